Source: an optimization exercise on an open RTL-to-GDS flow (aim: small area). Production flows keep margins and buffers that such runs may drop. Only simulation tests tie the RTL to the original design; equivalence was not proved. The runs stand in the order in which they began. Some may have run side by side, so a run need not build on the results above it, and the first need not be the original design. Some runs may be left out. An edit can pass the tests and still lose a function that they never use. Power figures rest on the tool's default switching activity, not on a simulated workload.

==> run.sh <==
#!/bin/bash
# synth_recipe.tcl (not shown) runs the flow's synth.tcl, then flattens the netlist and writes it again
# the make line also repeats each setting of config.mk as NAME=value (left out here)
make -C /OpenROAD-flow-scripts/flow DESIGN_CONFIG=/design/flow/config.mk WORK_HOME=/design/flow/orfs CLKGATE_MAP_FILE= SYNTH_SCRIPT=/design/flow/synth_recipe.tcl finish
==> config.mk <==
export PLATFORM = sky130hd
export DESIGN_NAME = regfile_mp
export DESIGN_NICKNAME = regfile_mp
export VERILOG_FILES = /design/flow/design.v
export SDC_FILE = /design/flow/constraint.sdc
export NUM_CORES = 4
export LEC_CHECK = 0
export CAP_MARGIN = 20
export CORE_MARGIN = 2
export CORE_UTILIZATION = 40
export SLEW_MARGIN = 20
==> constraint.sdc <==
create_clock -name core_clock -period 6.0 [get_ports {clk}]
set_input_delay 1.2000 -clock core_clock [delete_from_list [all_inputs] [get_ports {clk}]]
set_output_delay 1.2000 -clock core_clock [all_outputs]
set_load 0.01 [all_outputs]
==> design.v <==
module regfile_mp_rport #(
  parameter int XLEN     = 32,
  parameter int DEPTH    = 32,
  parameter int AW       = 5,
  parameter int READ_REG = 0,
  parameter int ZERO_R0  = 1
) (
  input  logic                        clk,
  input  logic                        rst,
  input  logic [DEPTH-1:0][XLEN-1:0]  mem,
  input  logic [AW-1:0]               raddr,
  input  logic                        wr_ok,
  input  logic [AW-1:0]               waddr,
  input  logic [XLEN-1:0]             wdata,
  output logic [XLEN-1:0]             rdata
);
  logic [XLEN-1:0] rd_d;
  logic [XLEN-1:0] rd_q;
  always_comb begin
    if (ZERO_R0 != 0 && raddr == '0)
      rd_d = '0;
    else if (wr_ok && waddr == raddr)
      rd_d = wdata;
    else
      rd_d = mem[raddr];
  end
  always_ff @(posedge clk) begin
    if (rst) rd_q <= '0;
    else     rd_q <= rd_d;
  end
  assign rdata = (READ_REG != 0) ? rd_q : rd_d;
endmodule
module regfile_mp #(
  parameter int XLEN     = 32,
  parameter int DEPTH    = 32,
  parameter int NUM_RD   = 2,
  parameter int READ_REG = 0,
  parameter int ZERO_R0  = 1,
  parameter int AW       = (DEPTH > 1) ? $clog2(DEPTH) : 1
) (
  input  logic                   clk,
  input  logic                   rst,
  input  logic                   we,
  input  logic [AW-1:0]          waddr,
  input  logic [XLEN-1:0]        wdata,
  input  logic [NUM_RD*AW-1:0]   raddr,
  output logic [NUM_RD*XLEN-1:0] rdata,
  input  logic                   clr_req,
  output logic                   clr_busy,
  output logic                   clr_done
);
  localparam logic [AW-1:0] LAST = AW'(DEPTH - 1);
  typedef enum logic {IDLE, CLEAR} state_t;
  state_t                      state, state_nxt;
  logic [AW-1:0]               ptr;
  logic [DEPTH-1:0][XLEN-1:0]  mem;
  logic                        wr_ok;
  logic [NUM_RD-1:0][AW-1:0]   ra_lane;
  logic [NUM_RD-1:0][XLEN-1:0] rd_lane;
  assign wr_ok = we && !(ZERO_R0 != 0 && waddr == '0);
  always_ff @(posedge clk) begin
    if (rst) begin
      state <= IDLE;
      ptr   <= '0;
    end else begin
      state <= state_nxt;
      ptr   <= (state == CLEAR) ? ptr + 1'b1 : '0;
    end
  end
  always_comb begin
    state_nxt = state;
    case (state)
      IDLE:    if (clr_req)  state_nxt = CLEAR;
      CLEAR:   if (ptr == LAST)  state_nxt = IDLE;
      default: state_nxt = IDLE;
    endcase
  end
  always_comb begin
    clr_busy = (state == CLEAR);
    clr_done = (state == CLEAR) && (ptr == LAST);
  end
  always_ff @(posedge clk) begin
    if (rst) begin
      mem <= '0;
    end else begin
      if (wr_ok)           mem[waddr] <= wdata;
      if (state == CLEAR)  mem[ptr]       <= '0;
    end
  end
  assign ra_lane   = raddr;
  assign rdata = rd_lane;
  for (genvar i = 0; i < NUM_RD; i++) begin : g_rd
    regfile_mp_rport #(
      .XLEN(XLEN), .DEPTH(DEPTH), .AW(AW),
      .READ_REG(READ_REG), .ZERO_R0(ZERO_R0)
    ) u_rport (
      .clk   (clk),
      .rst   (rst),
      .mem   (mem),
      .raddr (ra_lane[i]),
      .wr_ok (wr_ok),
      .waddr (waddr),
      .wdata (wdata),
      .rdata (rd_lane[i])
    );
  end
endmodule
==> results of run 1 <==
-- logic make-up (layout without fill, tap and decap cells) --
group / after synthesis / count (layout) / share of synthesized area, %
flip-flops: 1030 / 1030 / 37.40
XOR/XNOR: 14 / 14 / 0.2224
AO/OA/AOI/OAI: 1470 / 1470 / 15.46
buffers and inverters: 688 / 619 / 6.118
other: 0 / 6 / 0
multiplexers: 870 / 870 / 25.81
adder cells (fa/ha/maj): 6 / 6 / 0.1362
AND/OR/NAND/NOR: 1876 / 1876 / 14.85
-- routing by layer --
metal	wire [µm]	track usage [%]
met2	105000	50.12
met5	126	0
met1	88870	43.28
met3	39650	13.41
met4	18350	21.63
-- critical path: stages --
cell             delay [ns]
clkdlybuf4s50_1        0.48
inv_1                  0.14
ha_1                   0.26
nor3b_1                0.21
ha_1                   0.20
nor2b_1                0.07
nand4_1                0.27
o21ai_2                0.13
nor2_4                 0.81
a221o_1                0.36
clkdlybuf4s50_1        0.57
-- registers in the layout, summed over array words and instances, names as in the netlist --
register  flops
state         1
mem        1024
ptr           5
-- metrics by stage --
| stage | hold slack (ns) | util [%] | TNS [ns] | power, mW |
|---|---|---|---|---|
| global route | 0.4813 | 45.29 | -0.04574 | 16.34 |
| CTS | 0.4666 | 45.29 | 0 | 15.96 |
| floorplan | 0.4418 | - | 0 | 8.119 |
| finish | 0.4672 | 45.30 | 0 | 16.09 |
| detailed placement | 0.4582 | 42.60 | -0.07449 | 8.981 |
| global placement | 0.4487 | 42.59 | -0.05780 | 8.974 |
-- layout by cell type (no fill, tap or decap), drive strengths merged, types with 26 or more instances in the layout --
| cell type | synthesis | final |
|---|---|---|
| nor3 | 35 | 35 |
| nor2b | 53 | 53 |
| a221oi | 88 | 88 |
| nor2 | 234 | 234 |
| buf | 324 | 293 |
| clkdlybuf4s50 | 0 | 107 |
| o21bai | 35 | 35 |
| mux4 | 441 | 441 |
| mux2i | 425 | 425 |
| a211oi | 51 | 51 |
| dfxtp | 1030 | 1030 |
| o21ai | 280 | 280 |
| nand2 | 1182 | 1182 |
| a221o | 48 | 48 |
| and2 | 41 | 41 |
| clkbuf | 343 | 167 |
| nand3 | 257 | 257 |
| a21oi | 852 | 852 |
| a22oi | 26 | 26 |
-- synth_stat cells, types with 11 or more instances --
| master | instances |
|---|---|
| inv_1 | 20 |
| nand3_1 | 250 |
| mux2i_1 | 425 |
| nor2b_1 | 53 |
| buf_4 | 57 |
| xnor2_1 | 12 |
| a211oi_1 | 51 |
| buf_1 | 44 |
| nor3_2 | 11 |
| a21oi_1 | 851 |
| a22oi_1 | 26 |
| clkbuf_1 | 333 |
| o21bai_1 | 35 |
| a22o_1 | 19 |
| mux4_2 | 441 |
| buf_6 | 44 |
| a221o_1 | 48 |
| a31oi_1 | 12 |
| o21ai_1 | 24 |
| nand2b_1 | 18 |
| nor2_1 | 233 |
| and2_1 | 40 |
| nand2_1 | 1179 |
| buf_2 | 178 |
| o21ai_0 | 255 |
| dfxtp_1 | 1030 |
| a221oi_1 | 88 |
| nor3_1 | 21 |
-- power by group --
group,total (mW),internal [mW],switching [mW]
clock,7.16,4.10,3.06
combinational,2.00,0.576,1.42
sequential,6.94,6.89,0.0429
-- cell type report --
type	instances	area, µm²
timing repair buffer	400	3706
fill	12990	75020
inverter	21	78.83
multi-input combinational	4236	31780
tap	1794	2245
sequential	1030	20620
clock inverter	31	327.8
antenna	6	15.01
clock buffer	167	3368
-- worst paths after layout --
check / endpoint
worst max-delay path: rdata[0]
worst min-delay path: mem[587]
worst max register to register: mem[682]
worst min register to register: mem[587]
-- what timing repair did --
item,CTS,global route
resized for setup,1,3
pin swaps,0,1
setup buffers,0,0
setup endpoints to repair,1,3
==> impl_metrics.json, run 1 <==
{
  "final_nets": 5855,
  "portBuffers": 116,
  "cts_sinks": 1030,
  "synth-async-reset-ratio_pct": 0,
  "cts_hold_buf": 0,
  "cp-end-kind": "primary output",
  "ys_warn_count": 2,
  "synth.cell_area_um2": 55130,
  "synth-seq-cells": 1030,
  "antenna_found_initial": 13,
  "num_vias": 51750,
  "drv_cap": 0,
  "reg2reg_from": "ptr[0]",
  "synth_enable_flop_cells": 0,
  "finalNonFillerCells": 7685,
  "postRouteAntennaNets": 0,
  "slew_violations": 0,
  "worstPathMaxFanout": 19,
  "synthCells": 5954,
  "coreArea_um2": 137200,
  "r2r_slack_ns": 1.52,
  "critPathArrivalTime_ns": 4.73,
  "p_per_area_nw_per_um2": 258.9,
  "dr.pass1.iters": 9,
  "r2r_cells": 9,
  "min_path_cells": 2,
  "slew_headroom_pct": 15.74,
  "cp.required_ns": 4.80,
  "fin_crit_sh_pct": 98.83,
  "tightest_slew_ns": 1.261,
  "synth_nets": 6011,
  "grt_pass1_wl_um": 353900,
  "htree_levels": 3,
  "final_area_um2": 62140,
  "cts_buffers": 109,
  "avgSynthCellArea_um2": 9.260,
  "worstHoldStart": "mem[587]",
  "routed_wl_um": 252000,
  "die_area_um2": 140800,
  "layout-drive-gt1-share_pct": 17.72,
  "fp.dieH_um": 375.3,
  "synth_cell_types": 81,
  "ys_top_cells_by_area": "dfxtp_1 37%, mux4_2 18%, nand2_1 8.0%",
  "via_per_inst": 6.733,
  "clk_pin_slew_ns": 0.06,
  "first_global_vias": 48640,
  "hold_viol": 0,
  "initial_core_util_pct": 40.20,
  "synth_top_area_cell": "dfxtp_1",
  "ir_drop_mv": 0.2339,
  "dpl_worst_slack_ns": -0.07449,
  "crit_path_start": "waddr[0]",
  "die_w_um": 375.3,
  "min_path_type": "reg2reg",
  "globalRouteOverflowTotal": 0,
  "status": "no timing/DRC/antenna violations",
  "clk_path_buf_depth": 3,
  "setup_slack_ns": 0.06998,
  "leakage_nw": 21.05,
  "layout_min_cycle_time_ns": 5.930,
  "cts-root-buf": "clkbuf_16",
  "max_freq_ghz": 0.1686,
  "first_iter_violations": 7856,
  "wl_per_cell_um": 32.79,
  "crit_type": "in2out",
  "dp_cells": 7481,
  "ioPinCount": 117,
  "synth_ff_type": "dfxtp_1",
  "hpwl_um": 148900,
  "rsz0062_at_grt": "true",
  "insertion_delay_ns": 0.77,
  "grt_usage_pct": 34.67,
  "placed_area_um2": 58420,
  "place.gp.congestion": 0.9487,
  "grt_start_max_net_pins": 129,
  "fin_worst_skew_ns": 0.05042,
  "yosysTopAreaCellShare_pct": 37.40,
  "drc_errors": 0,
  "area_growth_pct": 12.70,
  "cp-start-kind": "input port",
  "fp-row-count": 136,
  "synth_seq_area_share_pct": 37.40,
  "setup_viol": 0,
  "cts_tree": "built"
}
==> run 2: changes to the inputs <==
==> design.v (replaced) <==
module regfile_mp_aoi222 (
  input  logic a0, b0, a1, b1, a2, b2,
  output logic y
);
  assign y = ~((a0 & b0) | (a1 & b1) | (a2 & b2));
endmodule
module regfile_mp_aoi22 (
  input  logic a0, b0, a1, b1,
  output logic y
);
  assign y = ~((a0 & b0) | (a1 & b1));
endmodule
module regfile_mp_nand4 (
  input  logic a, b, c, d,
  output logic y
);
  assign y = ~(a & b & c & d);
endmodule
module regfile_mp_nand3 (
  input  logic a, b, c,
  output logic y
);
  assign y = ~(a & b & c);
endmodule
module regfile_mp_or3 (
  input  logic a, b, c,
  output logic y
);
  assign y = a | b | c;
endmodule
module regfile_mp_hold (
  input  logic ws, nws, w, q,
  output logic d
);
  assign d = (ws & w) | (nws & q);
endmodule
module regfile_mp_rbit (
  input  logic [31:0] s,
  input  logic [31:0] d,
  output logic        y
);
  logic [10:0] n;
  logic [2:0]  o;
  for (genvar k = 0; k < 10; k++) begin : g_aoi
    regfile_mp_aoi222 u (
      .a0(s[3*k]),   .b0(d[3*k]),
      .a1(s[3*k+1]), .b1(d[3*k+1]),
      .a2(s[3*k+2]), .b2(d[3*k+2]),
      .y(n[k]));
  end
  regfile_mp_aoi22 u_aoi_last (.a0(s[30]), .b0(d[30]), .a1(s[31]), .b1(d[31]), .y(n[10]));
  regfile_mp_nand4 u_n0 (.a(n[0]), .b(n[1]), .c(n[2]),  .d(n[3]), .y(o[0]));
  regfile_mp_nand4 u_n1 (.a(n[4]), .b(n[5]), .c(n[6]),  .d(n[7]), .y(o[1]));
  regfile_mp_nand3 u_n2 (.a(n[8]), .b(n[9]), .c(n[10]),           .y(o[2]));
  regfile_mp_or3   u_o  (.a(o[0]), .b(o[1]), .c(o[2]), .y(y));
endmodule
module regfile_mp #(
  parameter int XLEN     = 32,
  parameter int DEPTH    = 32,
  parameter int NUM_RD   = 2,
  parameter int READ_REG = 0,
  parameter int ZERO_R0  = 1,
  parameter int AW       = (DEPTH > 1) ? $clog2(DEPTH) : 1
) (
  input  logic                   clk,
  input  logic                   rst,
  input  logic                   we,
  input  logic [AW-1:0]          waddr,
  input  logic [XLEN-1:0]        wdata,
  input  logic [NUM_RD*AW-1:0]   raddr,
  output logic [NUM_RD*XLEN-1:0] rdata,
  input  logic                   clr_req,
  output logic                   clr_busy,
  output logic                   clr_done
);
  logic          busy;
  logic [AW-1:0] ptr;
  always_ff @(posedge clk) begin
    if (rst) begin
      busy <= 1'b0;
      ptr  <= '0;
    end else begin
      if (busy) begin
        ptr <= ptr + 1'b1;
        if (ptr == AW'(DEPTH - 1)) busy <= 1'b0;
      end else if (clr_req) begin
        busy <= 1'b1;
      end
    end
  end
  assign clr_busy = busy;
  assign clr_done = busy && (ptr == AW'(DEPTH - 1));
  logic [DEPTH-1:0] wsel;    
  logic [DEPTH-1:0] csel;    
  always_comb begin
    for (int r = 0; r < DEPTH; r++) begin
      wsel[r] = we && (waddr == AW'(r)) && (r != 0);
      csel[r] = busy && (ptr == AW'(r));
    end
  end
  logic [DEPTH-1:1][XLEN-1:0] mem;
  logic [DEPTH-1:1]           clrd;    
  for (genvar r = 1; r < DEPTH; r++) begin : g_ent
    logic            nws;
    logic [XLEN-1:0] mem_d;
    assign nws = !wsel[r];
    for (genvar b = 0; b < XLEN; b++) begin : g_bit
      regfile_mp_hold u_hold (.ws(wsel[r]), .nws(nws), .w(wdata[b]), .q(mem[r][b]), .d(mem_d[b]));
    end
    always_ff @(posedge clk) begin
      mem[r] <= mem_d;
    end
    always_ff @(posedge clk) begin
      if (rst || csel[r]) clrd[r] <= 1'b1;
      else if (wsel[r])   clrd[r] <= 1'b0;
    end
  end
  for (genvar i = 0; i < NUM_RD; i++) begin : g_rd
    logic [AW-1:0] ra;
    logic          byp;
    logic [31:0]   sel;    
    assign ra  = raddr[i*AW +: AW];
    assign byp = |(wsel & (DEPTH'(1) << ra));
    always_comb begin
      sel[0] = byp;
      for (int r = 1; r < DEPTH; r++)
        sel[r] = (ra == AW'(r)) && !clrd[r] && !byp;
    end
    for (genvar b = 0; b < XLEN; b++) begin : g_bit
      logic [31:0] dv;
      assign dv[0] = wdata[b];
      for (genvar r = 1; r < DEPTH; r++) begin : g_dv
        assign dv[r] = mem[r][b];
      end
      regfile_mp_rbit u_rbit (.s(sel), .d(dv), .y(rdata[i*XLEN + b]));
    end
  end
endmodule
==> run 2 against run 1 <==
Net effect: now fails the layout checks on negative setup slack; synthesized cell count shrank 33%; final cell count shrank 15%; fmax shrank 2.6%; critical path type unchanged.
==> impl_metrics.json, run 2 <==
{
  "status": "failed layout checks",
  "failed_checks": "negative setup slack",
  "coreArea_um2": 121900,
  "setup_slack_ns": -0.08898,
  "die_w_um": 354.7,
  "postRouteAntennaNets": 0,
  "place.gp.congestion": 1.056,
  "crit_path_start": "raddr[1]",
  "cp-end-kind": "primary output",
  "final_cell_mix": "992 x edfxtp_1, 766 x buf_4, 307 x a22oi_1",
  "via_per_inst": 7.544,
  "r2r-end": "clrd[20]",
  "fp-row-count": 128,
  "r2r_cells": 3,
  "cts_hold_buf": 0,
  "dr.pass1.iters": 10,
  "drc_errors": 0,
  "insertion_delay_ns": 0.78,
  "htree_levels": 3,
  "ir_drop_mv": 0.3331,
  "first_global_vias": 44970,
  "grt_usage_pct": 50.61,
  "globalRouteOverflowTotal": 0,
  "initial_core_util_pct": 40.37,
  "synth.cell_area_um2": 49200,
  "reg2reg_from": "clrd[20]",
  "synth_seq_area_share_pct": 62.05,
  "ys_warn_count": 1,
  "crit_type": "in2out",
  "hold_slack_ns": 0.5414,
  "synth_top_area_cell": "edfxtp_1",
  "r2r_slack_ns": 3.16,
  "final_area_um2": 64870,
  "max_freq_ghz": 0.1642,
  "synth.most_common_cell": "edfxtp_1",
  "fin_crit_sh_pct": 101.5,
  "placed_area_um2": 59450,
  "layout_min_cycle_time_ns": 6.089,
  "synth_cell_types": 90,
  "critPathArrivalTime_ns": 4.89,
  "synthTopCellsByCount": "992 x edfxtp_1, 310 x a22oi_1, 259 x clkbuf_1",
  "antenna_found_initial": 42,
  "endpoint": "rdata[19]",
  "first_iter_violations": 10330,
  "cts_sinks": 1029,
  "setup_viol": 9,
  "min_path_type": "reg2reg",
  "p_per_area_nw_per_um2": 252.6,
  "synth-async-reset-ratio_pct": 0,
  "leakage_nw": 21.98,
  "yosysTopAreaCellShare_pct": 60.54,
  "portBuffers": 116,
  "fin_worst_skew_ns": 0.03858,
  "ioPinCount": 117,
  "cts_buffers": 111,
  "final_nets": 4839,
  "cts_tree": "built",
  "layout-drive-gt1-share_pct": 28.05,
  "clk_path_buf_depth": 3,
  "hold_viol": 0,
  "slew_violations": 0,
  "final_common_cell": "edfxtp_1",
  "worstPathMaxFanout": 8,
  "num_vias": 49160,
  "drv_cap": 0,
  "cp.required_ns": 4.80,
  "wl_per_cell_um": 50.28,
  "cts-root-buf": "clkbuf_16",
  "seq_area_um2": 30530,
  "slew_headroom_pct": 14.94,
  "grt_start_max_net_pins": 46,
  "synth_enable_flop_cells": 992,
  "die_area_um2": 125800,
  "fp.dieH_um": 354.7,
  "avgSynthCellArea_um2": 12.37,
  "hpwl_um": 230400,
  "ys_top_cells_by_area": "edfxtp_1 61%, a22oi_1 4.7%, clkbuf_1 2.0%",
  "fillers": 10570,
  "synth_nets": 4036,
  "total_power_mw": 16.38,
  "synth_ff_type": "edfxtp_1",
  "clk_pin_slew_ns": 0.07,
  "synthCells": 3979,
  "grt_pass1_wl_um": 421100,
  "synth-seq-cells": 1029,
  "postLayoutCoreUtil_pct": 53.22,
  "tightest_slew_ns": 1.274,
  "area_growth_pct": 31.83,
  "routed_wl_um": 327700,
  "cp-start-kind": "input port",
  "multi_input_area_um2": 18120
}
## run 2: cell count changes in the layout (fill, tap and decap cells not counted), sizes merged, moves of 396 or more
| cell | before | now |
|---|---|---|
| mux2i | 425 | 29 |
| buf | 293 | 951 |
| nand2 | 1182 | 246 |
| mux4 | 441 | 0 |
| dfxtp | 1030 | 37 |
| a21oi | 852 | 117 |
| edfxtp | 0 | 992 |
## run 2: how the worst min path moves through the flow
| stage | slack, ns | endpoint | from | cells past startpoint |
|---|---|---|---|---|
| 2_1_floorplan | 0.45 | clrd[6] | clrd[6] | 2 |
| 3_3_place_gp | 0.48 | clrd[24] | clrd[24] | 2 |
| 3_5_place_dp | 0.50 | clrd[24] | clrd[24] | 2 |
| 4_1_cts | 0.53 | clrd[24] | clrd[24] | 2 |
| 5_1_grt | 0.54 | clrd[24] | clrd[24] | 2 |
| 6_report | 0.54 | clrd[24] | clrd[24] | 2 |
## run 2: routing by layer
layer	GRT usage (%)	vias to the layer above	wire [µm]
met4	32.15	38	26220
met5	0	-	278
met1	65.61	24480	118500
li1	-	17920	-
met3	24.15	1349	56210
met2	67.13	5382	126500
## run 2: kinds of logic after synthesis
logic type      after synthesis  share of synthesized area (%)
compound gates             1299                          20.44
simple gates               1159                          12.53
flops                      1029                          62.05
buf+inv                     445                          4.003
mux                          35                         0.7273
xor+xnor                      6                         0.1068
fa+ha+maj                     6                         0.1526
## run 2: cell type report
type                            count  area share (%)
Inverter                           70          0.4186
Antenna cell                       18         0.06944
Clock buffer                      139           4.591
Sequential cell                  1029           47.07
Multi-Input combinational cell   2505           27.93
Tap cell                         1625           3.134
Clock inverter                     66           1.105
Timing Repair Buffer             1065           15.69
## run 2: repair_timing
action	CTS	global route
resized for setup	246	91
gates cloned	5	2
setup endpoints to repair	64	50
setup buffers	51	24
pin swaps	59	46
## run 2: power breakdown
| group | switching [mW] | internal [mW] | total (mW) |
|---|---|---|---|
| logic | 0.785 | 0.348 | 1.13 |
| clock network | 3.12 | 4.11 | 7.23 |
| registers | 0.0614 | 7.96 | 8.02 |
| total | 3.97 | 12.4 | 16.4 |
## run 2: worst max-delay path: stages
cell and delay [ns]:
dlygate4sd2_1 0.24, buf_6 0.14, buf_4 0.17, or3b_4 0.43, nor4_4 0.37, a31oi_4 0.13
buf_6 0.21, and2_4 0.20, nand4_1 0.12, buf_6 0.13, buf_6 0.12, buf_8 0.14
buf_6 0.13, nor2_1 0.05, a21oi_1 0.11, nand4_1 0.50, buf_4 0.33, buf_2 0.14
## run 2: metrics by stage
step | setup WS [ns] | cells | TNS [ns]
floorplan | 0.0009197 | 3979 | 0
global placement | -0.9338 | 6213 | -34.30
detailed placement | -0.9104 | 6216 | -33.40
CTS | -0.06005 | 6474 | -0.06005
global route | -0.01785 | 6499 | -0.08449
finish | -0.08898 | 6517 | -0.2684
==> run 3: changes to the inputs <==
==> design.v (replaced) <==
module regfile_mp_aoi222 (
  input  logic a0, b0, a1, b1, a2, b2,
  output logic y
);
  assign y = ~((a0 & b0) | (a1 & b1) | (a2 & b2));
endmodule
module regfile_mp_nand4 (
  input  logic a, b, c, d,
  output logic y
);
  assign y = ~(a & b & c & d);
endmodule
module regfile_mp_or3 (
  input  logic a, b, c,
  output logic y
);
  assign y = a | b | c;
endmodule
module regfile_mp_hold (
  input  logic ws, nws, w, q,
  output logic d
);
  assign d = (ws & w) | (nws & q);
endmodule
module regfile_mp_nand2 (
  input  logic a, b,
  output logic y
);
  assign y = ~(a & b);
endmodule
module regfile_mp_inv (
  input  logic a,
  output logic y
);
  assign y = ~a;
endmodule
module regfile_mp_ao221 (
  input  logic a0, b0, a1, b1, c,
  output logic y
);
  assign y = (a0 & b0) | (a1 & b1) | c;
endmodule
module regfile_mp_and4 (
  input  logic a, b, c, d,
  output logic y
);
  assign y = a & b & c & d;
endmodule
module regfile_mp_oa21 (
  input  logic a0, a1, b,
  output logic y
);
  assign y = (a0 | a1) & b;
endmodule
module regfile_mp_rbit (
  input  logic [31:0] s,
  input  logic [31:0] d,
  output logic        y
);
  logic [9:0] n;
  logic [2:0] o;
  logic       m;
  for (genvar k = 0; k < 10; k++) begin : g_aoi
    regfile_mp_aoi222 u (
      .a0(s[3*k]),   .b0(d[3*k]),
      .a1(s[3*k+1]), .b1(d[3*k+1]),
      .a2(s[3*k+2]), .b2(d[3*k+2]),
      .y(n[k]));
  end
  regfile_mp_nand4 u_n0 (.a(n[0]), .b(n[1]), .c(n[2]), .d(n[3]), .y(o[0]));
  regfile_mp_nand4 u_n1 (.a(n[4]), .b(n[5]), .c(n[6]), .d(n[7]), .y(o[1]));
  regfile_mp_nand2 u_n2 (.a(n[8]), .b(n[9]), .y(m));
  regfile_mp_ao221 u_a2 (.a0(s[30]), .b0(d[30]), .a1(s[31]), .b1(d[31]), .c(m), .y(o[2]));
  regfile_mp_or3   u_o  (.a(o[0]), .b(o[1]), .c(o[2]), .y(y));
endmodule
module regfile_mp #(
  parameter int XLEN     = 32,
  parameter int DEPTH    = 32,
  parameter int NUM_RD   = 2,
  parameter int READ_REG = 0,
  parameter int ZERO_R0  = 1,
  parameter int AW       = (DEPTH > 1) ? $clog2(DEPTH) : 1
) (
  input  logic                   clk,
  input  logic                   rst,
  input  logic                   we,
  input  logic [AW-1:0]          waddr,
  input  logic [XLEN-1:0]        wdata,
  input  logic [NUM_RD*AW-1:0]   raddr,
  output logic [NUM_RD*XLEN-1:0] rdata,
  input  logic                   clr_req,
  output logic                   clr_busy,
  output logic                   clr_done
);
  logic       busy;
  logic [4:0] ptr;
  always_ff @(posedge clk) begin
    if (rst) begin
      busy <= 1'b0;
      ptr  <= '0;
    end else begin
      if (busy) begin
        ptr <= ptr + 1'b1;
        if (ptr == 5'd31) busy <= 1'b0;
      end else if (clr_req) begin
        busy <= 1'b1;
      end
    end
  end
  assign clr_busy = busy;
  assign clr_done = busy && (ptr == 5'd31);
  logic [3:0] wl, cl;
  logic [7:0] wh, ch;
  always_comb begin
    for (int k = 0; k < 4; k++) begin
      wl[k] = we && (waddr[1:0] == 2'(k));
      cl[k] = rst || (busy && (ptr[1:0] == 2'(k)));
    end
    for (int j = 0; j < 8; j++) begin
      wh[j] = (waddr[4:2] == 3'(j));
      ch[j] = rst || (ptr[4:2] == 3'(j));
    end
  end
  logic [31:1][31:0] mem;
  logic [31:1]       valid;   
  logic [31:1]       ws, nws;
  for (genvar r = 1; r < 32; r++) begin : g_ent
    logic [31:0] mem_d;
    logic        ncs, valid_d;
    regfile_mp_nand2 u_nws (.a(wl[r % 4]), .b(wh[r / 4]), .y(nws[r]));
    regfile_mp_inv   u_ws  (.a(nws[r]), .y(ws[r]));
    for (genvar b = 0; b < 32; b++) begin : g_bit
      regfile_mp_hold u_hold (.ws(ws[r]), .nws(nws[r]), .w(wdata[b]), .q(mem[r][b]), .d(mem_d[b]));
    end
    always_ff @(posedge clk) begin
      mem[r] <= mem_d;
    end
    regfile_mp_nand2 u_ncs   (.a(cl[r % 4]), .b(ch[r / 4]), .y(ncs));
    regfile_mp_oa21  u_valid (.a0(valid[r]), .a1(ws[r]), .b(ncs), .y(valid_d));
    always_ff @(posedge clk) begin
      valid[r] <= valid_d;
    end
  end
  logic wr_ok;
  assign wr_ok = we && (waddr != 5'd0);
  for (genvar i = 0; i < 2; i++) begin : g_rd
    logic [4:0]  ra;
    logic        byp;
    logic [3:0]  rl;
    logic [7:0]  rh;
    logic [31:0] sel;    
    assign ra  = raddr[i*5 +: 5];
    assign byp = wr_ok && (waddr == ra);
    always_comb begin
      for (int k = 0; k < 4; k++) rl[k] = (ra[1:0] == 2'(k));
      for (int j = 0; j < 8; j++) rh[j] = (ra[4:2] == 3'(j));
    end
    assign sel[0] = byp;
    for (genvar r = 1; r < 32; r++) begin : g_sel
      regfile_mp_and4 u_sel (.a(rl[r % 4]), .b(rh[r / 4]), .c(valid[r]), .d(nws[r]), .y(sel[r]));
    end
    for (genvar b = 0; b < 32; b++) begin : g_bit
      logic [31:0] dv;
      assign dv[0] = wdata[b];
      for (genvar r = 1; r < 32; r++) begin : g_dv
        assign dv[r] = mem[r][b];
      end
      regfile_mp_rbit u_rbit (.s(sel), .d(dv), .y(rdata[i*32 + b]));
    end
  end
endmodule
==> flow/run.sh (new file) <==
#!/bin/bash
set -euo pipefail
export BUFFER_PORTS_ARGS="-buffer_cell sky130_fd_sc_hd__buf_1"
export CTS_ARGS="-sink_clustering_enable -repair_clock_nets -dont_use_dummy_load -buf_list {sky130_fd_sc_hd__clkbuf_4 sky130_fd_sc_hd__clkbuf_8}"
bash standard.sh > standard.log 2>&1
==> standard.sh (new file) <==
#!/bin/bash
# synth_recipe.tcl (not shown) runs the flow's synth.tcl, then flattens the netlist and writes it again
# the make line also repeats each setting of config.mk as NAME=value (left out here)
make -C /OpenROAD-flow-scripts/flow DESIGN_CONFIG=/design/flow/config.mk WORK_HOME=/design/flow/orfs CLKGATE_MAP_FILE= SYNTH_SCRIPT=/design/flow/synth_recipe.tcl "${@:-finish}"
--- a/config.mk
+++ b/config.mk
@@ -8,4 +8,6 @@
 export CAP_MARGIN = 20
 export CORE_MARGIN = 2
-export CORE_UTILIZATION = 40
+export CORE_UTILIZATION = 42
+export GPL_TIMING_DRIVEN = 0
 export SLEW_MARGIN = 20
+export SYNTH_HIERARCHICAL = 1
removed: run.sh
==> run 3 against run 2 <==
Net effect: the layout still fails its checks (negative setup slack); via count decreased by 20%; non-clock buffer count fell by 782; critical path depth down 9; clock-buffer cell count grew 29; register-to-register slack better by 0.93 ns; flip-flop and latch count unchanged; synthesized cell count fell by 18%; area after synthesis decreased by 19%; critical path type unchanged; largest power group unchanged.
==> impl_metrics.json, run 3 <==
{
  "r2r_cells": 4,
  "placed_area_um2": 45360,
  "drc_errors": 0,
  "critPathArrivalTime_ns": 4.88,
  "clk_path_buf_depth": 3,
  "finalSetupTns_ns": -0.1174,
  "path_cells": "buf_6 -> nor3b_4 -> nand2_4 -> and4_2 -> buf_16 -> a222oi_1 -> nand4_1 -> or3_1 -> buf_1",
  "cp_num_buf_inv": 3,
  "yosys.area_share.xor_xnor_pct": 0.2872,
  "grt_usage_pct": 37.24,
  "max_freq_ghz": 0.1645,
  "worstPathMaxFanout": 19,
  "muxShareOfSynthArea_pct": 0.07575,
  "die_area_um2": 96860,
  "yosysTopAreaCellShare_pct": 51.96,
  "synthTopCellsByCount": "1029 x dfxtp_1, 992 x a22o_1, 640 x a222oi_1",
  "wl_per_cell_um": 38.00,
  "fillers": 8240,
  "slew_violations": 0,
  "critPathTopFamily": "simple AND/OR/NAND/NOR gates",
  "cp.required_ns": 4.80,
  "htree_levels": 4,
  "final_area_um2": 47840,
  "drv_cap": 0,
  "ys_warn_count": 7,
  "min_path_cells": 1,
  "dr.pass1.iters": 12,
  "via_per_inst": 7.904,
  "first_iter_violations": 8725,
  "fin_crit_sh_pct": 101.3,
  "layout-drive-gt1-share_pct": 13.79,
  "grt_pass1_wl_um": 266700,
  "area_growth_pct": 20.67,
  "synth_comb_area_leader": "compound AO/OA/AOI/OAI gates",
  "first_global_vias": 37190,
  "reg2reg_from": "ptr[3]",
  "routed_wl_um": 189600,
  "synth_enable_flop_cells": 0,
  "clk_pin_slew_ns": 0.05,
  "portBuffers": 104,
  "slew_headroom_pct": 30.90,
  "reg_top3": "mem (992), valid (31), ptr (5)",
  "fp-row-count": 112,
  "hpwl_um": 120400,
  "synth_seq_area_share_pct": 51.96,
  "fin_worst_skew_ns": 0.01295,
  "grt_start_max_net_pins": 34,
  "status": "failed layout checks",
  "worstHoldStart": "valid[4]",
  "final_cell_mix": "1029 x dfxtp_1, 992 x a22o_1, 640 x a222oi_1",
  "total_power_mw": 15.84,
  "avgSynthCellArea_um2": 12.08,
  "failed_checks": "negative setup slack",
  "synthSimpleGateAreaFrac_pct": 6.574,
  "synthCells": 3281,
  "synth_nets": 3337,
  "die_w_um": 311.2,
  "hold_viol": 0,
  "synthAdderAreaFrac_pct": 0.1578,
  "largest_register_ffs": 992,
  "synth-seq-cells": 1029,
  "num_vias": 39420,
  "min_path_type": "reg2reg",
  "ys_top_cells_by_area": "dfxtp_1 52%, a22o_1 22%, a222oi_1 16%",
  "insertion_delay_ns": 0.83,
  "globalRouteOverflowTotal": 0,
  "setup_slack_ns": -0.07948,
  "r2r_slack_ns": 4.09,
  "cpMaxStageDelayCell": "nand4_1",
  "synth.most_common_cell": "dfxtp_1",
  "crit_path_max_incr_delay_ns": 0.70,
  "initial_core_util_pct": 42.41,
  "postLayoutCoreUtil_pct": 51.18,
  "final_common_cell": "dfxtp_1",
  "r2r-end": "valid[15]",
  "cp-start-kind": "input port",
  "place.gp.congestion": 0.9049,
  "min_to": "valid[4]",
  "tightest_slew_ns": 1.034,
  "coreArea_um2": 93470,
  "antenna_found_initial": 18,
  "cts_hold_buf": 0,
  "cts_buffers": 168,
  "synth_top_area_cell": "dfxtp_1",
  "crit_type": "in2out",
  "cts-root-buf": "clkbuf_8",
  "postRouteAntennaNets": 0,
  "layout_min_cycle_time_ns": 6.079,
  "ir_drop_mv": 0.1664,
  "setup_viol": 2,
  "synth-async-reset-ratio_pct": 0,
  "dp_cells": 4799,
  "synth_ff_type": "dfxtp_1",
  "fp.dieH_um": 311.2,
  "largest-register": "mem",
  "cts_sinks": 1029,
  "cp-end-kind": "primary output",
  "cts_tree": "built",
  "leakage_nw": 19.54,
  "finalNonFillerCells": 4988,
  "synth_cell_types": 34,
  "p_per_area_nw_per_um2": 331.1,
  "synth.cell_area_um2": 39640,
  "ioPinCount": 117,
  "final_nets": 3777,
  "synth_compound_area_share_pct": 40.38
}
run 3: cells by family (layout without fill, tap and decap cells):
logic type / after synthesis / count (layout)
flops: 1029 / 1029
xor+xnor: 13 / 13
buf+inv: 50 / 488
compound gates: 1733 / 1733
mux: 3 / 3
simple gates: 448 / 448
fa+ha+maj: 5 / 5
other cells: 0 / 15
run 3: Yosys stat by module (local to each module, per instance), a selection:
| module | cells inside | copies in the design |
|---|---|---|
| regfile_mp | 1143 | 1 |
| regfile_mp_and4 | 1 | 62 |
| regfile_mp_ao221 | 1 | 64 |
| regfile_mp_aoi222 | 1 | 640 |
| regfile_mp_hold | 1 | 992 |
| regfile_mp_inv | 1 | 31 |
| regfile_mp_nand2 | 1 | 126 |
| regfile_mp_nand4 | 1 | 128 |
| regfile_mp_oa21 | 1 | 31 |
| regfile_mp_or3 | 1 | 64 |
run 3: metrics by stage:
stage	hold WS [ns]	setup slack (ns)
floorplan	0.4353	0.2559
global placement	0.4433	-4.231
detailed placement	0.4522	-0.5033
CTS	0.4651	0.08654
global route	0.4849	-0.01545
finish	0.4692	-0.07948
run 3: final cells by class:
cell class | instances | area, µm² | share of cell area (%)
sequential | 1029 | 20600 | 43.06
antenna | 15 | 37.54 | 0.07846
inverter | 37 | 138.9 | 0.2903
multi-input combinational | 2202 | 19080 | 39.89
tap | 1254 | 1569 | 3.280
clock buffer | 168 | 2312 | 4.833
timing repair buffer | 270 | 4016 | 8.396
buffer | 13 | 83.83 | 0.1752
run 3: layer usage:
layer / vias to the layer above / global-route usage (%) / share of wire, %
li1: 16070 / - / -
met1: 19110 / 48.09 / 37
met2: 3468 / 53.03 / 41
met3: 761 / 11.84 / 15
met4: 10 / 24.71 / 7.6
met5: - / 0.3953 / 0.056
run 3: worst max-delay path by stage:
| stage | endpoint | from | depth (start not counted) | slack, ns |
|---|---|---|---|---|
| after CTS | rdata[55] | we | 10 | 0.09 |
| after global placement | rdata[46] | raddr[9] | 7 | -4.23 |
| after global routing | rdata[21] | waddr[3] | 9 | -0.02 |
| after floorplan | rdata[0] | waddr[2] | 7 | 0.26 |
| after detailed placement | rdata[41] | we | 10 | -0.50 |
| final | rdata[21] | waddr[3] | 9 | -0.08 |
run 3: what timing repair did:
item                                    in CTS  in global routing
resized for setup                           12                  7
pin swaps                                    0                  5
setup buffers                                0                  6
endpoints found under the setup margin      64                 38
run 3: power breakdown:
part | internal, mW | switching (mW) | total [mW]
combinational | 0.960 | 0.623 | 1.58
sequential | 8.17 | 1.02 | 9.19
clock | 2.46 | 2.61 | 5.07
total | 11.6 | 4.25 | 15.8
==> run 4: changes to the inputs <==
==> flow/run.sh (replaced) <==
#!/bin/bash
set -euo pipefail
export BUFFER_PORTS_ARGS="-buffer_cell sky130_fd_sc_hd__buf_1"
export DONT_USE_CELLS="sky130_fd_sc_hd__buf_12 sky130_fd_sc_hd__buf_16"
export CTS_ARGS="-sink_clustering_enable -repair_clock_nets -dont_use_dummy_load -buf_list sky130_fd_sc_hd__clkbuf_16 -sink_clustering_size 24 -sink_clustering_max_diameter 80"
bash standard.sh > standard.log 2>&1
--- a/config.mk
+++ b/config.mk
@@ -9,5 +9,5 @@
 export CORE_MARGIN = 2
 export CORE_UTILIZATION = 42
-export GPL_TIMING_DRIVEN = 0
+export SETUP_SLACK_MARGIN = 0.2
 export SLEW_MARGIN = 20
 export SYNTH_HIERARCHICAL = 1
==> run 4 against run 3 <==
Net effect: the run now finishes clean; synthesized cell count unchanged; cell area decreased by 7.7%; worst hold slack better by 0.0080 ns; largest cell class unchanged; critical path depth up 1; setup slack improved by 0.30 ns; total power down 8.3%; clock power fell by 25%; via count is 0.28% lower; core utilization shrank 3.9 points; final cell count fell by 2.9%; clock skew increased by 0.0090 ns; register-to-register slack improved by 0.08 ns.
==> impl_metrics.json, run 4 <==
{
  "met3_usage_pct": 12.21,
  "placed_area_um2": 42830,
  "slew_violations": 0,
  "synth_seq_area_share_pct": 51.96,
  "rsz0062_at_grt": "false",
  "final_cell_mix": "1029 x dfxtp_1, 992 x a22o_1, 640 x a222oi_1",
  "drc_errors": 0,
  "hpwl_um": 112000,
  "synth_compound_area_share_pct": 40.38,
  "critPathArrivalTime_ns": 4.58,
  "synthCells": 3281,
  "fp-row-count": 112,
  "yosysTopAreaCellShare_pct": 51.96,
  "clk_path_buf_depth": 3,
  "crit_type": "in2out",
  "grt.met2_usage_pct": 50.87,
  "layout-drive-gt1-share_pct": 8.154,
  "drv_cap": 0,
  "hold_viol": 0,
  "synth-async-reset-ratio_pct": 0,
  "synth_enable_flop_cells": 0,
  "ioPinCount": 117,
  "post_cts_resized": 0,
  "wl_per_cell_um": 39.63,
  "setup_slack_ns": 0.2170,
  "synth-seq-cells": 1029,
  "cts_buffers": 51,
  "globalRouteOverflowTotal": 0,
  "max_freq_ghz": 0.1729,
  "ir_drop_mv": 0.2179,
  "clk_pin_slew_ns": 0.10,
  "grt_use_met1_pct": 51.33,
  "cts-root-buf": "clkbuf_16",
  "cts_hold_buf": 0,
  "ys_top_cells_by_area": "dfxtp_1 52%, a22o_1 22%, a222oi_1 16%",
  "avgSynthCellArea_um2": 12.08,
  "die_area_um2": 96860,
  "synth_comb_area_leader": "compound AO/OA/AOI/OAI gates",
  "cp-start-kind": "input port",
  "final_common_cell": "dfxtp_1",
  "cp_num_buf_inv": 4,
  "portBuffers": 116,
  "muxShareOfSynthArea_pct": 0.07575,
  "reg_top3": "mem (992), valid (31), ptr (5)",
  "fp.dieH_um": 311.2,
  "first_iter_violations": 9686,
  "first_global_vias": 36150,
  "synthTopCellsByCount": "1029 x dfxtp_1, 992 x a22o_1, 640 x a222oi_1",
  "layout_min_cycle_time_ns": 5.783,
  "grt_start_max_net_pins": 34,
  "fin_worst_skew_ns": 0.02196,
  "initial_core_util_pct": 42.41,
  "setup_viol": 0,
  "coreArea_um2": 93470,
  "final_nets": 3639,
  "routed_wl_um": 191900,
  "synth_ff_type": "dfxtp_1",
  "critPathTopFamily": "simple AND/OR/NAND/NOR gates",
  "cts_sinks": 1029,
  "dr.pass1.iters": 15,
  "area_growth_pct": 11.37,
  "grt_pass1_wl_um": 268400,
  "antenna_found_initial": 19,
  "largest-register": "mem",
  "htree_levels": 2,
  "synth.most_common_cell": "dfxtp_1",
  "fin_crit_sh_pct": 96.38,
  "post_cts_buffers": 0,
  "synth_nets": 3337,
  "fillers": 8550,
  "worstPathMaxFanout": 32,
  "place.gp.congestion": 0.9381,
  "dpl_worst_slack_ns": 0.3178,
  "synthSimpleGateAreaFrac_pct": 6.574,
  "multi_input_area_um2": 18920,
  "num_vias": 39320,
  "cts_tree": "built",
  "crit_path_max_incr_delay_ns": 0.62,
  "finalSetupTns_ns": 0,
  "top_usage_layer": "met1",
  "synth_top_area_cell": "dfxtp_1",
  "grt_usage_pct": 37.34,
  "die_w_um": 311.2,
  "seq_area_um2": 20600,
  "largest_register_ffs": 992,
  "insertion_delay_ns": 0.66,
  "synthAdderAreaFrac_pct": 0.1578,
  "path_cells": "buf_1 -> and3b_2 -> nand2_1 -> buf_4 -> and4_1 -> buf_4 -> a222oi_1 -> nand4_1 -> or3_1 -> buf_1",
  "synth_cell_types": 34,
  "postRouteAntennaNets": 0,
  "via_per_inst": 8.121,
  "cp.required_ns": 4.80,
  "final_area_um2": 44150,
  "p_per_area_nw_per_um2": 329.1,
  "synth.cell_area_um2": 39640,
  "cp-end-kind": "primary output",
  "slew_headroom_pct": 12.67,
  "leakage_nw": 17.95,
  "status": "no timing/DRC/antenna violations",
  "tightest_slew_ns": 1.310,
  "cpMaxStageDelayCell": "or3_1",
  "ys_warn_count": 7,
  "yosys.area_share.xor_xnor_pct": 0.2872,
  "total_power_mw": 14.53,
  "min_path_type": "reg2reg"
}
[run 4: cell counts after synthesis]
No cell type changed its count.
[run 4: path summary, 6_finish.rpt]
check                  from        end  slack, ns  depth (start not counted)
hold reg to reg   valid[24]  valid[24]       0.48                          1
setup / recovery   waddr[1]   rdata[3]       0.22                         10
hold / removal    valid[24]  valid[24]       0.48                          1
setup reg to reg     ptr[3]  valid[12]       4.17                          4
[run 4: worst reg2reg max path, cell delays in order, from the launching register on]
cell and delay [ns]:
dfxtp_1 0.44, inv_1 0.15, o31ai_1 0.88, nand2_1 0.13, o21a_1 0.15
[run 4: layout make-up]
cell class              instances  share of cell area, %
diodes                          6                0.03401
clock buffers                  51                  2.890
inverters                      37                 0.3146
multi-input cells            2202                  42.85
flip-flops and latches       1029                  46.66
well taps                    1254                  3.554
repair buffers                262                  3.701
[run 4: power by group]
part / switching [mW] / internal, mW / total [mW]
sequential: 1.06 / 8.15 / 9.21
clock: 2.27 / 1.52 / 3.79
combinational: 0.627 / 0.908 / 1.54
total: 3.95 / 10.6 / 14.5
[run 4: per-layer routing]
layer  routed length, µm  vias to the layer above
met5                  59                        -
met4               12530                       10
met3               30450                      605
li1                    -                    15760
met1               73390                    19330
met2               75430                     3610
[run 4: logic make-up after synthesis]
group,count (synthesis)
compound gates,1733
xor+xnor,13
fa+ha+maj,5
buf+inv,50
flops,1029
mux,3
simple gates,448
[run 4: per-stage QoR]
stage	hold WS, ns	utilization [%]	cells
6_report	0.4772	47.24	4841
5_1_grt	0.4956	47.23	4837
4_1_cts	0.4739	47.19	4834
3_5_place_dp	0.4535	45.83	4783
3_3_place_gp	0.4421	45.83	4783
2_1_floorplan	0.4353	-	3281
[run 4: per-module statistics from Yosys (local to each module, per instance), excerpt]
module | flip-flops and latches | area [µm²] | cells | times used
regfile_mp_and4 | 0 | 8.758 | 1 | 62
regfile_mp_or3 | 0 | 6.256 | 1 | 64
regfile_mp_inv | 0 | 3.754 | 1 | 31
regfile_mp_aoi222 | 0 | 10.01 | 1 | 640
regfile_mp_hold | 0 | 8.758 | 1 | 992
regfile_mp_ao221 | 0 | 10.01 | 1 | 64
regfile_mp_nand2 | 0 | 3.754 | 1 | 126
regfile_mp_oa21 | 0 | 7.507 | 1 | 31
regfile_mp | 1029 | 21340 | 1143 | 1
regfile_mp_nand4 | 0 | 6.256 | 1 | 128
==> run 5: changes to the inputs <==
==> flow/run.sh (replaced) <==
#!/bin/bash
set -euo pipefail
export BUFFER_PORTS_ARGS="-buffer_cell sky130_fd_sc_hd__buf_1"
export DONT_USE_CELLS="sky130_fd_sc_hd__buf_12 sky130_fd_sc_hd__buf_16"
export CTS_ARGS="-sink_clustering_enable -repair_clock_nets -dont_use_dummy_load -buf_list sky130_fd_sc_hd__clkbuf_16 -sink_clustering_size 20 -sink_clustering_max_diameter 70"
bash standard.sh > standard.log 2>&1
--- a/config.mk
+++ b/config.mk
@@ -9,5 +9,5 @@
 export CORE_MARGIN = 2
 export CORE_UTILIZATION = 42
-export SETUP_SLACK_MARGIN = 0.2
+export SETUP_SLACK_MARGIN = 0.35
 export SLEW_MARGIN = 20
 export SYNTH_HIERARCHICAL = 1
==> run 5 against run 4 <==
Net effect: total power increased by 2.2%; critical path depth decreased by 3; clock skew increased by 0.059 ns; sequential share of layout area decreased by 0.26 points; global-route usage increased by 0.12 points; non-clock buffer count increased by 2; sequential power about the same; core utilization increased by 0.27 points; largest cell class unchanged; largest power group unchanged; highest routed layer unchanged.
==> impl_metrics.json, run 5 <==
{
  "critPathArrivalTime_ns": 4.54,
  "status": "no timing/DRC/antenna violations",
  "first_global_vias": 36390,
  "finalNonFillerCells": 4854,
  "synth_nets": 3337,
  "synth_cell_types": 34,
  "htree_levels": 2,
  "cts_tree": "built",
  "largest_register_ffs": 992,
  "antenna_found_initial": 26,
  "area_growth_pct": 12.01,
  "ys_warn_count": 7,
  "synthCells": 3281,
  "setup_viol": 0,
  "final_nets": 3650,
  "worstPathMaxFanout": 32,
  "grt_start_max_net_pins": 34,
  "dpl_worst_slack_ns": 0.3178,
  "layout-drive-gt1-share_pct": 8.519,
  "max_freq_ghz": 0.1741,
  "crit_type": "in2out",
  "p_per_area_nw_per_um2": 334.3,
  "cp.required_ns": 4.80,
  "clk_path_buf_depth": 3,
  "dr.pass1.iters": 14,
  "cp-end-kind": "primary output",
  "final_common_cell": "dfxtp_1",
  "synth_enable_flop_cells": 0,
  "rsz0062_at_grt": "true",
  "drc_errors": 0,
  "synth-seq-cells": 1029,
  "first_iter_violations": 8983,
  "via_per_inst": 8.101,
  "clk_pin_slew_ns": 0.08,
  "grt_pass1_wl_um": 269500,
  "cts_buffers": 60,
  "drv_cap": 0,
  "reg_top3": "mem (992), valid (31), ptr (5)",
  "place.gp.congestion": 0.9381,
  "fillers": 8544,
  "slew_headroom_pct": 15.70,
  "synth_seq_area_share_pct": 51.96,
  "die_area_um2": 96860,
  "synth_ff_type": "dfxtp_1",
  "layout_min_cycle_time_ns": 5.743,
  "synth.most_common_cell": "dfxtp_1",
  "ys_top_cells_by_area": "dfxtp_1 52%, a22o_1 22%, a222oi_1 16%",
  "synth_top_area_cell": "dfxtp_1",
  "cts_sinks": 1029,
  "dp_cells": 4783,
  "tightest_slew_ns": 1.265,
  "cp-start-kind": "input port",
  "hold_slack_ns": 0.4759,
  "min_path_type": "reg2reg",
  "hold_viol": 0,
  "synth.cell_area_um2": 39640,
  "coreArea_um2": 93470,
  "die_w_um": 311.2,
  "finalSetupTns_ns": 0,
  "setup_slack_ns": 0.2570,
  "yosysTopAreaCellShare_pct": 51.96,
  "fin_worst_skew_ns": 0.08101,
  "synth-async-reset-ratio_pct": 0,
  "synthTopCellsByCount": "1029 x dfxtp_1, 992 x a22o_1, 640 x a222oi_1",
  "fin_crit_sh_pct": 95.72,
  "ioPinCount": 117,
  "largest-register": "mem",
  "grt_usage_pct": 37.46,
  "fp.dieH_um": 311.2,
  "routed_wl_um": 192100,
  "globalRouteOverflowTotal": 0,
  "postRouteAntennaNets": 0,
  "avgSynthCellArea_um2": 12.08,
  "cts-root-buf": "clkbuf_16",
  "insertion_delay_ns": 0.70,
  "leakage_nw": 18.08,
  "num_vias": 39320,
  "hpwl_um": 112000,
  "final_cell_mix": "1029 x dfxtp_1, 992 x a22o_1, 640 x a222oi_1",
  "fp-row-count": 112,
  "portBuffers": 116,
  "initial_core_util_pct": 42.41,
  "slew_violations": 0,
  "wl_per_cell_um": 39.58,
  "ir_drop_mv": 0.2274
}
run 5: Yosys stat by module, one instance, submodules excluded, a selection:
module,cell area [µm²],times used,cells inside,flip-flops and latches
regfile_mp_oa21,7.507,31,1,0
regfile_mp_nand4,6.256,128,1,0
regfile_mp_and4,8.758,62,1,0
regfile_mp_or3,6.256,64,1,0
regfile_mp_nand2,3.754,126,1,0
regfile_mp_ao221,10.01,64,1,0
regfile_mp_hold,8.758,992,1,0
regfile_mp,21340,1,1143,1029
regfile_mp_inv,3.754,31,1,0
regfile_mp_aoi222,10.01,640,1,0
run 5: kinds of logic after synthesis:
| family | after synthesis | share of synthesized area (%) |
|---|---|---|
| xor gates and xnor gates | 13 | 0.2872 |
| DFF | 1029 | 51.96 |
| adders and majority gates | 5 | 0.1578 |
| buffers and inverters | 50 | 0.5618 |
| muxes | 3 | 0.07575 |
| and+or+nand+nor | 448 | 6.574 |
| AOI/OAI and AO/OA | 1733 | 40.38 |
run 5: cell type report:
type,instances,area (µm²),share of cell area (%)
antenna,8,20.02,0.04508
clock buffer,60,1501,3.381
inverter,37,138.9,0.3128
multi-input combinational,2202,18930,42.63
sequential,1029,20600,46.39
tap,1254,1569,3.533
timing repair buffer,264,1647,3.708
run 5: per-layer routing:
layer / share of wire (%) / track usage [%]
met3: 16 / 12.96
met5: 0.066 / 0.2964
met2: 39 / 50.44
met1: 38 / 51.02
met4: 6.9 / 22.60
run 5: path summary, 6_finish.rpt:
| path | start | to | slack, ns | cells after the start |
|---|---|---|---|---|
| worst max-delay path | raddr[9] | rdata[39] | 0.26 | 7 |
| worst min-delay path | valid[29] | valid[29] | 0.48 | 1 |
| worst max register to register | ptr[2] | valid[12] | 4.09 | 4 |
| worst min register to register | valid[29] | valid[29] | 0.48 | 1 |
run 5: repair_timing:
action	4_1_cts	5_1_grt
gates resized for setup	2	7
pin swaps	0	6
hold buffers	0	0
setup endpoints to repair	7	37
cloned	0	0
setup buffers	0	3
run 5: power breakdown:
part           switching [mW]  leakage, nW  internal, mW
clock                    2.34        0.739          1.76
sequential               1.05         8.56          8.15
combinational           0.628         8.78         0.909
total                    4.02         18.1          10.8
run 5: metrics by stage:
stage	util [%]	power [mW]	area, µm²
floorplan	-	10.12	39640
global placement	45.83	10.71	42830
detailed placement	45.83	10.78	42830
CTS	47.44	14.77	44340
global route	47.50	15.34	44400
finish	47.51	14.85	44400
run 5: critical path, stage by stage:
cell      delay, ns
buf_1          0.46
nor3b_1        0.56
and4_2         1.19
a222oi_1       0.30
nand4_1        0.40
or3_1          0.24
buf_1          0.17
==> run 6: changes to the inputs <==
--- a/design.v
+++ b/design.v
@@ -18,8 +18,8 @@
 endmodule
 module regfile_mp_hold (
-  input  logic ws, nws, w, q,
+  input  logic ws, hs, w, q,
   output logic d
 );
-  assign d = (ws & w) | (nws & q);
+  assign d = (ws & w) | (hs & q);
 endmodule
 module regfile_mp_nand2 (
@@ -41,15 +41,15 @@
   assign y = (a0 & b0) | (a1 & b1) | c;
 endmodule
-module regfile_mp_and4 (
-  input  logic a, b, c, d,
+module regfile_mp_and3 (
+  input  logic a, b, c,
   output logic y
 );
-  assign y = a & b & c & d;
+  assign y = a & b & c;
 endmodule
-module regfile_mp_oa21 (
-  input  logic a0, a1, b,
+module regfile_mp_and2 (
+  input  logic a, b,
   output logic y
 );
-  assign y = (a0 | a1) & b;
+  assign y = a & b;
 endmodule
 module regfile_mp_rbit (
@@ -123,21 +123,17 @@
   end
   logic [31:1][31:0] mem;
-  logic [31:1]       valid;   
-  logic [31:1]       ws, nws;
+  logic [31:1]       nws;    
   for (genvar r = 1; r < 32; r++) begin : g_ent
     logic [31:0] mem_d;
-    logic        ncs, valid_d;
+    logic        ncl, ws, hs;
     regfile_mp_nand2 u_nws (.a(wl[r % 4]), .b(wh[r / 4]), .y(nws[r]));
-    regfile_mp_inv   u_ws  (.a(nws[r]), .y(ws[r]));
+    regfile_mp_nand2 u_ncl (.a(cl[r % 4]), .b(ch[r / 4]), .y(ncl));
+    regfile_mp_and3  u_ws  (.a(wl[r % 4]), .b(wh[r / 4]), .c(ncl), .y(ws));
+    regfile_mp_and2  u_hs  (.a(nws[r]), .b(ncl), .y(hs));
     for (genvar b = 0; b < 32; b++) begin : g_bit
-      regfile_mp_hold u_hold (.ws(ws[r]), .nws(nws[r]), .w(wdata[b]), .q(mem[r][b]), .d(mem_d[b]));
+      regfile_mp_hold u_hold (.ws(ws), .hs(hs), .w(wdata[b]), .q(mem[r][b]), .d(mem_d[b]));
     end
     always_ff @(posedge clk) begin
       mem[r] <= mem_d;
-    end
-    regfile_mp_nand2 u_ncs   (.a(cl[r % 4]), .b(ch[r / 4]), .y(ncs));
-    regfile_mp_oa21  u_valid (.a0(valid[r]), .a1(ws[r]), .b(ncs), .y(valid_d));
-    always_ff @(posedge clk) begin
-      valid[r] <= valid_d;
     end
   end
@@ -158,5 +154,5 @@
     assign sel[0] = byp;
     for (genvar r = 1; r < 32; r++) begin : g_sel
-      regfile_mp_and4 u_sel (.a(rl[r % 4]), .b(rh[r / 4]), .c(valid[r]), .d(nws[r]), .y(sel[r]));
+      regfile_mp_and3 u_sel (.a(rl[r % 4]), .b(rh[r / 4]), .c(nws[r]), .y(sel[r]));
     end
     for (genvar b = 0; b < 32; b++) begin : g_bit
==> flow/run.sh (replaced) <==
#!/bin/bash
set -euo pipefail
export BUFFER_PORTS_ARGS="-buffer_cell sky130_fd_sc_hd__buf_1"
export DONT_USE_CELLS="sky130_fd_sc_hd__buf_12 sky130_fd_sc_hd__buf_16"
export CTS_ARGS="-sink_clustering_enable -repair_clock_nets -dont_use_dummy_load -buf_list sky130_fd_sc_hd__clkbuf_16 -sink_clustering_size 24 -sink_clustering_max_diameter 80"
bash standard.sh > standard.log 2>&1
--- a/config.mk
+++ b/config.mk
@@ -9,5 +9,5 @@
 export CORE_MARGIN = 2
 export CORE_UTILIZATION = 42
-export SETUP_SLACK_MARGIN = 0.35
+export SETUP_SLACK_MARGIN = 0.2
 export SLEW_MARGIN = 20
 export SYNTH_HIERARCHICAL = 1
==> run 6 against run 5 <==
Net effect: largest cell class unchanged; highest routed layer unchanged; via count grew 2.3%; clock-buffer cell count shrank 9; total power shrank 22%; critical path depth grew 2; sequential power shrank 25%.
==> impl_metrics.json, run 6 <==
{
  "layout_min_cycle_time_ns": 5.837,
  "synthTopCellsByCount": "998 x dfxtp_1, 992 x a22o_1, 640 x a222oi_1",
  "fin_worst_skew_ns": 0.08810,
  "hold_viol": 0,
  "reg_top3": "mem (992), ptr (5), busy (1)",
  "portBuffers": 116,
  "ioPinCount": 117,
  "first_iter_violations": 9570,
  "place.gp.congestion": 0.9155,
  "synth-async-reset-ratio_pct": 0,
  "tightest_slew_ns": 1.343,
  "clk_pin_slew_ns": 0.05,
  "final_area_um2": 43290,
  "die_area_um2": 95090,
  "yosysTopAreaCellShare_pct": 51.35,
  "synth_enable_flop_cells": 0,
  "cts_buffers": 51,
  "drc_errors": 0,
  "grt_start_max_net_pins": 34,
  "placed_area_um2": 41920,
  "ys_top_cells_by_area": "dfxtp_1 51%, a22o_1 22%, a222oi_1 16%",
  "synth_cell_types": 32,
  "layout-drive-gt1-share_pct": 7.803,
  "routed_wl_um": 195400,
  "globalRouteOverflowTotal": 0,
  "htree_levels": 2,
  "cts_tree": "built",
  "synth_ff_type": "dfxtp_1",
  "cp-start-kind": "input port",
  "area_growth_pct": 11.27,
  "postRouteAntennaNets": 0,
  "fin_crit_sh_pct": 97.28,
  "slew_headroom_pct": 10.44,
  "p_per_area_nw_per_um2": 266.4,
  "min_path_type": "reg2reg",
  "total_power_mw": 11.53,
  "final_nets": 3595,
  "grt_usage_pct": 39.22,
  "hpwl_um": 109200,
  "drv_cap": 0,
  "setup_viol": 0,
  "rsz0062_at_grt": "true",
  "crit_type": "in2out",
  "post_cts_buffers": 0,
  "num_vias": 40240,
  "antenna_found_initial": 11,
  "critPathArrivalTime_ns": 4.64,
  "synth_seq_area_share_pct": 51.35,
  "cts-root-buf": "clkbuf_16",
  "insertion_delay_ns": 0.69,
  "grt_pass1_wl_um": 275100,
  "slew_violations": 0,
  "r2r_slack_ns": 3.31,
  "synthCells": 3250,
  "ys_warn_count": 7,
  "dr.pass1.iters": 13,
  "first_global_vias": 39170,
  "avgSynthCellArea_um2": 11.97,
  "largest-register": "mem",
  "leakage_nw": 16.08,
  "cts_sinks": 998,
  "final_common_cell": "dfxtp_1",
  "synth.cell_area_um2": 38910,
  "fp.dieH_um": 308.4,
  "die_w_um": 308.4,
  "status": "no timing/DRC/antenna violations",
  "synth.most_common_cell": "dfxtp_1",
  "cp.required_ns": 4.80,
  "synth_top_area_cell": "dfxtp_1",
  "final_cell_mix": "998 x dfxtp_1, 992 x a22o_1, 640 x a222oi_1",
  "largest_register_ffs": 992,
  "via_per_inst": 8.408,
  "coreArea_um2": 91800,
  "wl_per_cell_um": 40.82,
  "ir_drop_mv": 0.2176,
  "fp-row-count": 111,
  "cp-end-kind": "primary output",
  "finalSetupTns_ns": 0,
  "worstPathMaxFanout": 32,
  "synth-seq-cells": 998,
  "synth_nets": 3306,
  "initial_core_util_pct": 42.38,
  "max_freq_ghz": 0.1713,
  "clk_path_buf_depth": 3
}
## run 6: what timing repair did
action	4_1_cts	5_1_grt
setup endpoints to repair	0	8
hold buffers	0	0
gates resized for setup	0	8
## run 6: modules after synthesis, one instance, submodules excluded, excerpt
module,flops+latches,cell area (µm²),copies in the design
regfile_mp,998,20720,1
regfile_mp_ao221,0,10.01,64
regfile_mp_aoi222,0,10.01,640
regfile_mp_hold,0,8.758,992
regfile_mp_and2,0,6.256,31
regfile_mp_and3,0,6.256,93
regfile_mp_nand4,0,6.256,128
regfile_mp_or3,0,6.256,64
regfile_mp_nand2,0,3.754,126
## run 6: layer usage
layer / wire, µm / up-vias / part of all wire (%) / track usage [%]
li1: - / 15610 / - / -
met5: 104 / - / 0.053 / 0.2584
met4: 17740 / 16 / 9.1 / 29.17
met1: 69350 / 19580 / 35 / 49.48
met2: 76920 / 4056 / 39 / 54.59
met3: 31250 / 987 / 16 / 14.05
## run 6: logic make-up (layout without fill, tap and decap cells)
logic type                 Yosys count  count (layout)  synth area share (%)
xor gates and xnor gates            13              13                0.2926
DFF                                998             998                 51.35
AOI/OAI and AO/OA                 1702            1702                 40.55
adders and majority gates            5               5                0.1608
muxes                                3               3               0.07718
and+or+nand+nor                    510             510                 7.297
buffers and inverters               19             306                0.2733
other                                0               6                     0
## run 6: layout make-up
cell class	instances	area, µm²
fill	8230	48510
sequential	998	19980
multi-input combinational	2233	18950
tap	1243	1555
timing repair buffer	249	1496
clock buffer	51	1276
inverter	6	22.52
antenna	6	15.01
## run 6: final timing paths
path                                  end     start  cells after the start
worst min-delay path             mem[689]  mem[689]                      1
worst min register to register   mem[689]  mem[689]                      1
worst max-delay path            rdata[32]  waddr[4]                      9
worst max register to register   mem[359]    ptr[0]                      7
## run 6: report_power, final
group | leakage (nW) | total, mW | switching (mW) | internal (mW)
Clock | 0.629 | 3.74 | 2.22 | 1.51
Combinational | 7.40 | 0.932 | 0.727 | 0.205
Sequential | 8.06 | 6.86 | 0.111 | 6.75
## run 6: through the flow
step                      worst slack (ns)  hold slack, ns  instances  util [%]
after global placement              0.4520          0.4723       4728     45.66
after global routing                0.1744          0.5145       4780     47.14
after CTS                           0.3756          0.4980       4779     47.05
after floorplan                     0.2443          0.4599       3250         -
after detailed placement            0.3871          0.4765       4728     45.66
final                               0.1635          0.4994       4786     47.16
## run 6: worst max-delay path: stages
cell and delay [ns]:
buf_1 0.42, nor3b_1 0.33, buf_4 0.21, nand2_1 0.08, and3_2 0.65, a222oi_1 0.92
nand4_1 0.21, or3_1 0.43, buf_1 0.15
==> run 7: changes to the inputs <==
==> flow/run.sh (replaced) <==
#!/bin/bash
set -euo pipefail
export BUFFER_PORTS_ARGS="-buffer_cell sky130_fd_sc_hd__buf_1"
export DONT_USE_CELLS="sky130_fd_sc_hd__buf_12 sky130_fd_sc_hd__buf_16"
export CTS_ARGS="-sink_clustering_enable -repair_clock_nets -dont_use_dummy_load -buf_list sky130_fd_sc_hd__clkbuf_16 -sink_clustering_size 26 -sink_clustering_max_diameter 90"
bash standard.sh > standard.log 2>&1
--- a/config.mk
+++ b/config.mk
@@ -9,5 +9,5 @@
 export CORE_MARGIN = 2
 export CORE_UTILIZATION = 42
-export SETUP_SLACK_MARGIN = 0.2
+export SETUP_SLACK_MARGIN = 0.1
 export SLEW_MARGIN = 20
 export SYNTH_HIERARCHICAL = 1
==> run 7 against run 6 <==
Net effect: clock skew down 0.041 ns; largest cell class unchanged; critical path depth unchanged; synthesized cell count unchanged; sequential share of layout area up 0.10 points; combinational power up 0.4%.
==> impl_metrics.json, run 7 <==
{
  "power_switching_mw": 3.020,
  "comb_power_share_pct": 8.2,
  "postRouteAntennaNets": 0,
  "setup_slack_ns": 0.1919,
  "clk_path_buf_depth": 3,
  "dpl_worst_slack_ns": 0.3871,
  "synth_enable_flop_cells": 0,
  "final_common_cell": "dfxtp_1",
  "r2r_slack_ns": 3.32,
  "synth_ff_type": "dfxtp_1",
  "yosys.area_share.xor_xnor_pct": 0.2926,
  "grt_pass1_wl_um": 275100,
  "route.met2.wl_um": 77280,
  "p_per_area_nw_per_um2": 263.6,
  "critPathTopFamily": "simple AND/OR/NAND/NOR gates",
  "cts_hold_buf": 0,
  "synth.cell_area_um2": 38910,
  "synthTopCellsByCount": "998 x dfxtp_1, 992 x a22o_1, 640 x a222oi_1",
  "ir_drop_mv": 0.2750,
  "synthSimpleGateAreaFrac_pct": 7.297,
  "globalRouteOverflowTotal": 0,
  "cts_sinks": 998,
  "crit_type": "in2out",
  "dp_cells": 4728,
  "antenna_found_initial": 13,
  "synth-async-reset-ratio_pct": 0,
  "synthCells": 3250,
  "synth-seq-cells": 998,
  "htree_levels": 2,
  "r2r-end": "mem[389]",
  "place.gp.congestion": 0.9155,
  "num_vias": 40220,
  "rsz0062_at_grt": "false",
  "synth_nets": 3306,
  "placed_area_um2": 41920,
  "first_global_vias": 39210,
  "synth_cell_types": 32,
  "cts-root-buf": "clkbuf_16",
  "synth_seq_area_share_pct": 51.35,
  "fin_worst_skew_ns": 0.04705,
  "ys_warn_count": 7,
  "grt_start_max_net_pins": 34,
  "tightest_slew_ns": 1.329,
  "drv_cap": 0,
  "coreArea_um2": 91800,
  "top_layer_used": "met5",
  "synth.most_common_cell": "dfxtp_1",
  "clk_pin_slew_ns": 0.08,
  "cp-start-kind": "input port",
  "grt_usage_pct": 39.18,
  "reg2reg_from": "ptr[1]",
  "cts_buffers": 47,
  "p_clk_share_pct": 31.5,
  "portBuffers": 116,
  "status": "no timing/DRC/antenna violations",
  "cp-end-kind": "primary output",
  "avgSynthCellArea_um2": 11.97,
  "reg_top3": "mem (992), ptr (5), busy (1)",
  "finalSetupTns_ns": 0,
  "fin_crit_sh_pct": 96.80,
  "initial_core_util_pct": 42.38,
  "hpwl_um": 109200,
  "cts_tree": "built",
  "largest-register": "mem",
  "crit_path_max_incr_delay_ns": 0.84,
  "die_w_um": 308.4,
  "wl_per_cell_um": 40.80,
  "synthAdderAreaFrac_pct": 0.1608,
  "layout-drive-gt1-share_pct": 7.555,
  "insertion_delay_ns": 0.63,
  "max_freq_ghz": 0.1722,
  "p_sw_share_pct": 26.52,
  "met1Wirelength_um": 69410,
  "final_area_um2": 43200,
  "cpMaxStageDelayCell": "a222oi_1",
  "largest_register_ffs": 992,
  "route.met3.wl_um": 31320,
  "cp_num_buf_inv": 3,
  "drc_errors": 0,
  "fp.dieH_um": 308.4,
  "hold_viol": 0,
  "dr.pass1.iters": 13,
  "worstHoldStart": "mem[605]",
  "leakage_nw": 16.04,
  "muxShareOfSynthArea_pct": 0.07718,
  "layout_min_cycle_time_ns": 5.808,
  "min_path_cells": 1,
  "ioPinCount": 117,
  "path_cells": "buf_1 -> nor3b_1 -> buf_4 -> nand2_1 -> and3_2 -> a222oi_1 -> nand4_1 -> or3_1 -> buf_1",
  "ys_top_cells_by_area": "dfxtp_1 51%, a22o_1 22%, a222oi_1 16%",
  "area_growth_pct": 11.02,
  "slew_headroom_pct": 11.40,
  "fp-row-count": 111,
  "routed_wl_um": 195100,
  "worstPathMaxFanout": 32,
  "seq_power_share_pct": 60.3,
  "cp.required_ns": 4.80,
  "min_path_type": "reg2reg",
  "finalNonFillerCells": 4783,
  "hold_slack_ns": 0.5001,
  "min_to": "mem[605]",
  "final_cell_mix": "998 x dfxtp_1, 992 x a22o_1, 640 x a222oi_1",
  "yosysTopAreaCellShare_pct": 51.35,
  "internal-power_mw": 8.366,
  "synth_top_area_cell": "dfxtp_1",
  "synth_comb_area_leader": "compound AO/OA/AOI/OAI gates",
  "setup_viol": 0,
  "die_area_um2": 95090,
  "via_per_inst": 8.408,
  "critPathArrivalTime_ns": 4.61,
  "first_iter_violations": 9452,
  "final_nets": 3592,
  "r2r_cells": 7,
  "crit_path_frequent_cell": "buf_1",
  "slew_violations": 0,
  "synth_compound_area_share_pct": 40.55
}
==> run 7: cell counts after synthesis <==
No cell type changed its count.
==> run 7: kinds of logic after synthesis <==
logic type                 Yosys count
buffers and inverters               19
muxes                                3
and+or+nand+nor                    510
adders and majority gates            5
AOI/OAI and AO/OA                 1702
DFF                                998
xor gates and xnor gates            13
==> run 7: worst max-delay path by stage <==
stage	from	end	slack (ns)	cells past startpoint
3_3_place_gp	waddr[4]	rdata[32]	0.45	9
6_report	waddr[4]	rdata[0]	0.19	9
5_1_grt	waddr[4]	rdata[0]	0.11	9
3_5_place_dp	waddr[4]	rdata[0]	0.39	9
2_1_floorplan	waddr[4]	rdata[0]	0.24	7
4_1_cts	waddr[4]	rdata[0]	0.38	9
==> run 7: routing by layer <==
| metal | up-vias | GRT usage, % |
|---|---|---|
| met5 | - | 0 |
| li1 | 15580 | - |
| met1 | 19610 | 49.36 |
| met3 | 917 | 14.29 |
| met2 | 4084 | 54.63 |
| met4 | 18 | 28.75 |
==> run 7: modules after synthesis, one instance, submodules excluded, excerpt <==
module,copies in the design,flip-flops and latches,cells inside
regfile_mp_or3,64,0,1
regfile_mp_ao221,64,0,1
regfile_mp_nand4,128,0,1
regfile_mp_aoi222,640,0,1
regfile_mp_and3,93,0,1
regfile_mp_nand2,126,0,1
regfile_mp_and2,31,0,1
regfile_mp,1,998,1112
regfile_mp_hold,992,0,1
==> run 7: through the flow <==
step | utilization, % | total power, mW
after global placement | 45.66 | 7.846
after detailed placement | 45.66 | 7.877
final | 47.05 | 11.39
after global routing | 47.04 | 11.61
after CTS | 46.94 | 11.31
after floorplan | - | 7.342
==> run 7: area by class of cell <==
cell class	instances	area (µm²)
fillers	8220	48610
flip-flops and latches	998	19980
multi-input cells	2233	18930
well taps	1243	1555
repair buffers	250	1521
clock buffers	47	1176
inverters	6	22.52
diodes	6	15.01
==> run 7: repair_timing <==
action / 4_1_cts / 5_1_grt
setup buffers: 0 / 0
setup endpoints to repair: 0 / 3
resized for setup: 0 / 1
==> run 7: power by group through the flow <==
stage / Combinational, mW / Clock (mW) / Sequential (mW)
CTS: 0.868 / 3.58 / 6.86
global route: 0.931 / 3.80 / 6.88
finish: 0.936 / 3.58 / 6.86
detailed placement: 0.868 / 0 / 7.01
global placement: 0.848 / 0 / 7.00
floorplan: 0.362 / 0 / 6.98
==> run 8: changes to the inputs <==
--- a/config.mk
+++ b/config.mk
@@ -6,8 +6,8 @@
 export NUM_CORES = 4
 export LEC_CHECK = 0
-export CAP_MARGIN = 20
+export CAP_MARGIN = 10
 export CORE_MARGIN = 2
 export CORE_UTILIZATION = 42
 export SETUP_SLACK_MARGIN = 0.1
-export SLEW_MARGIN = 20
+export SLEW_MARGIN = 10
 export SYNTH_HIERARCHICAL = 1
==> run 8 against run 7 <==
Net effect: global-route usage unchanged; first-iteration DRC count increased by 0.89%; largest cell class unchanged; still clean; via count decreased by 0.45%; wire length increased by 0.10%.
==> impl_metrics.json, run 8 <==
{
  "cts_hold_buf": 0,
  "slew_headroom_pct": 4.723,
  "setup_viol": 0,
  "final_nets": 3590,
  "fp-row-count": 111,
  "final_cell_mix": "998 x dfxtp_1, 992 x a22o_1, 640 x a222oi_1",
  "portBuffers": 116,
  "cp.required_ns": 4.80,
  "fp.dieH_um": 308.4,
  "setup_slack_ns": 0.1860,
  "drc_errors": 0,
  "cts-root-buf": "clkbuf_16",
  "synthTopCellsByCount": "998 x dfxtp_1, 992 x a22o_1, 640 x a222oi_1",
  "wl_per_cell_um": 40.86,
  "synthCells": 3250,
  "synth_ff_type": "dfxtp_1",
  "largest-register": "mem",
  "synth.most_common_cell": "dfxtp_1",
  "fin_worst_skew_ns": 0.04596,
  "place.gp.congestion": 0.9155,
  "leakage_nw": 16.03,
  "min_path_type": "reg2reg",
  "worstHoldStart": "mem[965]",
  "yosysTopAreaCellShare_pct": 51.35,
  "cp-end-kind": "primary output",
  "status": "no timing/DRC/antenna violations",
  "hpwl_um": 109200,
  "worstPathMaxFanout": 32,
  "seq_power_share_pct": 60.3,
  "synth_top_area_cell": "dfxtp_1",
  "p_per_area_nw_per_um2": 264.1,
  "cts_buffers": 47,
  "ir_drop_mv": 0.2776,
  "ioPinCount": 117,
  "insertion_delay_ns": 0.63,
  "path_cells": "buf_1 -> and3b_1 -> nand2_1 -> and3_1 -> buf_4 -> a222oi_1 -> nand4_1 -> or3_1 -> buf_1",
  "via_per_inst": 8.376,
  "comb_power_share_pct": 8.2,
  "area_growth_pct": 10.80,
  "crit_path_start": "waddr[1]",
  "reg2reg_from": "ptr[0]",
  "power_switching_mw": 3.021,
  "slew_violations": 0,
  "crit_type": "in2out",
  "avgSynthCellArea_um2": 11.97,
  "p_clk_share_pct": 31.5,
  "internal-power_mw": 8.362,
  "dr.pass1.iters": 15,
  "crit_path_frequent_cell": "buf_1",
  "hold_viol": 0,
  "synth.cell_area_um2": 38910,
  "dpl_worst_slack_ns": 0.3871,
  "critPathArrivalTime_ns": 4.61,
  "ys_warn_count": 7,
  "die_w_um": 308.4,
  "crit_path_max_incr_delay_ns": 0.65,
  "finalSetupTns_ns": 0,
  "initial_core_util_pct": 42.38,
  "grt_pass1_wl_um": 275100,
  "postRouteAntennaNets": 0,
  "first_global_vias": 39210,
  "num_vias": 40040,
  "synth_seq_area_share_pct": 51.35,
  "die_area_um2": 95090,
  "drv_cap": 0,
  "layout-drive-gt1-share_pct": 7.503,
  "synth_enable_flop_cells": 0,
  "cp-start-kind": "input port",
  "antenna_found_initial": 13,
  "clk_pin_slew_ns": 0.03,
  "synth-async-reset-ratio_pct": 0,
  "first_iter_violations": 9536,
  "dp_cells": 4728,
  "globalRouteOverflowTotal": 0,
  "clk_path_buf_depth": 3,
  "grt_start_max_net_pins": 34,
  "cp_num_buf_inv": 3,
  "rsz0062_at_grt": "false",
  "largest_register_ffs": 992,
  "cts_tree": "built",
  "max_freq_ghz": 0.1720,
  "fin_crit_sh_pct": 96.90,
  "synth_nets": 3306,
  "coreArea_um2": 91800,
  "cpMaxStageDelayCell": "nand4_1",
  "routed_wl_um": 195300,
  "synth-seq-cells": 998,
  "ys_top_cells_by_area": "dfxtp_1 51%, a22o_1 22%, a222oi_1 16%",
  "critPathTopFamily": "simple AND/OR/NAND/NOR gates",
  "grt_usage_pct": 39.18,
  "tightest_slew_ns": 1.429,
  "layout_min_cycle_time_ns": 5.814,
  "final_common_cell": "dfxtp_1",
  "p_sw_share_pct": 26.54,
  "htree_levels": 2,
  "cts_sinks": 998,
  "reg_top3": "mem (992), ptr (5), busy (1)",
  "finalNonFillerCells": 4780,
  "synth_cell_types": 32,
  "hold_slack_ns": 0.5029
}
[run 8: power groups by stage]
stage / Combinational (mW) / Sequential [mW] / Clock, mW
final: 0.932 / 6.87 / 3.59
after detailed placement: 0.868 / 7.01 / 0
after global placement: 0.848 / 7.00 / 0
after floorplan: 0.362 / 6.98 / 0
after CTS: 0.868 / 6.86 / 3.58
after global routing: 0.926 / 6.88 / 3.80
[run 8: path summary, 6_finish.rpt]
check	endpoint	slack (ns)	cells after the start
hold reg to reg	mem[965]	0.50	1
setup / recovery	rdata[28]	0.19	9
setup reg to reg	mem[358]	3.29	7
hold / removal	mem[965]	0.50	1
[run 8: what timing repair did]
action / CTS / global route
setup buffers: 0 / 0
endpoints found under the setup margin: 0 / 3
hold endpoints to repair: 0 / 0
gates resized for setup: 0 / 1
[run 8: area by class of cell]
type                    instances  area (µm²)
well taps                    1243        1555
repair buffers                248        1466
fillers                      8236       48690
multi-input cells            2233       18900
inverters                       6       22.52
flip-flops and latches        998       19980
clock buffers                  47        1176
diodes                          5       12.51
[run 8: per-stage QoR]
| stage | total power, mW | cell area (µm²) | utilization, % |
|---|---|---|---|
| final | 11.38 | 43110 | 46.96 |
| after global routing | 11.60 | 43100 | 46.95 |
| after detailed placement | 7.877 | 41920 | 45.66 |
| after floorplan | 7.342 | 38910 | - |
| after global placement | 7.846 | 41920 | 45.66 |
| after CTS | 11.31 | 43090 | 46.94 |
[run 8: metal layers]
metal	part of all wire (%)	wire length (µm)	vias to the layer above	track usage, %
met3	16	31440	893	14.29
met4	8.8	17150	16	28.75
met2	40	77330	4043	54.63
met5	0.056	110	-	0
met1	35	69310	19490	49.36
li1	-	-	15590	-
[run 8: kinds of logic after synthesis]
kind of cell,after synthesis,share of synthesized area (%)
xor+xnor,13,0.2926
fa+ha+maj,5,0.1608
buf+inv,19,0.2733
simple gates,510,7.297
flops,998,51.35
compound gates,1702,40.55
mux,3,0.07718
[run 8: modules after synthesis (local to each module, per instance), excerpt]
module	times used	cell area, µm²	cells inside
regfile_mp	1	20720	1112
regfile_mp_ao221	64	10.01	1
regfile_mp_aoi222	640	10.01	1
regfile_mp_hold	992	8.758	1
regfile_mp_and2	31	6.256	1
regfile_mp_and3	93	6.256	1
regfile_mp_nand4	128	6.256	1
regfile_mp_or3	64	6.256	1
regfile_mp_nand2	126	3.754	1
[run 8: worst reg2reg max path: stages, from the launching register on]
cell and delay (ns):
dfxtp_1 0.43, inv_1 0.09, ha_1 0.20, nand2_1 0.06, nand2_1 0.25, nand2_1 0.20
and3_2 1.09, a22o_1 0.35
==> run 9: changes to the inputs <==
==> flow/run.sh (replaced) <==
#!/bin/bash
set -euo pipefail
export BUFFER_PORTS_ARGS="-buffer_cell sky130_fd_sc_hd__buf_1"
export DONT_USE_CELLS="sky130_fd_sc_hd__buf_12 sky130_fd_sc_hd__buf_16"
export CTS_ARGS="-sink_clustering_enable -repair_clock_nets -dont_use_dummy_load -buf_list sky130_fd_sc_hd__clkbuf_16 -sink_clustering_size 24 -sink_clustering_max_diameter 80"
bash standard.sh > standard.log 2>&1
--- a/config.mk
+++ b/config.mk
@@ -9,5 +9,5 @@
 export CORE_MARGIN = 2
 export CORE_UTILIZATION = 42
-export SETUP_SLACK_MARGIN = 0.1
+export SETUP_SLACK_MARGIN = 0.15
 export SLEW_MARGIN = 10
 export SYNTH_HIERARCHICAL = 1
==> run 9 against run 8 <==
Net effect: first-iteration DRC count is 0.63% lower; synthesized cell count unchanged; highest routed layer unchanged; clock power up 4%; via count up 0.17%; clock skew up 0.043 ns; core utilization up 0.12 points.
==> impl_metrics.json, run 9 <==
{
  "rsz0062_at_grt": "true",
  "avgSynthCellArea_um2": 11.97,
  "cts_buffers": 51,
  "via_per_inst": 8.381,
  "synth_cell_types": 32,
  "die_area_um2": 95090,
  "num_vias": 40100,
  "final_area_um2": 43220,
  "wl_per_cell_um": 40.87,
  "antenna_found_initial": 12,
  "finalSetupTns_ns": 0,
  "cpMaxStageDelayCell": "a222oi_1",
  "ys_top_cells_by_area": "dfxtp_1 51%, a22o_1 22%, a222oi_1 16%",
  "setup_slack_ns": 0.2271,
  "synthCells": 3250,
  "ioPinCount": 117,
  "route.met3.wl_um": 31140,
  "total_power_mw": 11.54,
  "drc_errors": 0,
  "grt_pass1_wl_um": 275100,
  "cts_sinks": 998,
  "min_path_type": "reg2reg",
  "fin_worst_skew_ns": 0.08892,
  "dpl_worst_slack_ns": 0.3871,
  "cp-start-kind": "input port",
  "hold_slack_ns": 0.5035,
  "dr.pass1.iters": 14,
  "placed_area_um2": 41920,
  "cp.required_ns": 4.80,
  "layout_min_cycle_time_ns": 5.773,
  "postLayoutCoreUtil_pct": 47.07,
  "drv_cap": 0,
  "p_per_area_nw_per_um2": 266.9,
  "final_common_cell": "dfxtp_1",
  "crit_path_max_incr_delay_ns": 0.90,
  "crit_path_frequent_cell": "buf_1",
  "r2r_slack_ns": 3.31,
  "slew_violations": 0,
  "initial_core_util_pct": 42.38,
  "fp-row-count": 111,
  "hold_viol": 0,
  "synth.most_common_cell": "dfxtp_1",
  "critPathTopFamily": "simple AND/OR/NAND/NOR gates",
  "slew_headroom_pct": 3.980,
  "htree_levels": 2,
  "synth-seq-cells": 998,
  "die_w_um": 308.4,
  "route.met2.wl_um": 77470,
  "tightest_slew_ns": 1.440,
  "reg_top3": "mem (992), ptr (5), busy (1)",
  "largest_register_ffs": 992,
  "clk_pin_slew_ns": 0.09,
  "insertion_delay_ns": 0.69,
  "leakage_nw": 16.08,
  "yosysTopAreaCellShare_pct": 51.35,
  "fin_crit_sh_pct": 96.22,
  "synth.cell_area_um2": 38910,
  "ys_warn_count": 7,
  "place.gp.congestion": 0.9155,
  "portBuffers": 116,
  "area_growth_pct": 11.07,
  "met1Wirelength_um": 69730,
  "coreArea_um2": 91800,
  "final_cell_mix": "998 x dfxtp_1, 992 x a22o_1, 640 x a222oi_1",
  "first_iter_violations": 9476,
  "cts-root-buf": "clkbuf_16",
  "critPathArrivalTime_ns": 4.57,
  "synth_seq_area_share_pct": 51.35,
  "synth_nets": 3306,
  "postRouteAntennaNets": 0,
  "finalNonFillerCells": 4785,
  "globalRouteOverflowTotal": 0,
  "routed_wl_um": 195600,
  "largest-register": "mem",
  "status": "no timing/DRC/antenna violations",
  "cts_tree": "built",
  "cp_num_buf_inv": 3,
  "max_freq_ghz": 0.1732,
  "first_global_vias": 39170,
  "cp-end-kind": "primary output",
  "setup_viol": 0,
  "grt_usage_pct": 39.22,
  "worstPathMaxFanout": 32,
  "synth-async-reset-ratio_pct": 0,
  "hpwl_um": 109200,
  "synth_ff_type": "dfxtp_1",
  "dp_cells": 4728,
  "layout-drive-gt1-share_pct": 7.636,
  "synth_top_area_cell": "dfxtp_1",
  "post_cts_buffers": 0,
  "grt_start_max_net_pins": 34,
  "synthTopCellsByCount": "998 x dfxtp_1, 992 x a22o_1, 640 x a222oi_1",
  "path_cells": "buf_1 -> nor3b_1 -> buf_4 -> nand2_1 -> and3_2 -> a222oi_1 -> nand4_1 -> or3_1 -> buf_1",
  "top_layer_used": "met5",
  "clk_path_buf_depth": 3,
  "crit_type": "in2out",
  "ir_drop_mv": 0.2157,
  "synth_enable_flop_cells": 0,
  "fp.dieH_um": 308.4,
  "final_nets": 3594
}
## run 9: cell counts after synthesis
Identical to the previous run, type by type.
## run 9: what timing repair did
item / CTS / global route
gates resized for setup: 0 / 3
hold endpoints to repair: 0 / 0
hold buffers: 0 / 0
endpoints found under the setup margin: 0 / 5
## run 9: worst paths after layout
kind                            startpoint        end  depth (start not counted)
worst max-delay path              waddr[4]  rdata[44]                          9
worst max register to register      ptr[0]   mem[423]                          7
worst min register to register    mem[605]   mem[605]                          1
worst min-delay path              mem[605]   mem[605]                          1
## run 9: cell families (layout without fill, tap and decap cells)
group / Yosys count / in the layout / share of synthesized area [%]
other: 0 / 6 / 0
flip-flops: 998 / 998 / 51.35
AO/OA/AOI/OAI: 1702 / 1702 / 40.55
adder cells (fa/ha/maj): 5 / 5 / 0.1608
buffers and inverters: 19 / 305 / 0.2733
multiplexers: 3 / 3 / 0.07718
XOR/XNOR: 13 / 13 / 0.2926
AND/OR/NAND/NOR: 510 / 510 / 7.297
## run 9: power by group
group | switching, mW | total, mW | internal (mW)
sequential | 0.111 | 6.86 | 6.75
combinational | 0.728 | 0.930 | 0.203
clock | 2.23 | 3.74 | 1.51
## run 9: worst register-to-register path, stage by stage, from the launching register on
cell and delay [ns]:
dfxtp_1 0.43, inv_1 0.09, ha_1 0.20, nand2_1 0.07
nand2_1 0.24, nand2_1 0.18, and3_2 1.11, a22o_1 0.30
## run 9: modules after synthesis (local to each module, per instance), a selection
module             cells  times used  area (µm²)  flops+latches
regfile_mp          1112           1       20720            998
regfile_mp_aoi222      1         640       10.01              0
regfile_mp_ao221       1          64       10.01              0
regfile_mp_hold        1         992       8.758              0
regfile_mp_or3         1          64       6.256              0
regfile_mp_nand4       1         128       6.256              0
regfile_mp_nand2       1         126       3.754              0
## run 9: routing by layer
metal | up-vias | GRT usage, %
met5 | - | 0.2584
met2 | 4026 | 54.59
met4 | 16 | 29.17
li1 | 15600 | -
met1 | 19510 | 49.48
met3 | 956 | 14.05
## run 9: cell type report
type / instances / area [µm²]
multi-input combinational: 2233 / 18900
timing repair buffer: 248 / 1466
antenna: 6 / 15.01
fill: 8237 / 48590
tap: 1243 / 1555
clock buffer: 51 / 1276
inverter: 6 / 22.52
sequential: 998 / 19980

## afterwards: timing with drivers on the ports
The flow's constraints put no driver on any port. The routed layouts listed below were extracted and timed again, unchanged, in two steps.
Step 1 (the two cells are an assumption about what drives the block):
set clk [get_ports {clk}]
set_driving_cell -lib_cell sky130_fd_sc_hd__clkbuf_16 $clk
set_driving_cell -lib_cell sky130_fd_sc_hd__buf_2 [delete_from_list [all_inputs] $clk]
Step 2 adds t to the input delays and takes it off the output delays; t is the mean of the earliest and latest rising clock arrival at the registers after step 1. Input paths then give back, and output paths get back, about the clock's delay inside the block.
Slacks: no drivers / after step 1 / after step 2; pairs: no drivers / after step 1.
run | t (ns) | setup WS [ns] | clock arrival spread, ns | worst register clock-pin slew, ns | worst slew at a driven data input, ns
run 1 | 0.823 | 0.070 / -0.047 / -0.047 | 0.052 / 0.051 | 0.08 / 0.08 | 0.12
run 2 | 0.837 | -0.089 / -0.116 / -0.110 | 0.041 / 0.041 | 0.07 / 0.07 | 0.09
run 3 | 0.887 | -0.079 / -0.207 / -0.207 | 0.058 / 0.058 | 0.07 / 0.07 | 0.15
run 4 | 0.711 | 0.217 / 0.094 / 0.094 | 0.067 / 0.067 | 0.10 / 0.10 | 0.13
run 5 | 0.731 | 0.257 / 0.147 / 0.147 | 0.086 / 0.087 | 0.09 / 0.09 | 0.13
run 6 | 0.716 | 0.163 / 0.141 / 0.141 | 0.088 / 0.088 | 0.10 / 0.10 | 0.24
run 7 | 0.693 | 0.192 / 0.170 / 0.170 | 0.080 / 0.081 | 0.11 / 0.11 | 0.24
run 8 | 0.697 | 0.186 / 0.161 / 0.161 | 0.080 / 0.080 | 0.11 / 0.11 | 0.24
run 9 | 0.715 | 0.227 / 0.205 / 0.205 | 0.089 / 0.089 | 0.11 / 0.11 | 0.24
Met with ideal ports but missed after step 2: setup timing in run 1. For run 3, which loses most, drivers alone change the setup slack by -0.128 ns; drivers and shift together by -0.128 ns.
